This design comes from an exercise in tuning for small area on the open sky130 flow, not from production work. Function was checked by simulation only, so behaviour that the tests miss may differ from the original. The runs stand in the order in which they began. Some may have run side by side, so a run need not build on the results above it, and the first need not be the original design. Some runs may be left out. An edit can pass the tests and still lose a function that they never use. Power is estimated from default activity; no workload was simulated.

File: design/flow/config.mk
export PLATFORM = sky130hd
export DESIGN_NAME = regfile_reader
export DESIGN_NICKNAME = regfile_reader
export VERILOG_FILES = /design/flow/design.v
export SDC_FILE = /design/flow/constraint.sdc
export NUM_CORES = 4
export LEC_CHECK = 0
export CAP_MARGIN = 20
export CORE_MARGIN = 2
export CORE_UTILIZATION = 30
export SLEW_MARGIN = 20
File: design/flow/design.v
package regfile_reader_pkg;
   localparam int XLEN      = 32;
   localparam int REG_COUNT = 32;
   localparam int AW        = $clog2(REG_COUNT);
   typedef logic [AW-1:0] reg_addr_t;
   localparam reg_addr_t REG_ZERO = '0;
endpackage
module regfile_reader_scoreboard #(
   parameter int REG_COUNT = regfile_reader_pkg::REG_COUNT,
   parameter int AW        = regfile_reader_pkg::AW
) (
   input  logic          clk,
   input  logic          rstn,
   input  logic          lock_enable,
   input  logic [AW-1:0] lock_dest,
   input  logic          reg_w_enable,
   input  logic [AW-1:0] reg_w_dest,
   input  logic [AW-1:0] rs1,
   input  logic [AW-1:0] rs2,
   output logic          blocked1,
   output logic          blocked2
);
   logic [REG_COUNT-1:0] busy;
   always_ff @(posedge clk or negedge rstn) begin
      if (!rstn) begin
         busy <= '0;
      end else begin
         if (reg_w_enable && reg_w_dest != regfile_reader_pkg::REG_ZERO)
            busy[reg_w_dest] <= 1'b0;
         if (lock_enable && lock_dest != regfile_reader_pkg::REG_ZERO)
            busy[lock_dest] <= 1'b1;
      end
   end
   always_comb begin
      blocked1 = (rs1 != regfile_reader_pkg::REG_ZERO) && busy[rs1] &&
                 !(reg_w_enable && reg_w_dest == rs1);
      blocked2 = (rs2 != regfile_reader_pkg::REG_ZERO) && busy[rs2] &&
                 !(reg_w_enable && reg_w_dest == rs2);
   end
endmodule
module regfile_reader #(
   parameter int XLEN      = regfile_reader_pkg::XLEN,
   parameter int REG_COUNT = regfile_reader_pkg::REG_COUNT,
   parameter int AW        = regfile_reader_pkg::AW
) (
   input  logic            clk,
   input  logic            rstn,
   input  logic            enabled,
   output logic            completed,
   input  logic [AW-1:0]   rs1,
   input  logic [AW-1:0]   rs2,
   output logic [XLEN-1:0] rs1_data,
   output logic [XLEN-1:0] rs2_data,
   input  logic            lock_enable,
   input  logic [AW-1:0]   lock_dest,
   input  logic            reg_w_enable,
   input  logic [AW-1:0]   reg_w_dest,
   input  logic [XLEN-1:0] reg_w_data,
   output logic            stalled
);
   logic [XLEN-1:0] regs [REG_COUNT];
   logic            blocked1, blocked2, hazard;
   logic [XLEN-1:0] op1, op2;
   regfile_reader_scoreboard #(.REG_COUNT(REG_COUNT), .AW(AW)) u_sb (
      .clk          (clk),
      .rstn         (rstn),
      .lock_enable  (lock_enable),
      .lock_dest    (lock_dest),
      .reg_w_enable (reg_w_enable),
      .reg_w_dest   (reg_w_dest),
      .rs1          (rs1),
      .rs2          (rs2),
      .blocked1     (blocked1),
      .blocked2     (blocked2)
   );
   assign hazard  = blocked1 || blocked2;
   assign stalled = enabled && hazard;
   always_comb begin
      op1 = regs[rs1];
      op2 = regs[rs2];
      if (reg_w_enable && reg_w_dest == rs1) op1 = reg_w_data;
      if (reg_w_enable && reg_w_dest == rs2) op2 = reg_w_data;
      if (rs1 == regfile_reader_pkg::REG_ZERO) op1 = '0;
      if (rs2 == regfile_reader_pkg::REG_ZERO) op2 = '0;
   end
   always_ff @(posedge clk or negedge rstn) begin
      if (!rstn) begin
         for (int i = 0; i < REG_COUNT; i++) regs[i] <= '0;
      end else if (reg_w_enable && reg_w_dest != regfile_reader_pkg::REG_ZERO) begin
         regs[reg_w_dest] <= reg_w_data;
      end
   end
   always_ff @(posedge clk or negedge rstn) begin
      if (!rstn) begin
         completed <= 1'b0;
         rs1_data  <= '0;
         rs2_data  <= '0;
      end else if (enabled && !hazard) begin
         completed <= 1'b1;
         rs1_data  <= op1;
         rs2_data  <= op2;
      end else begin
         completed <= 1'b0;
      end
   end
endmodule
File: design/flow/run.sh
#!/bin/bash
# synth_recipe.tcl (not shown) runs the flow's synth.tcl, then flattens the netlist and writes it again
# the make line also repeats each setting of config.mk as NAME=value (left out here)
make -C /OpenROAD-flow-scripts/flow DESIGN_CONFIG=/design/flow/config.mk WORK_HOME=/design/flow/orfs CLKGATE_MAP_FILE= SYNTH_SCRIPT=/design/flow/synth_recipe.tcl finish
File: design/flow/constraint.sdc
create_clock -name core_clock -period 6.0 [get_ports {clk}]
set_input_delay 1.2000 -clock core_clock [delete_from_list [all_inputs] [get_ports {clk}]]
set_output_delay 1.2000 -clock core_clock [all_outputs]
set_load 0.01 [all_outputs]
==> flow_summary_export.csv, run 1 <==
group,metric,value,unit
status,run_status,"no timing/DRC/antenna violations",
timing,rsz_0062_raised_after_global_routing,"false",
yosys,synth_fp_nets,4871,
hold_path,holdCritPathClass,"flip-flop to flip-flop",
power_and_ir_drop,share_comb_of_total_power,0.186,
die,std_cell_rows,158,
yosys,yosys.cell_types.count,78,
grt,globalRouteTotalUtil,0.3309,
place,port-buffer-count,122,
die,core_region_area,185000,sq um
setup_path,timing.setup.critical_path_class,"primary input to primary output",
timing,setup_violations,0,
setup_path,crit_chain,"clkdlybuf4s50_1, xor2_1, nor4_1, a31oi_4, and3_1, nor2_1, nor2_1, clkdlybuf4s50_1",
yosys,synth-async-reset-ratio,1.000,
setup_path,critical_path.top_delay_family,"buffers and inverters",
cts,worst_skew_pair.late_latency,0.84,ns
power_and_ir_drop,p_sw,7.254,mW
routing,total_met3_wirelength_after_detailed_routing,52510,microns
power_and_ir_drop,p_leak,28.61,nW
routing,drt_iter0_markers,11333,
yosys,synth.yosys.warnings,3,
die,die-area,189300,sq um
cts,post_cts.repair.setup_buffers,0,
routing,drt-total-wl,325000,microns
timing,fin_crit_sh,0.8694,
cts,tritoncts.num_buffers,119,
setup_path,cp-end-kind,"primary output",
routing,remaining_drc_errors,0,
power_and_ir_drop,maximum_ir_drop_on_the_vdd_rail,0.2594,mV
timing,final_hold_viol_count,0,
hold_path,min_from,"rs2_data[30]",
yosys,netlist_top_cells_area,"sky130_fd_sc_hd__dfrtp_1, sky130_fd_sc_hd__mux2_2, sky130_fd_sc_hd__a22oi_1",
die,design.portCount,123,
grt,antenna_found_initial,42,
finish,finalNetCount,4992,
finish,fillerInstances,18305,
setup_path,critical_path.max_stage_delay,0.72,ns
timing,timing.clock.skew,0.08376,ns
place,routabilityCongestion,1.057,
power_and_ir_drop,clock_power_share,0.354,
yosys,syn_avg_cell_area,11.61,sq um
yosys,post-synth-top-count-cell,"sky130_fd_sc_hd__dfrtp_1",
setup_path,rr_startpoint,"u_sb.busy[13]",
grt,first_global_vias,49541,
die,die_y,435.1,microns
routing,vias_per_cell,6.984,
place,dp_hpwl,204600,microns
timing,whs,0.4826,ns
grt,first_pass_grt_wire_length,434400,microns
routing,drtPass1Iterations,12,
timing,post-route-min-period,5.216,ns
routing,met2RoutedLength,123900,microns
yosys,synth_ff_type,"sky130_fd_sc_hd__dfrtp_1",
yosys,summed_instance_area_of_the_synthesized_netlist,55760,sq um
die,initial_core_util,0.3013,
finish,area_delta_synth_final,18.98,%
setup_path,timing.critical_path.buf_inv,2,
cts,clock_sinks,1089,
power_and_ir_drop,power.share.sequential,0.461,
die,die_w,435.1,microns
routing,metal_1_wl,117500,microns
grt,gr-total-overflow,0,
yosys,share_of_synthesized_area_occupied_by_flip_flops_and_latches,0.4887,
finish,final_layout_size_suffix_gt1_frac,0.3479,
routing,route.top_layer_used,"met5",
timing,tns,0,ns
timing,max_clock_freq,0.1917,GHz
cts,cts.hold.buffers_added,0,
yosys,synth_area_leader_cell,"sky130_fd_sc_hd__dfrtp_1",
run,cap_viol_max_count,0,
setup_path,critPathLaunch,"reg_w_dest[2]",
routing,avgRoutedWirePerCell,43.06,microns
routing,postRouteAntennaNets,0,
yosys,ff_latch_count_synth,1089,
cts,clk_pin_slew,0.06,ns
cts,cts-htree-levels,3,
timing,timing_worst_slew_pin_value,1.361,ns
timing,maxSlewViolCount,0,
yosys,synthesis.instances,4804,
yosys,synth_common_cells,"sky130_fd_sc_hd__dfrtp_1, sky130_fd_sc_hd__mux2_2, sky130_fd_sc_hd__a22oi_1, sky130_fd_sc_hd__clkbuf_1, sky130_fd_sc_hd__nand2_1",
setup_path,timing.critical_path.required,4.80,ns
setup_path,worst_ep_arrival_time,4.02,ns
cts,clock_tree.buffer_depth,3,
cts,tritoncts,"done",
yosys,synth_top_area_frac,0.4887,
grt,grt_max_degree,131,
cts,cts_resized,0,
yosys,synth-edff-count,0,
setup_path,cpMaxStageDelayCell,"sky130_fd_sc_hd__clkdlybuf4s50_1",
power_and_ir_drop,powerDensity,345.6,nW/um^2
power_and_ir_drop,p_int,15.67,mW
setup_path,critPathMaxFanout,13,
setup_path,critical_path.startpoint_type,"primary input",
cts,cell_chosen_for_the_clock_root,"sky130_fd_sc_hd__clkbuf_16",
routing,vias,52706,
timing,slew_headroom,0.08440,
power_and_ir_drop,power.share.switching,0.3164,
through the flow:
stage	utilization	power [mW]	cell area, sq um	setup slack, ns	instances
2_1_floorplan	-	12.27	55760	2.118	4804
3_3_place_gp	0.3346	14.54	61920	0.6230	7280
3_5_place_dp	0.3347	14.66	61930	0.6802	7281
4_1_cts	0.3577	22.66	66180	0.8253	7501
5_1_grt	0.3580	23.46	66250	0.7021	7512
6_report	0.3585	22.92	66340	0.7837	7547
routing by layer:
layer / track usage / vias to the layer above
li1: - / 18785
met1: 0.4048 / 26437
met2: 0.4348 / 5578
met3: 0.1747 / 1881
met4: 0.2414 / 25
met5: 0.01537 / -
flip-flops by register name (all words and copies together), names as in the netlist:
signal	count
rs1_data	32
completed	1
regs	992
rs2_data	32
u_sb.busy	32
logic make-up after synthesis:
| group | count (synthesis) | share of synthesized area |
|---|---|---|
| xor+xnor | 18 | 0.002827 |
| compound gates | 1197 | 0.1554 |
| simple gates | 839 | 0.07845 |
| mux | 1165 | 0.2372 |
| fa+ha+maj | 10 | 0.002244 |
| flops | 1089 | 0.4887 |
| buf+inv | 486 | 0.03514 |
path summary, 6_finish.rpt:
check / endpoint / slack (ns) / cells after the start
max: stalled / 0.78 / 8
min: rs2_data[30] / 0.48 / 2
max reg2reg: rs1_data[14] / 2.58 / 8
min reg2reg: rs2_data[30] / 0.48 / 2
max in group asynchronous: regs[25][1] / 3.98 / 2
min in group asynchronous: regs[27][2] / 0.50 / 1
power by group through the flow:
stage / Sequential [mW] / Combinational (mW) / Clock, mW
6_report: 10.6 / 4.26 / 8.11
3_5_place_dp: 10.5 / 4.11 / 0
5_1_grt: 10.6 / 4.44 / 8.38
2_1_floorplan: 9.94 / 2.33 / 0
4_1_cts: 10.4 / 4.12 / 8.10
3_3_place_gp: 10.5 / 4.03 / 0
cell usage in the layout, fill, tap and decap left out, types with 63 or more instances in the layout:
cell and instances:
sky130_fd_sc_hd__buf_4 300, sky130_fd_sc_hd__a22oi_1 587, sky130_fd_sc_hd__mux2_2 1038, sky130_fd_sc_hd__and3_1 92, sky130_fd_sc_hd__dfrtp_1 1089, sky130_fd_sc_hd__nand2_1 195
sky130_fd_sc_hd__mux2i_1 107, sky130_fd_sc_hd__clkdlybuf4s50_1 103, sky130_fd_sc_hd__a21oi_1 78, sky130_fd_sc_hd__a22o_1 64, sky130_fd_sc_hd__nor2_1 63, sky130_fd_sc_hd__nand4_1 110
sky130_fd_sc_hd__clkbuf_16 119, sky130_fd_sc_hd__o21ai_0 178, sky130_fd_sc_hd__nand3_1 66
cell type report:
cell class              instances  area (sq um)  share of cell area
clock inverters                56         900.9             0.01358
multi-input cells            3229         27210              0.4102
repair buffers                465          4342             0.06545
diodes                         43         107.6            0.001622
flip-flops and latches       1089         27250              0.4108
well taps                    2480          3103             0.04677
clock buffers                 164          3347             0.05045
inverters                      21         78.83            0.001188
worst reg2reg max path, cell delays in order (launching register included):
cell and delay, ns:
sky130_fd_sc_hd__dfrtp_1 0.40, sky130_fd_sc_hd__mux4_1 0.53, sky130_fd_sc_hd__mux4_2 0.49, sky130_fd_sc_hd__o22ai_1 0.20, sky130_fd_sc_hd__nor3_1 0.08, sky130_fd_sc_hd__or3_4 0.63
sky130_fd_sc_hd__inv_2 0.29, sky130_fd_sc_hd__buf_12 0.30, sky130_fd_sc_hd__mux2_2 0.41
==> run 2, diff against run 1 <==
==> design/flow/design.v (replaced) <==
package regfile_reader_pkg;
   localparam int XLEN      = 32;
   localparam int REG_COUNT = 32;
   localparam int AW        = $clog2(REG_COUNT);
   typedef logic [AW-1:0] reg_addr_t;
   localparam reg_addr_t REG_ZERO = '0;
endpackage
module regfile_reader_scoreboard #(
   parameter int REG_COUNT = regfile_reader_pkg::REG_COUNT
) (
   input  logic [REG_COUNT-1:1] busy,
   input  logic [REG_COUNT-1:1] wr_dec,
   input  logic [REG_COUNT-1:1] rs1_dec,
   input  logic [REG_COUNT-1:1] rs2_dec,
   output logic                 hazard
);
   logic [REG_COUNT-1:1] pend;
   assign pend   = busy & ~wr_dec;
   assign hazard = |((rs1_dec | rs2_dec) & pend);
endmodule
module regfile_reader_wbit (
   input  logic we,
   input  logic nwe,
   input  logic wd,
   input  logic q,
   output logic d
);
   assign d = (we & wd) | (nwe & q);
endmodule
module regfile_reader_aoi3 (
   input  logic [2:0] s,
   input  logic [2:0] a,
   output logic       y_n
);
   assign y_n = ~|(s & a);
endmodule
module regfile_reader_aoi2 (
   input  logic [1:0] s,
   input  logic [1:0] a,
   output logic       y_n
);
   assign y_n = ~|(s & a);
endmodule
module regfile_reader_or11n (
   input  logic [10:0] a_n,
   output logic        y
);
   assign y = ~&a_n;
endmodule
module regfile_reader_rdbit (
   input  logic [31:0] s,
   input  logic [31:0] a,
   output logic        y
);
   logic [10:0] t_n;
   for (genvar g = 0; g < 10; g++) begin : g_aoi
      regfile_reader_aoi3 u_aoi (.s(s[3*g +: 3]), .a(a[3*g +: 3]), .y_n(t_n[g]));
   end
   regfile_reader_aoi2 u_aoi2 (.s(s[31:30]), .a(a[31:30]), .y_n(t_n[10]));
   regfile_reader_or11n u_or (.a_n(t_n), .y(y));
endmodule
module regfile_reader #(
   parameter int XLEN      = regfile_reader_pkg::XLEN,
   parameter int REG_COUNT = regfile_reader_pkg::REG_COUNT,
   parameter int AW        = regfile_reader_pkg::AW
) (
   input  logic            clk,
   input  logic            rstn,
   input  logic            enabled,
   output logic            completed,
   input  logic [AW-1:0]   rs1,
   input  logic [AW-1:0]   rs2,
   output logic [XLEN-1:0] rs1_data,
   output logic [XLEN-1:0] rs2_data,
   input  logic            lock_enable,
   input  logic [AW-1:0]   lock_dest,
   input  logic            reg_w_enable,
   input  logic [AW-1:0]   reg_w_dest,
   input  logic [XLEN-1:0] reg_w_data,
   output logic            stalled
);
   logic [XLEN-1:0]      regs  [1:REG_COUNT-1];
   logic [XLEN-1:0]      nregs [1:REG_COUNT-1];
   logic [REG_COUNT-1:1] valid, nvalid, busy;
   logic [REG_COUNT-1:1] wr_dec, nwr_dec, lock_dec, rs1_dec, rs2_dec;
   logic [REG_COUNT-1:1] sel1, sel2;
   logic                 hazard, load;
   logic [XLEN-1:0]      op1, op2;
   always_comb begin
      for (int i = 1; i < REG_COUNT; i++) begin
         wr_dec[i]   = reg_w_enable && (reg_w_dest == AW'(i));
         lock_dec[i] = lock_enable && (lock_dest == AW'(i));
         rs1_dec[i]  = (rs1 == AW'(i));
         rs2_dec[i]  = (rs2 == AW'(i));
      end
   end
   assign nwr_dec = ~wr_dec;
   always_ff @(posedge clk or negedge rstn) begin
      if (!rstn) busy <= '0;
      else       busy <= lock_dec | (busy & nwr_dec);
   end
   regfile_reader_scoreboard #(.REG_COUNT(REG_COUNT)) u_sb (
      .busy    (busy),
      .wr_dec  (wr_dec),
      .rs1_dec (rs1_dec),
      .rs2_dec (rs2_dec),
      .hazard  (hazard)
   );
   assign stalled = enabled && hazard;
   assign load    = enabled && !hazard;
   for (genvar i = 1; i < REG_COUNT; i++) begin : g_row
      for (genvar b = 0; b < XLEN; b++) begin : g_bit
         regfile_reader_wbit u_w (
            .we (wr_dec[i]), .nwe (nwr_dec[i]), .wd (reg_w_data[b]),
            .q (regs[i][b]), .d (nregs[i][b]));
      end
   end
   assign nvalid = valid | wr_dec;
   always_ff @(posedge clk) begin
      for (int i = 1; i < REG_COUNT; i++) regs[i] <= nregs[i];
   end
   always_ff @(posedge clk or negedge rstn) begin
      if (!rstn) valid <= '0;
      else       valid <= nvalid;
   end
   assign sel1 = rs1_dec & nvalid & {(REG_COUNT-1){load}};
   assign sel2 = rs2_dec & nvalid & {(REG_COUNT-1){load}};
   for (genvar b = 0; b < XLEN; b++) begin : g_rd
      logic [31:0] a1, a2;
      assign a1[0] = rs1_data[b];
      assign a2[0] = rs2_data[b];
      for (genvar i = 1; i < REG_COUNT; i++) begin : g_a
         assign a1[i] = nregs[i][b];
         assign a2[i] = nregs[i][b];
      end
      regfile_reader_rdbit u_r1 (.s({sel1, !load}), .a(a1), .y(op1[b]));
      regfile_reader_rdbit u_r2 (.s({sel2, !load}), .a(a2), .y(op2[b]));
   end
   always_ff @(posedge clk or negedge rstn) begin
      if (!rstn) begin
         completed <= 1'b0;
         rs1_data  <= '0;
         rs2_data  <= '0;
      end else begin
         completed <= load;
         rs1_data  <= op1;
         rs2_data  <= op2;
      end
   end
endmodule
--- a/design/flow/config.mk
+++ b/design/flow/config.mk
@@ -11 +11,2 @@
 export SLEW_MARGIN = 20
+export SYNTH_HIERARCHICAL = 1
==> flow_summary_export.csv, run 2 <==
group,metric,value,unit
status,run_status,"no timing/DRC/antenna violations",
run,cap_viol_max_count,0,
yosys,synth_common_cells,"sky130_fd_sc_hd__a22o_1, sky130_fd_sc_hd__dfxtp_1, sky130_fd_sc_hd__a222oi_1, sky130_fd_sc_hd__nand4_1, sky130_fd_sc_hd__dfrtp_1",
timing,tns,0,ns
place,dp_hpwl,131300,microns
cts,cell_chosen_for_the_clock_root,"sky130_fd_sc_hd__clkbuf_16",
power_and_ir_drop,powerDensity,382.2,nW/um^2
routing,drt_iter0_markers,8995,
grt,first_global_vias,41209,
grt,antenna_found_initial,11,
die,std_cell_rows,139,
cts,worst_skew_pair.late_latency,0.76,ns
cts,cts_resized,0,
timing,final_hold_viol_count,0,
cts,cts-htree-levels,3,
timing,finalWorstSetupSlack,0.5255,ns
routing,vias,42846,
routing,route.top_layer_used,"met5",
cts,tritoncts.num_buffers,112,
yosys,synth_fp_nets,3638,
finish,layout.cells.most_common,"sky130_fd_sc_hd__a22o_1",
finish,finalNetCount,4138,
timing,whs,0.4344,ns
setup_path,cp-end-kind,"flip-flop",
finish,largest_register_ff_count,992,
timing,fin_crit_sh,0.9124,
die,die_w,383.3,microns
die,design.portCount,123,
routing,drtPass1Iterations,14,
routing,drt-total-wl,216800,microns
setup_path,worst_ep_arrival_time,6.16,ns
yosys,syn_avg_cell_area,12.06,sq um
timing,max_clock_freq,0.1827,GHz
timing,maxSlewViolCount,0,
die,core_region_area,143300,sq um
routing,total_met3_wirelength_after_detailed_routing,29970,microns
power_and_ir_drop,p_total,20.71,mW
cts,clk_pin_slew,0.06,ns
place,routabilityCongestion,0.9298,
setup_path,critPathMaxFanout,17,
grt,grt_max_degree,65,
routing,metal_1_wl,81570,microns
yosys,share_of_synthesized_area_occupied_by_flip_flops_and_latches,0.5336,
setup_path,crit_chain,"clkdlybuf4s50_1, nor2b_1, buf_4, nand2_2, clkinvlp_4, nand2b_1, o32ai_1, nor4_1, nand4_1, nand2b_4, inv_1, buf_4, nand3_1, nor3_4, buf_4, a222oi_1, nand4_1, or3_1",
setup_path,timing.setup.critical_path_class,"primary input to flip-flop",
timing,slew_headroom,0.1816,
setup_path,critical_path.max_stage_delay,0.95,ns
timing,rsz_0062_raised_after_global_routing,"false",
place,port-buffer-count,122,
finish,reg_with_most_ffs,"regs",
yosys,netlist_top_cells_area,"sky130_fd_sc_hd__dfxtp_1, sky130_fd_sc_hd__a22o_1, sky130_fd_sc_hd__a222oi_1",
setup_path,timing.critical_path.buf_inv,6,
timing,setup_violations,0,
power_and_ir_drop,p_leak,21.81,nW
routing,remaining_drc_errors,0,
routing,avgRoutedWirePerCell,35.64,microns
timing,timing.clock.skew,0.03867,ns
routing,vias_per_cell,7.042,
finish,largest_registers_ranked_by_flip_flop_count,"regs: 992 flops, rs1_data: 32 flops, rs2_data: 32 flops",
yosys,synthesis.instances,3581,
setup_path,critical_path.top_delay_family,"simple AND/OR/NAND/NOR gates",
yosys,synth.yosys.warnings,10,
finish,fillerInstances,13799,
place,pre_cts_ws,-0.1229,ns
power_and_ir_drop,maximum_ir_drop_on_the_vdd_rail,0.2279,mV
finish,finish.utilization,0.3781,
grt,globalRouteTotalUtil,0.2810,
cts,clock_sinks,1119,
cts,tritoncts,"done",
timing,timing_worst_slew_pin_value,1.224,ns
yosys,synth-async-reset-ratio,0.1135,
die,die-area,147000,sq um
grt,first_pass_grt_wire_length,304100,microns
yosys,synth_top_area_frac,0.4600,
finish,final_layout_size_suffix_gt1_frac,0.1694,
die,initial_core_util,0.3012,
yosys,synth-edff-count,0,
yosys,synth_area_leader_cell,"sky130_fd_sc_hd__dfxtp_1",
finish,area_delta_synth_final,25.52,%
routing,met2RoutedLength,89030,microns
cts,clock_tree.buffer_depth,3,
die,die_y,383.3,microns
timing,post-route-min-period,5.474,ns
yosys,synth_ff_type,"sky130_fd_sc_hd__dfxtp_1",
yosys,ff_latch_count_synth,1119,
grt,gr-total-overflow,0,
setup_path,critPathMostFrequentCell,"sky130_fd_sc_hd__buf_4",
routing,postRouteAntennaNets,0,
yosys,yosys.cell_types.count,38,
yosys,summed_instance_area_of_the_synthesized_netlist,43170,sq um
cts,cts.hold.buffers_added,0,
setup_path,critical_path.startpoint_type,"primary input",
finish,most_frequent_cells_in_the_layout,"sky130_fd_sc_hd__a22o_1, sky130_fd_sc_hd__dfxtp_1, sky130_fd_sc_hd__a222oi_1",
cts,post_cts.repair.setup_buffers,0,
yosys,post-synth-top-count-cell,"sky130_fd_sc_hd__a22o_1",
setup_path,cpMaxStageDelayCell,"sky130_fd_sc_hd__nor3_4",
hold_path,holdCritPathClass,"primary input to async pin",
setup_path,timing.critical_path.required,6.68,ns
==> run 2: routing by layer <==
metal  global-route usage  up-vias
met2               0.4019     3706
met3              0.08929      798
li1                     -    17188
met4               0.1807       14
met5             0.006498        -
met1               0.3631    21140
==> run 2: worst paths after layout <==
| check | start | end | slack [ns] | cells after the start |
|---|---|---|---|---|
| worst min-delay path | rstn | completed | 0.43 | 1 |
| min in group core_clock | valid[13] | valid[13] | 0.49 | 2 |
| worst min register to register | valid[13] | valid[13] | 0.49 | 2 |
| worst max-delay path | reg_w_dest[0] | rs2_data[31] | 0.53 | 18 |
| worst max register to register | busy[30] | rs2_data[31] | 1.97 | 13 |
| max in group asynchronous | rstn | rs2_data[17] | 4.17 | 2 |
==> run 2: worst reg2reg max path, cell delays in order (launching register included) <==
cell	delay [ns]
sky130_fd_sc_hd__dfrtp_1	0.39
sky130_fd_sc_hd__nand2b_1	0.18
sky130_fd_sc_hd__o32ai_1	0.13
sky130_fd_sc_hd__nor4_1	0.33
sky130_fd_sc_hd__nand4_1	0.20
sky130_fd_sc_hd__nand2b_4	0.19
sky130_fd_sc_hd__inv_1	0.21
sky130_fd_sc_hd__buf_4	0.17
sky130_fd_sc_hd__nand3_1	0.17
sky130_fd_sc_hd__nor3_4	0.95
sky130_fd_sc_hd__buf_4	0.39
sky130_fd_sc_hd__a222oi_1	0.12
sky130_fd_sc_hd__nand4_1	0.37
sky130_fd_sc_hd__or3_1	0.19
==> run 2: cell type report <==
type	count	area, sq um	area share
Multi-Input combinational cell	2318	20150	0.3719
Clock buffer	172	3382	0.06241
Clock inverter	40	515.5	0.009513
Tap cell	1903	2381	0.04394
Antenna cell	2	5.005	0.00009236
Sequential cell	1119	23040	0.4252
Timing Repair Buffer	450	4330	0.07992
Inverter	80	382.9	0.007066
==> run 2: metrics by stage <==
step           instance area, sq um  instances
6_report                      54190       6084
5_1_grt                       54180       6082
4_1_cts                       54180       6082
3_5_place_dp                  50280       5870
3_3_place_gp                  50270       5869
2_1_floorplan                 43570       3581
==> run 2: logic make-up (layout without fill, tap and decap cells) <==
logic type / count (synthesis) / in the layout / share of synthesized area
DFF: 1119 / 1119 / 0.5336
other: 0 / 2 / 0
AOI/OAI and AO/OA: 1773 / 1773 / 0.3814
and+or+nand+nor: 545 / 545 / 0.06849
buffers and inverters: 144 / 742 / 0.01646
==> run 2: Yosys stat by module, one instance, submodules excluded, a selection <==
module | copies in the design | flops+latches | area, sq um | cells inside
regfile_reader_aoi2 | 64 | 0 | 12.51 | 1
regfile_reader | 1 | 1119 | 25310 | 1547
regfile_reader_wbit | 992 | 0 | 8.758 | 1
regfile_reader_aoi3 | 640 | 0 | 10.01 | 1
regfile_reader_or11n | 64 | 0 | 23.77 | 4
==> run 2: power by group <==
part	leakage [nW]	total, mW	switching (mW)	internal [mW]
clock	1.93	7.50	3.18	4.31
sequential	9.86	9.61	0.646	8.97
combinational	10.0	3.60	2.01	1.59
total	21.8	20.7	5.84	14.9
==> run 3, diff against run 2 <==
--- a/design/flow/design.v
+++ b/design/flow/design.v
@@ -36,12 +36,5 @@
 endmodule
-module regfile_reader_aoi2 (
-   input  logic [1:0] s,
-   input  logic [1:0] a,
-   output logic       y_n
-);
-   assign y_n = ~|(s & a);
-endmodule
-module regfile_reader_or11n (
-   input  logic [10:0] a_n,
-   output logic        y
+module regfile_reader_nand4 (
+   input  logic [3:0] a_n,
+   output logic       y
 );
@@ -49,5 +42,28 @@
 endmodule
+module regfile_reader_nand3 (
+   input  logic [2:0] a_n,
+   output logic       y
+);
+   assign y = ~&a_n;
+endmodule
+module regfile_reader_nand2 (
+   input  logic s,
+   input  logic a,
+   output logic y_n
+);
+   assign y_n = ~(s & a);
+endmodule
+module regfile_reader_orhold (
+   input  logic [2:0] p,
+   input  logic       h,
+   input  logic       q,
+   output logic       y
+);
+   assign y = (h & q) | (|p);
+endmodule
 module regfile_reader_rdbit (
-   input  logic [31:0] s,
-   input  logic [31:0] a,
+   input  logic [30:0] s,
+   input  logic [30:0] a,
+   input  logic        h,
+   input  logic        q,
    output logic        y
@@ -55,2 +71,3 @@
    logic [10:0] t_n;
+   logic [2:0]  p;
    for (genvar g = 0; g < 10; g++) begin : g_aoi
@@ -58,4 +75,7 @@
    end
-   regfile_reader_aoi2 u_aoi2 (.s(s[31:30]), .a(a[31:30]), .y_n(t_n[10]));
-   regfile_reader_or11n u_or (.a_n(t_n), .y(y));
+   regfile_reader_nand2 u_n2 (.s(s[30]), .a(a[30]), .y_n(t_n[10]));
+   regfile_reader_nand4 u_o0 (.a_n(t_n[3:0]),  .y(p[0]));
+   regfile_reader_nand4 u_o1 (.a_n(t_n[7:4]),  .y(p[1]));
+   regfile_reader_nand3 u_o2 (.a_n(t_n[10:8]), .y(p[2]));
+   regfile_reader_orhold u_or (.p(p), .h(h), .q(q), .y(y));
 endmodule
@@ -128,11 +148,8 @@
    for (genvar b = 0; b < XLEN; b++) begin : g_rd
-      logic [31:0] a1, a2;
-      assign a1[0] = rs1_data[b];
-      assign a2[0] = rs2_data[b];
+      logic [30:0] a;
       for (genvar i = 1; i < REG_COUNT; i++) begin : g_a
-         assign a1[i] = nregs[i][b];
-         assign a2[i] = nregs[i][b];
+         assign a[i-1] = nregs[i][b];
       end
-      regfile_reader_rdbit u_r1 (.s({sel1, !load}), .a(a1), .y(op1[b]));
-      regfile_reader_rdbit u_r2 (.s({sel2, !load}), .a(a2), .y(op2[b]));
+      regfile_reader_rdbit u_r1 (.s(sel1), .a(a), .h(!load), .q(rs1_data[b]), .y(op1[b]));
+      regfile_reader_rdbit u_r2 (.s(sel2), .a(a), .h(!load), .q(rs2_data[b]), .y(op2[b]));
    end
==> design/flow/flow/run.sh (new file) <==
#!/bin/bash
# Standard ORFS layout (standard.sh) with two changes:
#  - ports are buffered with the smallest buffer (buf_1);
#  - CTS uses clkbuf_8 with larger sink clusters and inserts no dummy loads.
set -e
export BUFFER_PORTS_ARGS="-buffer_cell sky130_fd_sc_hd__buf_1"
export CTS_ARGS="-sink_clustering_enable -repair_clock_nets -dont_use_dummy_load -buf_list sky130_fd_sc_hd__clkbuf_8 -sink_clustering_size 14 -sink_clustering_max_diameter 120"
bash standard.sh > standard.log 2>&1
==> design/flow/standard.sh (new file) <==
#!/bin/bash
# synth_recipe.tcl (not shown) runs the flow's synth.tcl, then flattens the netlist and writes it again
# the make line also repeats each setting of config.mk as NAME=value (left out here)
make -C /OpenROAD-flow-scripts/flow DESIGN_CONFIG=/design/flow/config.mk WORK_HOME=/design/flow/orfs CLKGATE_MAP_FILE= SYNTH_SCRIPT=/design/flow/synth_recipe.tcl "${@:-finish}"
--- a/design/flow/config.mk
+++ b/design/flow/config.mk
@@ -7,6 +7,6 @@
 export LEC_CHECK = 0
-export CAP_MARGIN = 20
+export CAP_MARGIN = 15
 export CORE_MARGIN = 2
-export CORE_UTILIZATION = 30
-export SLEW_MARGIN = 20
+export CORE_UTILIZATION = 40
+export SLEW_MARGIN = 15
 export SYNTH_HIERARCHICAL = 1
removed: design/flow/run.sh
==> flow_summary_export.csv, run 3 <==
group,metric,value,unit
yosys,synth-async-reset-ratio,0.1135,
routing,postRouteAntennaNets,0,
yosys,share_of_synthesized_area_occupied_by_flip_flops_and_latches,0.5396,
die,std_cell_rows,119,
place,dp_cells,5276,
setup_path,crit-reg2reg-capture,"rs2_data[10]",
timing,tns,0,ns
setup_path,crit_chain,"buf_1, nor2_1, nand2_1, nor2_1, nor2_1, o32ai_1, nor4_2, nand4_1, nand2b_4, inv_1, nand4_1, buf_4, nor3_4, buf_4, a222oi_1, nand4_1, a2111o_1",
grt,grt_max_degree,106,
routing,avgRoutedWirePerCell,41.48,microns
setup_path,timing.reg2reg.worst_path_depth,14,
cts,tritoncts,"done",
finish,area_delta_synth_final,15.36,%
routing,vias_per_cell,8.047,
power_and_ir_drop,share_comb_of_total_power,0.190,
setup_path,critical_path.top_delay_family,"simple AND/OR/NAND/NOR gates",
place,routabilityCongestion,0.9957,
finish,most_frequent_cells_in_the_layout,"sky130_fd_sc_hd__a22o_1, sky130_fd_sc_hd__dfxtp_1, sky130_fd_sc_hd__a222oi_1",
power_and_ir_drop,power.share.sequential,0.577,
timing,timing.clock.skew,0.05687,ns
setup_path,critical_path.max_stage_delay,1.07,ns
setup_path,cpMaxStageDelayCell,"sky130_fd_sc_hd__nor3_4",
timing,whs,0.3969,ns
place,dp_hpwl,130900,microns
cts,clock_tree.buffer_depth,3,
grt,first_pass_grt_wire_length,306200,microns
die,die-area,109400,sq um
grt,globalRouteTotalUtil,0.3915,
timing,slew_headroom,0.06636,
hold_path,holdCritPathClass,"primary input to async pin",
yosys,synthesis.instances,3549,
cts,cts.hold.buffers_added,0,
die,die_y,330.7,microns
die,initial_core_util,0.4044,
cts,cell_chosen_for_the_clock_root,"sky130_fd_sc_hd__clkbuf_8",
finish,largest_register_ff_count,992,
grt,antenna_found_initial,17,
cts,cts_resized,0,
yosys,synth_fp_nets,3606,
power_and_ir_drop,p_int,11.54,mW
finish,layout.cells.most_common,"sky130_fd_sc_hd__a22o_1",
setup_path,critPathMaxFanout,12,
yosys,synth_ff_type,"sky130_fd_sc_hd__dfxtp_1",
power_and_ir_drop,power.share.switching,0.3015,
power_and_ir_drop,powerDensity,335.6,nW/um^2
timing,rsz_0062_raised_after_global_routing,"false",
yosys,summed_instance_area_of_the_synthesized_netlist,42690,sq um
finish,finalNetCount,4042,
die,core_region_area,105600,sq um
setup_path,critical_path.startpoint_type,"primary input",
setup_path,cp-end-kind,"flip-flop",
routing,remaining_drc_errors,0,
setup_path,rr_startpoint,"busy[15]",
timing,final_hold_viol_count,0,
routing,drt-total-wl,223400,microns
routing,vias,43332,
die,design.portCount,123,
yosys,yosys.cell_types.count,38,
finish,finish.cell_count_without_fillers,5385,
run,cap_viol_max_count,0,
timing,fin_crit_sh,0.9129,
setup_path,worst_ep_arrival_time,6.21,ns
yosys,ff_latch_count_synth,1119,
setup_path,timing.critical_path.buf_inv,4,
cts,worst_skew_pair.late_latency,0.80,ns
timing,timing_worst_slew_pin_value,1.396,ns
grt,gr-total-overflow,0,
status,run_status,"no timing/DRC/antenna violations",
setup_path,timing.critical_path.required,6.73,ns
setup_path,r2r_setup_slack,1.68,ns
power_and_ir_drop,clock_power_share,0.233,
timing,setup_violations,0,
timing,post-route-min-period,5.477,ns
cts,clock_sinks,1119,
cts,post_cts.repair.setup_buffers,0,
timing,max_clock_freq,0.1826,GHz
die,die_w,330.7,microns
routing,drt_iter0_markers,9967,
yosys,synth_area_leader_cell,"sky130_fd_sc_hd__dfxtp_1",
finish,final_layout_size_suffix_gt1_frac,0.1218,
yosys,netlist_top_cells_area,"sky130_fd_sc_hd__dfxtp_1, sky130_fd_sc_hd__a22o_1, sky130_fd_sc_hd__a222oi_1",
power_and_ir_drop,p_leak,20.25,nW
yosys,synth_common_cells,"sky130_fd_sc_hd__a22o_1, sky130_fd_sc_hd__dfxtp_1, sky130_fd_sc_hd__a222oi_1, sky130_fd_sc_hd__nand4_1, sky130_fd_sc_hd__dfrtp_1",
setup_path,timing.setup.critical_path_class,"primary input to flip-flop",
timing,maxSlewViolCount,0,
yosys,syn_avg_cell_area,12.03,sq um
yosys,synth.yosys.warnings,10,
cts,cts-htree-levels,3,
power_and_ir_drop,maximum_ir_drop_on_the_vdd_rail,0.1934,mV
power_and_ir_drop,p_total,16.53,mW
yosys,synth-edff-count,0,
power_and_ir_drop,p_sw,4.984,mW
setup_path,critPathLaunch,"rs1[0]",
yosys,synth_top_area_frac,0.4652,
cts,clk_pin_slew,0.10,ns
finish,reg_with_most_ffs,"regs",
finish,largest_registers_ranked_by_flip_flop_count,"regs: 992 flops, rs1_data: 32 flops, rs2_data: 32 flops",
cts,tritoncts.num_buffers,89,
grt,first_global_vias,40098,
yosys,post-synth-top-count-cell,"sky130_fd_sc_hd__a22o_1",
place,port-buffer-count,122,
routing,drtPass1Iterations,14,
## run 3: cell count changes in the layout (fill, tap and decap cells not counted), moves of 70 or more
cell	previous run	this run
sky130_fd_sc_hd__clkbuf_16	115	0
sky130_fd_sc_hd__buf_4	276	206
sky130_fd_sc_hd__clkdlybuf4s50_1	121	0
sky130_fd_sc_hd__buf_1	0	115
## run 3: cell type report
cell class	count	area, sq um
diodes	11	27.53
clock buffers	89	1225
fillers	9636	56320
inverters	80	300.3
multi-input cells	2318	19950
flip-flops and latches	1119	23040
well taps	1391	1740
repair buffers	377	2967
## run 3: kinds of logic (layout without fill, tap and decap cells)
logic type | Yosys count | in the layout | share of synthesized area
DFF | 1119 | 1119 | 0.5396
buffers and inverters | 112 | 546 | 0.01102
and+or+nand+nor | 545 | 545 | 0.06551
other | 0 | 11 | 0
AOI/OAI and AO/OA | 1773 | 1773 | 0.3838
## run 3: worst max path at each step
stage	to	slack, ns	cells after the start
2_1_floorplan	rs2_data[0]	-0.11	17
3_3_place_gp	rs2_data[12]	0.14	17
3_5_place_dp	rs2_data[12]	0.08	18
5_1_grt	rs2_data[10]	0.64	19
4_1_cts	rs2_data[10]	0.90	17
6_report	rs2_data[10]	0.52	17
## run 3: metrics by stage
step | setup slack, ns | cell area [sq um] | utilization
5_1_grt | 0.6389 | 49230 | 0.4663
3_3_place_gp | 0.1373 | 47800 | 0.4528
6_report | 0.5226 | 49250 | 0.4665
4_1_cts | 0.9003 | 49060 | 0.4647
2_1_floorplan | -0.1136 | 43220 | -
3_5_place_dp | 0.08194 | 47830 | 0.4531
## run 3: power by group through the flow
stage               registers, mW  clock network [mW]  logic, mW
global route                 9.65                4.08       3.33
detailed placement           9.67                   0       3.01
global placement             9.65                   0       2.97
finish                       9.53                3.85       3.15
floorplan                    9.52                   0       2.00
CTS                          9.51                3.84       3.04
## run 3: per-module statistics from Yosys, one instance, submodules excluded, a selection
module / flip-flops and latches / cell area [sq um] / cells / copies in the design
regfile_reader_nand4: 0 / 6.256 / 1 / 128
regfile_reader_nand3: 0 / 5.005 / 1 / 64
regfile_reader_wbit: 0 / 8.758 / 1 / 992
regfile_reader_aoi3: 0 / 10.01 / 1 / 640
regfile_reader_nand2: 0 / 3.754 / 1 / 64
regfile_reader: 1119 / 25070 / 1515 / 1
regfile_reader_orhold: 0 / 11.26 / 1 / 64
## run 3: per-layer routing
| layer | vias up | share of wire | track usage |
|---|---|---|---|
| met5 | - | 0.0023 | 0.01565 |
| met4 | 24 | 0.070 | 0.2442 |
| met3 | 1064 | 0.16 | 0.1797 |
| met2 | 4277 | 0.39 | 0.5270 |
| met1 | 21069 | 0.37 | 0.5021 |
| li1 | 16898 | - | - |
==> run 4, diff against run 3 <==
==> design/flow/run.sh (new file) <==
#!/bin/bash
# synth_recipe.tcl (not shown) runs the flow's synth.tcl, then flattens the netlist and writes it again
# the make line also repeats each setting of config.mk as NAME=value (left out here)
make -C /OpenROAD-flow-scripts/flow DESIGN_CONFIG=/design/flow/config.mk WORK_HOME=/design/flow/orfs CLKGATE_MAP_FILE= SYNTH_SCRIPT=/design/flow/synth_recipe.tcl finish
--- a/design/flow/config.mk
+++ b/design/flow/config.mk
@@ -10,2 +10,5 @@
 export CORE_UTILIZATION = 40
+export CTS_BUF_LIST = sky130_fd_sc_hd__clkbuf_8
+export CTS_CLUSTER_DIAMETER = 120
+export CTS_CLUSTER_SIZE = 14
 export SLEW_MARGIN = 15
removed: design/flow/flow/run.sh
removed: design/flow/standard.sh
==> flow_summary_export.csv, run 4 <==
group,metric,value,unit
cts,clock_sinks,1119,
cts,cts-htree-levels,3,
routing,vias_per_cell,8.007,
yosys,synth_area_leader_cell,"sky130_fd_sc_hd__dfxtp_1",
setup_path,timing.reg2reg.worst_path_depth,13,
timing,maxSlewViolCount,0,
yosys,synth_common_cells,"sky130_fd_sc_hd__a22o_1, sky130_fd_sc_hd__dfxtp_1, sky130_fd_sc_hd__a222oi_1, sky130_fd_sc_hd__nand4_1, sky130_fd_sc_hd__dfrtp_1",
power_and_ir_drop,maximum_ir_drop_on_the_vdd_rail,0.1788,mV
routing,vias,43668,
cts,clock_tree.buffer_depth,3,
yosys,synth-async-reset-ratio,0.1135,
yosys,syn_avg_cell_area,12.03,sq um
setup_path,rr_startpoint,"busy[15]",
setup_path,crit_chain,"clkdlybuf4s50_1, and4b_2, nand2_2, inv_2, nand2b_1, o32ai_1, nor4_1, nand4_1, nand2b_4, inv_1, nand3_1, buf_4, nor3_4, buf_4, a222oi_1, nand3_1, a2111o_1",
die,initial_core_util,0.4044,
cts,tritoncts,"done",
power_and_ir_drop,powerDensity,337.4,nW/um^2
routing,drt-total-wl,223900,microns
setup_path,critical_path.max_stage_delay,1.09,ns
yosys,synth_ff_type,"sky130_fd_sc_hd__dfxtp_1",
setup_path,r2r_setup_slack,1.56,ns
routing,avgRoutedWirePerCell,41.06,microns
routing,drtPass1Iterations,15,
setup_path,cpMaxStageDelayCell,"sky130_fd_sc_hd__nor3_4",
cts,cts_resized,0,
finish,layout.cells.most_common,"sky130_fd_sc_hd__a22o_1",
status,run_status,"no timing/DRC/antenna violations",
place,dp_cells,5301,
place,routabilityCongestion,1.043,
finish,most_frequent_cells_in_the_layout,"sky130_fd_sc_hd__a22o_1, sky130_fd_sc_hd__dfxtp_1, sky130_fd_sc_hd__a222oi_1",
hold_path,holdCritPathClass,"primary input to async pin",
timing,final_hold_viol_count,0,
setup_path,critPathMaxFanout,18,
yosys,post-synth-top-count-cell,"sky130_fd_sc_hd__a22o_1",
timing,timing_worst_slew_pin_value,1.422,ns
cts,worst_skew_pair.late_latency,0.86,ns
grt,first_global_vias,40905,
run,cap_viol_max_count,0,
timing,max_clock_freq,0.1748,GHz
grt,gr-total-overflow,0,
routing,postRouteAntennaNets,0,
power_and_ir_drop,p_leak,20.84,nW
grt,first_pass_grt_wire_length,310900,microns
finish,finalNetCount,4061,
yosys,ff_latch_count_synth,1119,
finish,largest_register_ff_count,992,
timing,rsz_0062_raised_after_global_routing,"false",
cts,cts.hold.buffers_added,0,
finish,reg_with_most_ffs,"regs",
die,core_region_area,105600,sq um
setup_path,critPathLaunch,"reg_w_dest[2]",
grt,antenna_found_initial,16,
yosys,synth_top_area_frac,0.4652,
setup_path,crit-reg2reg-capture,"rs1_data[24]",
setup_path,timing.setup.critical_path_class,"primary input to flip-flop",
finish,area_delta_synth_final,17.60,%
die,std_cell_rows,119,
finish,largest_registers_ranked_by_flip_flop_count,"regs: 992 flops, rs1_data: 32 flops, rs2_data: 32 flops",
die,die_w,330.7,microns
setup_path,timing.critical_path.required,6.75,ns
yosys,yosys.cell_types.count,38,
yosys,synth.yosys.warnings,10,
setup_path,critical_path.startpoint_type,"primary input",
timing,post-route-min-period,5.720,ns
yosys,netlist_top_cells_area,"sky130_fd_sc_hd__dfxtp_1, sky130_fd_sc_hd__a22o_1, sky130_fd_sc_hd__a222oi_1",
routing,drt_iter0_markers,11229,
die,die_y,330.7,microns
timing,tns,0,ns
yosys,synthesis.instances,3549,
yosys,synth-edff-count,0,
finish,final_layout_size_suffix_gt1_frac,0.1230,
timing,setup_violations,0,
grt,globalRouteTotalUtil,0.3951,
finish,finish.cell_count_without_fillers,5454,
timing,timing.clock.skew,0.08338,ns
timing,slew_headroom,0.04917,
cts,clk_pin_slew,0.10,ns
yosys,synth_fp_nets,3606,
timing,fin_crit_sh,0.9533,
cts,post_cts.repair.setup_buffers,0,
yosys,summed_instance_area_of_the_synthesized_netlist,42690,sq um
cts,cell_chosen_for_the_clock_root,"sky130_fd_sc_hd__clkbuf_8",
grt,grt_max_degree,79,
routing,remaining_drc_errors,0,
setup_path,cp-end-kind,"flip-flop",
yosys,share_of_synthesized_area_occupied_by_flip_flops_and_latches,0.5396,
place,dp_hpwl,132700,microns
place,port-buffer-count,122,
cts,tritoncts.num_buffers,89,
die,die-area,109400,sq um
die,design.portCount,123,
setup_path,worst_ep_arrival_time,6.47,ns
-- run 4: changes by cell type in the layout (fill, tap and decap cells not counted), moves of 3 or more --
cell / change
sky130_fd_sc_hd__clkinv_1: +6
sky130_fd_sc_hd__buf_4: +32
sky130_fd_sc_hd__inv_1: +48
sky130_fd_sc_hd__buf_1: -115
sky130_fd_sc_hd__diode_2: -5
sky130_fd_sc_hd__clkdlybuf4s50_1: +121
sky130_fd_sc_hd__buf_12: -16
sky130_fd_sc_hd__clkbuf_2: -6
sky130_fd_sc_hd__inv_2: -6
sky130_fd_sc_hd__inv_8: +3
-- run 4: report_power, final --
group / switching (mW) / internal, mW
Combinational: 1.89 / 1.46
Clock: 2.67 / 1.39
Sequential: 0.574 / 8.95
Total: 5.13 / 11.8
-- run 4: logic make-up after synthesis --
logic type	after synthesis	synth area share
AO/OA/AOI/OAI	1773	0.3838
flip-flops	1119	0.5396
AND/OR/NAND/NOR	545	0.06551
buffers and inverters	112	0.01102
-- run 4: cell type report --
type	instances	area [sq um]
fillers	9539	55360
well taps	1391	1740
diodes	6	15.01
inverters	80	300.3
multi-input cells	2318	19950
clock buffers	89	1225
clock inverters	55	254.0
flip-flops and latches	1119	23040
repair buffers	396	3681
-- run 4: worst max-delay path by stage --
stage | to | slack (ns) | depth (start not counted)
2_1_floorplan | rs2_data[0] | -0.11 | 17
3_3_place_gp | rs1_data[9] | -0.15 | 16
3_5_place_dp | rs1_data[24] | -0.15 | 17
4_1_cts | stalled | 0.62 | 11
5_1_grt | rs1_data[24] | 0.27 | 17
6_report | rs1_data[24] | 0.28 | 17
-- run 4: layer usage --
layer  wire length, microns  global-route usage  up-vias
met5                    264             0.01087        -
met2                  86790              0.5358     4516
met3                  38590              0.1824     1135
met1                  82050              0.5102    21043
li1                       -                   -    16954
met4                  16230              0.2280       20
-- run 4: critical path: cells and delay by family --
family / cells / cell delay (ns)
buffers and inverters: 5 / 1.64
AND/OR/NAND/NOR: 9 / 3.18
AO/OA/AOI/OAI: 3 / 0.42
-- run 4: Yosys stat by module (local to each module, per instance), a selection --
| module | copies in the design | cell area [sq um] |
|---|---|---|
| regfile_reader | 1 | 25070 |
| regfile_reader_aoi3 | 640 | 10.01 |
| regfile_reader_nand2 | 64 | 3.754 |
| regfile_reader_nand3 | 64 | 5.005 |
| regfile_reader_nand4 | 128 | 6.256 |
| regfile_reader_orhold | 64 | 11.26 |
| regfile_reader_wbit | 992 | 8.758 |
-- run 4: per-stage QoR --
stage	util	hold slack [ns]	area [sq um]	worst slack (ns)	power, mW
floorplan	-	0.4348	43220	-0.1136	11.52
global placement	0.4592	0.4705	48480	-0.1456	12.81
detailed placement	0.4610	0.4709	48670	-0.1505	12.87
CTS	0.4750	0.4847	50150	0.6172	16.77
global route	0.4754	0.4894	50190	0.2749	17.51
finish	0.4756	0.4353	50200	0.2805	16.94
==> run 5, diff against run 4 <==
--- a/design/flow/design.v
+++ b/design/flow/design.v
@@ -61,3 +61,3 @@
 );
-   assign y = (h & q) | (|p);
+   assign y = h ? q : |p;
 endmodule
@@ -145,4 +145,4 @@
    end
-   assign sel1 = rs1_dec & nvalid & {(REG_COUNT-1){load}};
-   assign sel2 = rs2_dec & nvalid & {(REG_COUNT-1){load}};
+   assign sel1 = rs1_dec & nvalid;
+   assign sel2 = rs2_dec & nvalid;
    for (genvar b = 0; b < XLEN; b++) begin : g_rd
==> design/flow/flow/run.sh (new file) <==
#!/bin/bash
# Standard ORFS layout (standard.sh) with two changes:
#  - ports are buffered with the smallest buffer (buf_1);
#  - CTS uses clkbuf_8 with larger sink clusters and inserts no dummy loads.
set -e
export BUFFER_PORTS_ARGS="-buffer_cell sky130_fd_sc_hd__buf_1"
export CTS_ARGS="-sink_clustering_enable -repair_clock_nets -dont_use_dummy_load -buf_list sky130_fd_sc_hd__clkbuf_8 -sink_clustering_size 14 -sink_clustering_max_diameter 120"
bash standard.sh > standard.log 2>&1
==> design/flow/standard.sh (new file) <==
#!/bin/bash
# synth_recipe.tcl (not shown) runs the flow's synth.tcl, then flattens the netlist and writes it again
# the make line also repeats each setting of config.mk as NAME=value (left out here)
make -C /OpenROAD-flow-scripts/flow DESIGN_CONFIG=/design/flow/config.mk WORK_HOME=/design/flow/orfs CLKGATE_MAP_FILE= SYNTH_SCRIPT=/design/flow/synth_recipe.tcl "${@:-finish}"
--- a/design/flow/config.mk
+++ b/design/flow/config.mk
@@ -10,5 +10,2 @@
 export CORE_UTILIZATION = 40
-export CTS_BUF_LIST = sky130_fd_sc_hd__clkbuf_8
-export CTS_CLUSTER_DIAMETER = 120
-export CTS_CLUSTER_SIZE = 14
 export SLEW_MARGIN = 15
removed: design/flow/run.sh
==> flow_summary_export.csv, run 5 <==
group,metric,value,unit
finish,finalNetCount,4069,
yosys,summed_instance_area_of_the_synthesized_netlist,42840,sq um
setup_path,worst_ep_arrival_time,3.84,ns
setup_path,rr_startpoint,"busy[10]",
yosys,ff_latch_count_synth,1119,
timing,timing_worst_slew_pin_value,1.233,ns
die,initial_core_util,0.4019,
cts,clock_sinks,1119,
place,post_dp_cell_area,46650,sq um
cts,cts.hold.buffers_added,0,
hold_path,min_from,"valid[4]",
finish,most_frequent_cells_in_the_layout,"sky130_fd_sc_hd__a22o_1, sky130_fd_sc_hd__dfxtp_1, sky130_fd_sc_hd__a222oi_1",
timing,max_clock_freq,0.1986,GHz
setup_path,timing.reg2reg.worst_path_depth,8,
place,port-buffer-count,122,
die,core_region_area,106600,sq um
routing,drtPass1Iterations,14,
power_and_ir_drop,powerDensity,349.7,nW/um^2
yosys,syn_avg_cell_area,11.70,sq um
place,dp_cells,5324,
yosys,share_of_synthesized_area_occupied_by_flip_flops_and_latches,0.5377,
status,run_status,"no timing/DRC/antenna violations",
grt,gr-total-overflow,0,
finish,final_layout_size_suffix_gt1_frac,0.09875,
setup_path,critPathMaxFanout,16,
run,cap_viol_max_count,0,
setup_path,cp-end-kind,"primary output",
grt,first_pass_grt_wire_length,292300,microns
finish,largest_register_ff_count,992,
grt,first_global_vias,39753,
timing,fin_crit_sh,0.8392,
timing,rsz_0062_raised_after_global_routing,"false",
die,die-area,109700,sq um
hold_path,worst_hold_path.num_cells,2,
setup_path,r2r_setup_slack,2.95,ns
power_and_ir_drop,maximum_ir_drop_on_the_vdd_rail,0.1579,mV
cts,tritoncts,"done",
setup_path,crit-reg2reg-capture,"rs2_data[16]",
yosys,synth_area_leader_cell,"sky130_fd_sc_hd__dfxtp_1",
cts,cell_chosen_for_the_clock_root,"sky130_fd_sc_hd__clkbuf_8",
routing,remaining_drc_errors,0,
timing,setup_violations,0,
yosys,synth.yosys.warnings,10,
grt,antenna_found_initial,15,
yosys,synth-async-reset-ratio,0.1135,
cts,tritoncts.num_buffers,89,
finish,area_delta_synth_final,11.81,%
routing,avgRoutedWirePerCell,38.78,microns
yosys,synth_common_cells,"sky130_fd_sc_hd__a22o_1, sky130_fd_sc_hd__dfxtp_1, sky130_fd_sc_hd__a222oi_1, sky130_fd_sc_hd__inv_1, sky130_fd_sc_hd__nand4_1",
routing,drt_iter0_markers,9128,
finish,largest_registers_ranked_by_flip_flop_count,"regs: 992 flops, rs1_data: 32 flops, rs2_data: 32 flops",
yosys,synth_fp_nets,3717,
die,design.portCount,123,
yosys,synthesis.instances,3660,
yosys,synth_ff_type,"sky130_fd_sc_hd__dfxtp_1",
finish,finish.cell_count_without_fillers,5422,
finish,final_area,47900,sq um
cts,clock_tree.buffer_depth,3,
cts,clk_pin_slew,0.09,ns
finish,layout.cells.most_common,"sky130_fd_sc_hd__a22o_1",
setup_path,critical_path.startpoint_type,"primary input",
routing,vias_per_cell,7.713,
routing,vias,41821,
die,die_w,331.3,microns
timing,timing.clock.skew,0.07434,ns
place,routabilityCongestion,0.9511,
timing,slew_headroom,0.1734,
setup_path,timing.setup.critical_path_class,"primary input to primary output",
yosys,netlist_top_cells_area,"sky130_fd_sc_hd__dfxtp_1, sky130_fd_sc_hd__a22o_1, sky130_fd_sc_hd__a222oi_1",
timing,final_hold_viol_count,0,
place,dp_hpwl,112200,microns
hold_path,holdPathEnd,"valid[4]",
cts,cts-htree-levels,3,
die,std_cell_rows,120,
routing,drt-total-wl,210300,microns
yosys,yosys.cell_types.count,36,
die,die_y,331.3,microns
setup_path,timing.critical_path.required,4.80,ns
timing,post-route-min-period,5.035,ns
yosys,post-synth-top-count-cell,"sky130_fd_sc_hd__a22o_1",
power_and_ir_drop,p_leak,19.17,nW
hold_path,holdCritPathClass,"flip-flop to flip-flop",
yosys,synth-edff-count,0,
cts,cts_resized,0,
cts,post_cts.repair.setup_buffers,0,
grt,globalRouteTotalUtil,0.3635,
cts,worst_skew_pair.late_latency,0.82,ns
grt,grt_max_degree,78,
yosys,synth_top_area_frac,0.4636,
setup_path,critPathLaunch,"reg_w_dest[0]",
timing,tns,0,ns
timing,maxSlewViolCount,0,
finish,reg_with_most_ffs,"regs",
routing,postRouteAntennaNets,0,
==> run 5: cell types whose count changed after synthesis, sizes merged, moves of 9 or more <==
cell    before  now
a2111o      64    0
a21oi       31   95
inv         80  142
nand2      110  101
nand3       77   66
nor4         4   68
==> run 5: worst max-delay path by stage <==
| stage | to | slack, ns | cells after the start |
|---|---|---|---|
| detailed placement | rs1_data[1] | 1.08 | 12 |
| global route | stalled | 0.94 | 10 |
| global placement | stalled | 1.02 | 10 |
| finish | stalled | 0.96 | 10 |
| CTS | stalled | 1.09 | 10 |
| floorplan | rs1_data[0] | 0.85 | 12 |
==> run 5: area by class of cell <==
class	instances	area, sq um
inverters	142	533.0
fillers	9990	58700
diodes	9	22.52
repair buffers	303	1869
multi-input cells	2357	19460
well taps	1403	1755
clock buffers	89	1225
flip-flops and latches	1119	23040
==> run 5: cell families after synthesis <==
| logic type | Yosys count | share of synthesized area |
|---|---|---|
| buffers and inverters | 184 | 0.01723 |
| DFF | 1119 | 0.5377 |
| AOI/OAI and AO/OA | 1773 | 0.3730 |
| and+or+nand+nor | 584 | 0.07205 |
==> run 5: report_power, final <==
group | total (mW) | internal, mW | switching [mW] | leakage, nW
logic | 3.36 | 1.31 | 2.04 | 8.75
registers | 9.55 | 9.00 | 0.546 | 9.77
clock network | 3.85 | 1.33 | 2.52 | 0.640
total | 16.8 | 11.6 | 5.11 | 19.2
==> run 5: critical path: stages <==
cell,delay [ns]
sky130_fd_sc_hd__buf_1,0.13
sky130_fd_sc_hd__and2_1,0.88
sky130_fd_sc_hd__nand2_2,0.13
sky130_fd_sc_hd__inv_2,0.10
sky130_fd_sc_hd__nand2b_1,0.10
sky130_fd_sc_hd__o32ai_1,0.08
sky130_fd_sc_hd__nor4_1,0.38
sky130_fd_sc_hd__nand4_1,0.38
sky130_fd_sc_hd__and2_1,0.30
sky130_fd_sc_hd__buf_1,0.13
==> run 5: modules after synthesis, one instance, submodules excluded, excerpt <==
| module | copies in the design | cells inside | area [sq um] | flip-flops and latches |
|---|---|---|---|---|
| regfile_reader | 1 | 1498 | 24980 | 1119 |
| regfile_reader_orhold | 64 | 3 | 15.01 | 0 |
| regfile_reader_aoi3 | 640 | 1 | 10.01 | 0 |
| regfile_reader_wbit | 992 | 1 | 8.758 | 0 |
| regfile_reader_nand4 | 128 | 1 | 6.256 | 0 |
| regfile_reader_nand3 | 64 | 1 | 5.005 | 0 |
| regfile_reader_nand2 | 64 | 1 | 3.754 | 0 |
==> run 5: stage by stage <==
step           power [mW]  hold slack [ns]  worst slack [ns]    util
3_5_place_dp        12.93           0.4590             1.075  0.4376
4_1_cts             16.64           0.4807             1.092  0.4491
6_report            16.75           0.4829            0.9649  0.4493
5_1_grt             17.36           0.5077            0.9372  0.4492
3_3_place_gp        12.84           0.4607             1.025  0.4376
2_1_floorplan       11.73           0.4243            0.8512       -
==> run 5: layer usage <==
layer  vias up  track usage  part of all wire
met5         -            0           0.00046
met4        16       0.2693             0.082
met3       915       0.1154              0.14
met2      3716       0.5241              0.41
met1     20253       0.4548              0.36
li1      16921            -                 -
==> run 6, diff against run 5 <==
==> design/flow/flow/run.sh (replaced) <==
#!/bin/bash
# Standard ORFS layout (standard.sh) with two changes:
#  - ports are buffered with the smallest buffer (buf_1);
#  - CTS uses clkbuf_8 with larger sink clusters and inserts no dummy loads.
set -e
export BUFFER_PORTS_ARGS="-buffer_cell sky130_fd_sc_hd__buf_1"
export CTS_ARGS="-sink_clustering_enable -repair_clock_nets -dont_use_dummy_load -buf_list sky130_fd_sc_hd__clkbuf_8 -sink_clustering_size 13 -sink_clustering_max_diameter 120"
bash standard.sh > standard.log 2>&1
==> flow_summary_export.csv, run 6 <==
group,metric,value,unit
timing,whs,0.4821,ns
run,cap_viol_max_count,0,
cts,cts-htree-levels,3,
timing,maxSlewViolCount,0,
cts,tritoncts.num_buffers,96,
timing,max_clock_freq,0.1986,GHz
status,run_status,"no timing/DRC/antenna violations",
setup_path,timing.critical_path.required,4.80,ns
yosys,netlist_top_cells_area,"sky130_fd_sc_hd__dfxtp_1, sky130_fd_sc_hd__a22o_1, sky130_fd_sc_hd__a222oi_1",
yosys,synth_fp_nets,3717,
timing,timing.clock.skew,0.07577,ns
finish,largest_registers_ranked_by_flip_flop_count,"regs: 992 flops, rs1_data: 32 flops, rs2_data: 32 flops",
timing,rsz_0062_raised_after_global_routing,"false",
yosys,yosys.cell_types.count,36,
die,die_y,331.3,microns
finish,finish.cell_count_without_fillers,5428,
place,dp_cells,5324,
setup_path,critical_path.top_delay_family,"simple AND/OR/NAND/NOR gates",
routing,remaining_drc_errors,0,
setup_path,r2r_setup_slack,2.97,ns
setup_path,cp-end-kind,"primary output",
grt,antenna_found_initial,15,
routing,postRouteAntennaNets,0,
hold_path,holdPathEnd,"valid[9]",
setup_path,cpMaxStageDelayCell,"sky130_fd_sc_hd__and2_1",
die,die-area,109700,sq um
yosys,synth_area_leader_cell,"sky130_fd_sc_hd__dfxtp_1",
die,die_w,331.3,microns
yosys,ff_latch_count_synth,1119,
place,pre_cts_ws,1.075,ns
cts,clk_pin_slew,0.09,ns
die,std_cell_rows,120,
routing,drtPass1Iterations,13,
yosys,syn_avg_cell_area,11.70,sq um
grt,first_global_vias,39823,
finish,largest_register_ff_count,992,
timing,slew_headroom,0.1438,
timing,finalWorstSetupSlack,0.9646,ns
routing,vias_per_cell,7.728,
finish,fillerInstances,10021,
yosys,synth_ff_type,"sky130_fd_sc_hd__dfxtp_1",
timing,setup_violations,0,
setup_path,crit-reg2reg-capture,"rs1_data[20]",
yosys,post-synth-top-count-cell,"sky130_fd_sc_hd__a22o_1",
routing,drt_iter0_markers,9088,
die,core_region_area,106600,sq um
setup_path,worst_ep_arrival_time,3.84,ns
finish,area_delta_synth_final,12.03,%
cts,cell_chosen_for_the_clock_root,"sky130_fd_sc_hd__clkbuf_8",
finish,most_frequent_cells_in_the_layout,"sky130_fd_sc_hd__a22o_1, sky130_fd_sc_hd__dfxtp_1, sky130_fd_sc_hd__a222oi_1",
yosys,synth.yosys.warnings,10,
finish,final_area,47990,sq um
cts,cts_resized,0,
timing,tns,0,ns
timing,post-route-min-period,5.035,ns
cts,post_cts.repair.setup_buffers,0,
setup_path,critical_path.startpoint_type,"primary input",
place,post_dp_cell_area,46650,sq um
finish,finalNetCount,4076,
setup_path,timing.setup.critical_path_class,"primary input to primary output",
setup_path,crit_chain,"buf_1, and2_1, nand2_2, inv_2, nand2b_1, o32ai_1, nor4_1, nand4_1, and2_1, buf_1",
finish,reg_with_most_ffs,"regs",
routing,avgRoutedWirePerCell,38.78,microns
grt,globalRouteTotalUtil,0.3641,
cts,cts.hold.buffers_added,0,
setup_path,timing.critical_path.buf_inv,3,
place,dp_hpwl,112200,microns
power_and_ir_drop,p_leak,19.22,nW
die,initial_core_util,0.4019,
finish,final_layout_size_suffix_gt1_frac,0.1003,
grt,gr-total-overflow,0,
grt,grt_max_degree,78,
yosys,synth_top_area_frac,0.4636,
hold_path,holdCritPathClass,"flip-flop to flip-flop",
place,port-buffer-count,122,
routing,vias,41950,
yosys,synth-edff-count,0,
yosys,synth-async-reset-ratio,0.1135,
setup_path,critPathMaxFanout,16,
cts,worst_skew_pair.late_latency,0.80,ns
setup_path,timing.reg2reg.worst_path_depth,8,
setup_path,critical_path.max_stage_delay,0.89,ns
grt,first_pass_grt_wire_length,292900,microns
timing,fin_crit_sh,0.8392,
yosys,synthesis.instances,3660,
setup_path,rr_startpoint,"busy[10]",
cts,tritoncts,"done",
finish,layout.cells.most_common,"sky130_fd_sc_hd__a22o_1",
cts,clock_sinks,1119,
routing,drt-total-wl,210500,microns
timing,timing_worst_slew_pin_value,1.277,ns
yosys,synth_common_cells,"sky130_fd_sc_hd__a22o_1, sky130_fd_sc_hd__dfxtp_1, sky130_fd_sc_hd__a222oi_1, sky130_fd_sc_hd__inv_1, sky130_fd_sc_hd__nand4_1",
die,design.portCount,123,
hold_path,min_from,"valid[9]",
power_and_ir_drop,powerDensity,351.4,nW/um^2
place,routabilityCongestion,0.9511,
yosys,summed_instance_area_of_the_synthesized_netlist,42840,sq um
hold_path,worst_hold_path.num_cells,2,
timing,final_hold_viol_count,0,
yosys,share_of_synthesized_area_occupied_by_flip_flops_and_latches,0.5377,
power_and_ir_drop,maximum_ir_drop_on_the_vdd_rail,0.1844,mV
cts,clock_tree.buffer_depth,3,
## run 6: cell counts after synthesis
No cell type changed its count.
## run 6: cells by family (layout without fill, tap and decap cells)
family | after synthesis | in the layout | synth area share
compound gates | 1773 | 1773 | 0.3730
flops | 1119 | 1119 | 0.5377
simple gates | 584 | 584 | 0.07205
buf+inv | 184 | 541 | 0.01723
other cells | 0 | 8 | 0
## run 6: where the power goes
part / internal, mW / switching (mW) / leakage, nW
Clock: 1.43 / 2.53 / 0.690
Combinational: 1.31 / 2.04 / 8.75
Sequential: 9.00 / 0.548 / 9.77
Total: 11.7 / 5.12 / 19.2
## run 6: layer usage
layer,vias to the layer above,share of wire,track usage
met5,-,0.00086,0.004776
met4,18,0.078,0.2561
met3,880,0.14,0.1184
met2,3717,0.41,0.5269
met1,20381,0.37,0.4570
li1,16954,-,-
## run 6: through the flow
step / power (mW) / util
2_1_floorplan: 11.73 / -
3_3_place_gp: 12.84 / 0.4376
3_5_place_dp: 12.93 / 0.4376
4_1_cts: 16.75 / 0.4500
5_1_grt: 17.49 / 0.4501
6_report: 16.86 / 0.4502
## run 6: cell type report
class | instances | area (sq um) | share of cell area
flip-flops and latches | 1119 | 23040 | 0.4800
well taps | 1403 | 1755 | 0.03658
diodes | 8 | 20.02 | 0.0004171
clock buffers | 96 | 1321 | 0.02753
multi-input cells | 2357 | 19460 | 0.4054
repair buffers | 303 | 1869 | 0.03895
inverters | 142 | 533.0 | 0.01111
## run 6: worst reg2reg max path: cells and delay by family, from the launching register on
family | cells | cell delay, ns
AND/OR/NAND/NOR | 4 | 1.72
buffers and inverters | 2 | 0.63
AO/OA/AOI/OAI | 2 | 0.16
flip-flops | 1 | 0.40
## run 6: per-module statistics from Yosys (local to each module, per instance), a selection
module | times used | cells inside | cell area, sq um | flops+latches
regfile_reader_nand4 | 128 | 1 | 6.256 | 0
regfile_reader_orhold | 64 | 3 | 15.01 | 0
regfile_reader_wbit | 992 | 1 | 8.758 | 0
regfile_reader_nand2 | 64 | 1 | 3.754 | 0
regfile_reader_aoi3 | 640 | 1 | 10.01 | 0
regfile_reader | 1 | 1498 | 24980 | 1119
regfile_reader_nand3 | 64 | 1 | 5.005 | 0
## run 6: worst max-delay path by stage
stage                        to  cells after the start          start
finish                  stalled                     10  reg_w_dest[0]
floorplan           rs1_data[0]                     12  reg_w_dest[4]
detailed placement  rs1_data[1]                     12  reg_w_dest[0]
global placement        stalled                     10  reg_w_dest[0]
global route            stalled                     10  reg_w_dest[4]
CTS                     stalled                     10  reg_w_dest[4]
==> run 7, diff against run 6 <==
--- a/design/flow/config.mk
+++ b/design/flow/config.mk
@@ -10,2 +10,3 @@
 export CORE_UTILIZATION = 40
+export PLACE_DENSITY = 0.72
 export SLEW_MARGIN = 15
==> flow_summary_export.csv, run 7 <==
group,metric,value,unit
cts,cts-htree-levels,3,
timing,final_hold_viol_count,0,
setup_path,timing.critical_path.required,4.80,ns
finish,final_layout_size_suffix_gt1_frac,0.09501,
routing,remaining_drc_errors,0,
setup_path,timing.setup.critical_path_class,"primary input to primary output",
setup_path,r2r_setup_slack,2.68,ns
cts,clk_pin_slew,0.10,ns
timing,timing.clock.skew,0.05345,ns
setup_path,worst_ep_arrival_time,3.95,ns
timing,post-route-min-period,5.150,ns
yosys,synthesis.instances,3660,
routing,drt_iter0_markers,10081,
timing,tns,0,ns
yosys,synth-async-reset-ratio,0.1135,
power_and_ir_drop,power.share.switching,0.3056,
setup_path,critical_path.max_stage_delay,0.76,ns
cts,clock_tree.buffer_depth,3,
timing,maxSlewViolCount,0,
grt,antenna_found_initial,10,
cts,worst_skew_pair.late_latency,0.80,ns
setup_path,crit-reg2reg-capture,"rs2_data[21]",
die,core_region_area,106600,sq um
routing,vias,42618,
setup_path,rr_startpoint,"busy[25]",
finish,layout.cells.most_common,"sky130_fd_sc_hd__a22o_1",
run,cap_viol_max_count,0,
yosys,synth-edff-count,0,
finish,finalNetCount,4069,
die,die-area,109700,sq um
die,die_w,331.3,microns
yosys,synth_area_leader_cell,"sky130_fd_sc_hd__dfxtp_1",
yosys,synth-simple-area-share,0.07205,
cts,tritoncts.num_buffers,96,
setup_path,cp-end-kind,"primary output",
routing,vias_per_cell,7.854,
cts,cts_resized,0,
timing,rsz_0062_raised_after_global_routing,"false",
finish,largest_registers_ranked_by_flip_flop_count,"regs: 992 flops, rs1_data: 32 flops, rs2_data: 32 flops",
yosys,synth_fp_nets,3717,
finish,reg_with_most_ffs,"regs",
place,port-buffer-count,122,
finish,area_delta_synth_final,11.84,%
cts,cts.hold.buffers_added,0,
power_and_ir_drop,powerDensity,352.8,nW/um^2
cts,cell_chosen_for_the_clock_root,"sky130_fd_sc_hd__clkbuf_8",
yosys,share_of_synthesized_cell_area_in_full_adder_half_adder_and_majority_cells,0,
grt,grt_max_degree,72,
die,std_cell_rows,120,
yosys,synth_compound_gate_area_share,0.3730,
finish,final_area,47910,sq um
yosys,largest_family_of_logic_cells_by_synthesized_area,"compound AO/OA/AOI/OAI gates",
status,run_status,"no timing/DRC/antenna violations",
place,pre_cts_ws,0.9595,ns
yosys,synth_top_area_frac,0.4636,
routing,drt-total-wl,206900,microns
place,post_dp_cell_area,46560,sq um
routing,avgRoutedWirePerCell,38.13,microns
finish,fillerInstances,9807,
die,design.portCount,123,
hold_path,holdCritPathClass,"primary input to async pin",
yosys,share_of_synthesized_area_occupied_by_flip_flops_and_latches,0.5377,
timing,max_clock_freq,0.1942,GHz
place,dp_hpwl,109200,microns
cts,post_cts.repair.setup_buffers,0,
yosys,synth_common_cells,"sky130_fd_sc_hd__a22o_1, sky130_fd_sc_hd__dfxtp_1, sky130_fd_sc_hd__a222oi_1, sky130_fd_sc_hd__inv_1, sky130_fd_sc_hd__nand4_1",
timing,slew_headroom,0.1589,
power_and_ir_drop,p_leak,19.13,nW
power_and_ir_drop,share_comb_of_total_power,0.201,
power_and_ir_drop,clock_power_share,0.234,
die,die_y,331.3,microns
yosys,post-synth-top-count-cell,"sky130_fd_sc_hd__a22o_1",
power_and_ir_drop,p_int,11.74,mW
yosys,synth_ff_type,"sky130_fd_sc_hd__dfxtp_1",
power_and_ir_drop,maximum_ir_drop_on_the_vdd_rail,0.1665,mV
setup_path,critical_path.startpoint_type,"primary input",
timing,fin_crit_sh,0.8584,
timing,finalWorstSetupSlack,0.8497,ns
yosys,netlist_top_cells_area,"sky130_fd_sc_hd__dfxtp_1, sky130_fd_sc_hd__a22o_1, sky130_fd_sc_hd__a222oi_1",
grt,globalRouteTotalUtil,0.3553,
grt,first_pass_grt_wire_length,288500,microns
die,initial_core_util,0.4019,
setup_path,timing.reg2reg.worst_path_depth,8,
timing,timing_worst_slew_pin_value,1.258,ns
cts,clock_sinks,1119,
place,routabilityCongestion,0.9885,
cts,tritoncts,"done",
yosys,summed_instance_area_of_the_synthesized_netlist,42840,sq um
routing,drtPass1Iterations,14,
yosys,synth.yosys.warnings,10,
setup_path,cpMaxStageDelayCell,"sky130_fd_sc_hd__and2_1",
finish,most_frequent_cells_in_the_layout,"sky130_fd_sc_hd__a22o_1, sky130_fd_sc_hd__dfxtp_1, sky130_fd_sc_hd__a222oi_1",
yosys,syn_avg_cell_area,11.70,sq um
setup_path,critPathMaxFanout,16,
yosys,post_synth_xor_area_fraction,0,
yosys,yosys-mux-area-fraction,0,
yosys,ff_latch_count_synth,1119,
finish,finish.utilization,0.4495,
grt,gr-total-overflow,0,
timing,setup_violations,0,
setup_path,crit_chain,"buf_1, and2_1, nand2_2, inv_2, nand2b_1, o32ai_1, nor4_1, nand4_1, and2_1, buf_1",
finish,largest_register_ff_count,992,
routing,postRouteAntennaNets,0,
power_and_ir_drop,power.share.sequential,0.565,
power_and_ir_drop,p_sw,5.166,mW
yosys,yosys.cell_types.count,36,
grt,first_global_vias,40406,
run 7: cell types whose count changed in the layout (fill, tap and decap cells not counted), sizes merged:
cell    before  now
inv        142  140
clkinv       0    2
diode        8   13
buf        293  295
clkbuf     106   97
run 7: worst max-delay path by stage:
stage	start	endpoint	slack [ns]	depth (start not counted)
2_1_floorplan	reg_w_dest[4]	rs1_data[0]	0.85	12
3_3_place_gp	reg_w_dest[4]	stalled	1.02	10
3_5_place_dp	reg_w_dest[4]	stalled	0.96	10
4_1_cts	reg_w_dest[4]	stalled	0.95	10
5_1_grt	reg_w_dest[0]	stalled	0.75	10
6_report	reg_w_dest[4]	stalled	0.85	10
run 7: final cells by class:
class	instances	area (sq um)	share of cell area
tap	1403	1755	0.03664
timing repair buffer	296	1780	0.03716
sequential	1119	23040	0.4808
clock buffer	96	1321	0.02758
inverter	142	533.0	0.01112
multi-input combinational	2357	19450	0.4060
antenna	13	32.53	0.0006790
run 7: power by group through the flow:
stage	clock network, mW	logic, mW	registers, mW
4_1_cts	3.89	3.27	9.54
6_report	3.95	3.40	9.55
3_3_place_gp	0	3.16	9.67
2_1_floorplan	0	2.12	9.62
3_5_place_dp	0	3.25	9.70
5_1_grt	4.18	3.61	9.68
run 7: routing by layer:
| metal | part of all wire | track usage | routed length (microns) | vias to the layer above |
|---|---|---|---|---|
| li1 | - | - | - | 16941 |
| met1 | 0.34 | 0.4253 | 70060 | 20255 |
| met2 | 0.40 | 0.4959 | 82090 | 4264 |
| met3 | 0.17 | 0.1570 | 35620 | 1152 |
| met4 | 0.091 | 0.2747 | 18920 | 6 |
| met5 | 0.0011 | 0.004776 | 226 | - |
run 7: cells by family (layout without fill, tap and decap cells):
family	count (synthesis)	count (layout)
AOI/OAI and AO/OA	1773	1773
DFF	1119	1119
and+or+nand+nor	584	584
buffers and inverters	184	534
other	0	13
run 7: modules after synthesis, one instance, submodules excluded, a selection:
| module | flops+latches | area (sq um) | cells inside | times used |
|---|---|---|---|---|
| regfile_reader_nand3 | 0 | 5.005 | 1 | 64 |
| regfile_reader_wbit | 0 | 8.758 | 1 | 992 |
| regfile_reader_aoi3 | 0 | 10.01 | 1 | 640 |
| regfile_reader | 1119 | 24980 | 1498 | 1 |
| regfile_reader_nand2 | 0 | 3.754 | 1 | 64 |
| regfile_reader_orhold | 0 | 15.01 | 3 | 64 |
| regfile_reader_nand4 | 0 | 6.256 | 1 | 128 |
run 7: stage by stage:
step,instances,power [mW],hold WS [ns]
2_1_floorplan,3660,11.73,0.4243
3_3_place_gp,5317,12.83,0.4660
3_5_place_dp,5317,12.95,0.4658
4_1_cts,5413,16.71,0.4809
5_1_grt,5417,17.47,0.4755
6_report,5426,16.90,0.4607
run 7: worst max-delay path: cells and delay by family:
kind	cells	cell delay, ns
compound gates	1	0.08
buf+inv	3	0.38
simple gates	6	2.29
==> run 8, diff against run 7 <==
==> design/flow/flow/run.sh (replaced) <==
#!/bin/bash
# Standard ORFS layout (standard.sh) with two changes:
#  - ports are buffered with the smallest buffer (buf_1);
#  - CTS uses clkbuf_8 with larger sink clusters and inserts no dummy loads.
set -e
export BUFFER_PORTS_ARGS="-buffer_cell sky130_fd_sc_hd__buf_1"
export CTS_ARGS="-sink_clustering_enable -repair_clock_nets -dont_use_dummy_load -buf_list sky130_fd_sc_hd__clkbuf_8 -sink_clustering_size 15 -sink_clustering_max_diameter 120"
bash standard.sh > standard.log 2>&1
==> flow_summary_export.csv, run 8 <==
group,metric,value,unit
die,design.portCount,123,
setup_path,r2r_setup_slack,2.60,ns
timing,whs,0.4943,ns
setup_path,crit_chain,"buf_1, and2_1, nand2_2, inv_2, nand2b_1, o32ai_1, nor4_1, nand4_1, and2_1, buf_1",
routing,drt-total-wl,206500,microns
grt,first_pass_grt_wire_length,288300,microns
cts,cts-htree-levels,3,
cts,tritoncts.num_buffers,84,
place,dp_hpwl,109200,microns
timing,rsz_0062_raised_after_global_routing,"false",
finish,largest_registers_ranked_by_flip_flop_count,"regs: 992 flops, rs1_data: 32 flops, rs2_data: 32 flops",
place,port-buffer-count,122,
cts,clock_tree.buffer_depth,3,
setup_path,cpMaxStageDelayCell,"sky130_fd_sc_hd__and2_1",
finish,finalNetCount,4057,
status,run_status,"no timing/DRC/antenna violations",
hold_path,holdCritPathClass,"flip-flop to flip-flop",
timing,timing.clock.skew,0.06328,ns
cts,cts.hold.buffers_added,0,
setup_path,critical_path.max_stage_delay,0.79,ns
cts,clk_pin_slew,0.09,ns
cts,post_cts.repair.setup_buffers,0,
setup_path,timing.reg2reg.worst_path_depth,8,
power_and_ir_drop,clock_power_share,0.222,
routing,postRouteAntennaNets,0,
timing,timing_worst_slew_pin_value,1.245,ns
cts,clock_sinks,1119,
cts,cts_resized,0,
timing,setup_violations,0,
setup_path,timing.critical_path.buf_inv,3,
cts,cell_chosen_for_the_clock_root,"sky130_fd_sc_hd__clkbuf_8",
yosys,yosys.cell_types.count,36,
yosys,synth_fp_nets,3717,
yosys,synthesis.instances,3660,
yosys,synth_area_leader_cell,"sky130_fd_sc_hd__dfxtp_1",
power_and_ir_drop,power.share.switching,0.3056,
yosys,synth-edff-count,0,
setup_path,rr_startpoint,"busy[25]",
setup_path,critical_path.top_delay_family,"simple AND/OR/NAND/NOR gates",
yosys,summed_instance_area_of_the_synthesized_netlist,42840,sq um
timing,tns,0,ns
die,die_y,331.3,microns
power_and_ir_drop,p_leak,19.05,nW
power_and_ir_drop,share_comb_of_total_power,0.204,
yosys,syn_avg_cell_area,11.70,sq um
setup_path,worstSetupEndpoint,"stalled",
setup_path,worst_ep_arrival_time,3.99,ns
die,core_region_area,106600,sq um
timing,post-route-min-period,5.185,ns
finish,layout.cells.most_common,"sky130_fd_sc_hd__a22o_1",
routing,avgRoutedWirePerCell,38.18,microns
routing,drtPass1Iterations,22,
setup_path,critical_path.startpoint_type,"primary input",
grt,grt_max_degree,72,
yosys,share_of_synthesized_area_occupied_by_flip_flops_and_latches,0.5377,
hold_path,worst_hold_path.num_cells,2,
grt,gr-total-overflow,0,
timing,slew_headroom,0.1675,
yosys,synth_top_area_frac,0.4636,
finish,final_layout_size_suffix_gt1_frac,0.09230,
finish,reg_with_most_ffs,"regs",
power_and_ir_drop,power.share.sequential,0.573,
die,initial_core_util,0.4019,
yosys,synth.yosys.warnings,10,
routing,drt_iter0_markers,9823,
die,die-area,109700,sq um
yosys,synth_common_cells,"sky130_fd_sc_hd__a22o_1, sky130_fd_sc_hd__dfxtp_1, sky130_fd_sc_hd__a222oi_1, sky130_fd_sc_hd__inv_1, sky130_fd_sc_hd__nand4_1",
routing,remaining_drc_errors,0,
place,pre_cts_ws,0.9595,ns
cts,worst_skew_pair.late_latency,0.74,ns
timing,maxSlewViolCount,0,
grt,globalRouteTotalUtil,0.3548,
setup_path,crit-reg2reg-capture,"rs2_data[6]",
setup_path,cp-end-kind,"primary output",
finish,area_delta_synth_final,11.43,%
yosys,netlist_top_cells_area,"sky130_fd_sc_hd__dfxtp_1, sky130_fd_sc_hd__a22o_1, sky130_fd_sc_hd__a222oi_1",
finish,most_frequent_cells_in_the_layout,"sky130_fd_sc_hd__a22o_1, sky130_fd_sc_hd__dfxtp_1, sky130_fd_sc_hd__a222oi_1",
cts,tritoncts,"done",
place,routabilityCongestion,0.9885,
power_and_ir_drop,maximum_ir_drop_on_the_vdd_rail,0.1836,mV
run,cap_viol_max_count,0,
yosys,post-synth-top-count-cell,"sky130_fd_sc_hd__a22o_1",
routing,vias_per_cell,7.894,
grt,first_global_vias,40340,
setup_path,timing.critical_path.required,4.80,ns
yosys,synth-async-reset-ratio,0.1135,
timing,finalWorstSetupSlack,0.8147,ns
die,die_w,331.3,microns
yosys,synth_ff_type,"sky130_fd_sc_hd__dfxtp_1",
power_and_ir_drop,powerDensity,349.1,nW/um^2
setup_path,critPathLaunch,"reg_w_dest[4]",
yosys,ff_latch_count_synth,1119,
setup_path,count_of_cell_instances_traversed_by_the_critical_path,10,
setup_path,timing.setup.critical_path_class,"primary input to primary output",
timing,fin_crit_sh,0.8642,
timing,max_clock_freq,0.1929,GHz
grt,antenna_found_initial,11,
power_and_ir_drop,p_sw,5.092,mW
routing,vias,42697,
setup_path,critPathMaxFanout,16,
power_and_ir_drop,p_int,11.57,mW
die,std_cell_rows,120,
timing,final_hold_viol_count,0,
finish,largest_register_ff_count,992,
-- run 8: cell counts after synthesis --
Identical to the previous run, type by type.
-- run 8: worst min path at each step --
stage	end	slack (ns)	start
4_1_cts	valid[25]	0.49	valid[25]
6_report	valid[6]	0.49	valid[6]
3_3_place_gp	valid[29]	0.47	valid[29]
3_5_place_dp	valid[25]	0.47	valid[25]
2_1_floorplan	valid[31]	0.42	valid[31]
5_1_grt	valid[6]	0.51	valid[6]
-- run 8: power by group through the flow --
stage / registers, mW / logic (mW) / clock network [mW]
2_1_floorplan: 9.62 / 2.12 / 0
3_3_place_gp: 9.67 / 3.16 / 0
3_5_place_dp: 9.70 / 3.25 / 0
4_1_cts: 9.54 / 3.27 / 3.67
5_1_grt: 9.68 / 3.61 / 3.94
6_report: 9.55 / 3.40 / 3.71
-- run 8: final cells by class --
type                            count  area (sq um)
Timing Repair Buffer              296          1780
Sequential cell                  1119         23040
Inverter                          142         533.0
Clock buffer                       84          1156
Tap cell                         1403          1755
Antenna cell                        8         20.02
Fill cell                        9797         58870
Multi-Input combinational cell   2357         19450
-- run 8: Yosys stat by module, one instance, submodules excluded, a selection --
| module | cells inside | flops+latches | copies in the design |
|---|---|---|---|
| regfile_reader | 1498 | 1119 | 1 |
| regfile_reader_nand4 | 1 | 0 | 128 |
| regfile_reader_orhold | 3 | 0 | 64 |
| regfile_reader_nand2 | 1 | 0 | 64 |
| regfile_reader_wbit | 1 | 0 | 992 |
| regfile_reader_aoi3 | 1 | 0 | 640 |
| regfile_reader_nand3 | 1 | 0 | 64 |
-- run 8: per-layer routing --
metal  vias up  GRT usage  wire [microns]
met5         -   0.002605              71
met4        11     0.2814           19240
met3      1141     0.1605           35680
met2      4342     0.4949           81920
met1     20308     0.4201           69600
li1      16895          -               -
-- run 8: cell families after synthesis --
| kind of cell | after synthesis | synth area share |
|---|---|---|
| DFF | 1119 | 0.5377 |
| and+or+nand+nor | 584 | 0.07205 |
| buffers and inverters | 184 | 0.01723 |
| AOI/OAI and AO/OA | 1773 | 0.3730 |
-- run 8: worst reg2reg max path, stage by stage, from the launching register on --
cell and delay (ns):
sky130_fd_sc_hd__dfrtp_1 0.41, sky130_fd_sc_hd__inv_1 0.13, sky130_fd_sc_hd__o32ai_1 0.12, sky130_fd_sc_hd__nor4_1 0.54, sky130_fd_sc_hd__nand4_1 0.48, sky130_fd_sc_hd__nand2b_4 0.74
sky130_fd_sc_hd__buf_12 0.45, sky130_fd_sc_hd__nor4_1 0.31, sky130_fd_sc_hd__a21oi_1 0.09
-- run 8: through the flow --
step | utilization | total power, mW | std cells | cell area (sq um)
after global routing | 0.4477 | 17.24 | 5405 | 47730
after global placement | 0.4368 | 12.83 | 5317 | 46560
after CTS | 0.4476 | 16.48 | 5401 | 47720
final | 0.4478 | 16.66 | 5409 | 47740
after detailed placement | 0.4368 | 12.95 | 5317 | 46560
after floorplan | - | 11.73 | 3660 | 42840
==> run 9, diff against run 8 <==
==> design/flow/flow/run.sh (replaced) <==
#!/bin/bash
# Standard ORFS layout (standard.sh) with two changes:
#  - ports are buffered with the smallest buffer (buf_1);
#  - CTS uses clkbuf_8 with larger sink clusters and inserts no dummy loads.
set -e
export BUFFER_PORTS_ARGS="-buffer_cell sky130_fd_sc_hd__buf_1"
export CTS_ARGS="-sink_clustering_enable -repair_clock_nets -dont_use_dummy_load -buf_list sky130_fd_sc_hd__clkbuf_8 -sink_clustering_size 16 -sink_clustering_max_diameter 100"
bash standard.sh > standard.log 2>&1
==> flow_summary_export.csv, run 9 <==
group,metric,value,unit
die,core_region_area,106600,sq um
finish,reg_with_most_ffs,"regs",
timing,tns,0,ns
power_and_ir_drop,p_leak,19.02,nW
status,run_status,"no timing/DRC/antenna violations",
yosys,synth_ff_type,"sky130_fd_sc_hd__dfxtp_1",
grt,first_global_vias,40429,
cts,clock_sinks,1119,
yosys,summed_instance_area_of_the_synthesized_netlist,42840,sq um
grt,grt_max_degree,72,
power_and_ir_drop,clock_power_share,0.219,
power_and_ir_drop,maximum_ir_drop_on_the_vdd_rail,0.1780,mV
yosys,synth_fp_nets,3717,
grt,globalRouteTotalUtil,0.3551,
grt,gr-total-overflow,0,
timing,whs,0.4931,ns
cts,worst_skew_pair.late_latency,0.75,ns
yosys,netlist_top_cells_area,"sky130_fd_sc_hd__dfxtp_1, sky130_fd_sc_hd__a22o_1, sky130_fd_sc_hd__a222oi_1",
cts,clock_tree.buffer_depth,3,
yosys,synth_common_cells,"sky130_fd_sc_hd__a22o_1, sky130_fd_sc_hd__dfxtp_1, sky130_fd_sc_hd__a222oi_1, sky130_fd_sc_hd__inv_1, sky130_fd_sc_hd__nand4_1",
power_and_ir_drop,share_comb_of_total_power,0.205,
cts,cts_resized,0,
cts,cell_chosen_for_the_clock_root,"sky130_fd_sc_hd__clkbuf_8",
setup_path,cp-end-kind,"primary output",
finish,largest_registers_ranked_by_flip_flop_count,"regs: 992 flops, rs1_data: 32 flops, rs2_data: 32 flops",
finish,finalNetCount,4053,
power_and_ir_drop,p_total,16.59,mW
cts,tritoncts,"done",
yosys,synth_top_area_frac,0.4636,
finish,largest_register_ff_count,992,
cts,cts.hold.buffers_added,0,
timing,max_clock_freq,0.1942,GHz
die,die_y,331.3,microns
die,die_w,331.3,microns
yosys,ff_latch_count_synth,1119,
setup_path,timing.setup.critical_path_class,"primary input to primary output",
routing,remaining_drc_errors,0,
yosys,share_of_synthesized_area_occupied_by_flip_flops_and_latches,0.5377,
run,cap_viol_max_count,0,
finish,most_frequent_cells_in_the_layout,"sky130_fd_sc_hd__a22o_1, sky130_fd_sc_hd__dfxtp_1, sky130_fd_sc_hd__a222oi_1",
timing,post-route-min-period,5.150,ns
yosys,synth-async-reset-ratio,0.1135,
setup_path,critPathMaxFanout,16,
power_and_ir_drop,power.share.switching,0.3060,
place,dp_hpwl,109200,microns
routing,drt_iter0_markers,9476,
yosys,synth_area_leader_cell,"sky130_fd_sc_hd__dfxtp_1",
grt,global_route_met1_usage,0.4209,
timing,slew_headroom,0.1293,
timing,final_hold_viol_count,0,
timing,maxSlewViolCount,0,
power_and_ir_drop,p_int,11.51,mW
finish,final_area,47680,sq um
power_and_ir_drop,p_sw,5.076,mW
yosys,yosys.cell_types.count,36,
hold_path,holdCritPathClass,"flip-flop to flip-flop",
yosys,synth.yosys.warnings,10,
yosys,synth-edff-count,0,
routing,drt-total-wl,206800,microns
grt,globalRouteMet2Util,0.4960,
routing,vias_per_cell,7.913,
die,std_cell_rows,120,
place,port-buffer-count,122,
timing,finalWorstSetupSlack,0.8499,ns
place,pre_cts_ws,0.9595,ns
yosys,synthesis.instances,3660,
setup_path,worst_ep_arrival_time,3.95,ns
place,post_dp_cell_area,46560,sq um
power_and_ir_drop,power.share.sequential,0.576,
grt,antenna_found_initial,11,
routing,postRouteAntennaNets,0,
timing,setup_violations,0,
timing,rsz_0062_raised_after_global_routing,"false",
die,initial_core_util,0.4019,
power_and_ir_drop,powerDensity,348.0,nW/um^2
die,die-area,109700,sq um
grt,grt_busiest_layer,"met2",
routing,avgRoutedWirePerCell,38.25,microns
yosys,syn_avg_cell_area,11.70,sq um
setup_path,timing.critical_path.required,4.80,ns
finish,area_delta_synth_final,11.30,%
setup_path,critical_path.startpoint_type,"primary input",
routing,vias,42769,
timing,fin_crit_sh,0.8583,
routing,drtPass1Iterations,14,
cts,cts-htree-levels,3,
cts,tritoncts.num_buffers,80,
grt,first_pass_grt_wire_length,288300,microns
finish,layout.cells.most_common,"sky130_fd_sc_hd__a22o_1",
die,design.portCount,123,
yosys,post-synth-top-count-cell,"sky130_fd_sc_hd__a22o_1",
timing,timing_worst_slew_pin_value,1.302,ns
timing,timing.clock.skew,0.06217,ns
grt,groute.layer.met3.usage,0.1632,
place,routabilityCongestion,0.9885,
cts,post_cts.repair.setup_buffers,0,
cts,clk_pin_slew,0.09,ns
finish,final_layout_size_suffix_gt1_frac,0.09139,
==> run 9: final cells by class <==
| class | instances | area [sq um] |
|---|---|---|
| fillers | 9816 | 58920 |
| flip-flops and latches | 1119 | 23040 |
| multi-input cells | 2357 | 19450 |
| repair buffers | 296 | 1780 |
| well taps | 1403 | 1755 |
| clock buffers | 80 | 1101 |
| inverters | 142 | 533.0 |
| diodes | 8 | 20.02 |
==> run 9: cells by family after synthesis <==
logic type	share of synthesized area
flops	0.5377
buf+inv	0.01723
simple gates	0.07205
compound gates	0.3730
==> run 9: critical path, stage by stage <==
cell and delay [ns]:
sky130_fd_sc_hd__buf_1 0.14, sky130_fd_sc_hd__and2_1 0.78, sky130_fd_sc_hd__nand2_2 0.11, sky130_fd_sc_hd__inv_2 0.09, sky130_fd_sc_hd__nand2b_1 0.10, sky130_fd_sc_hd__o32ai_1 0.07
sky130_fd_sc_hd__nor4_1 0.55, sky130_fd_sc_hd__nand4_1 0.46, sky130_fd_sc_hd__and2_1 0.31, sky130_fd_sc_hd__buf_1 0.13
==> run 9: routing by layer <==
layer,routed length (microns),part of all wire
met1,70260,0.34
met2,81800,0.40
met3,35560,0.17
met5,88,0.00043
met4,19050,0.092
==> run 9: final timing paths <==
| check | start | to | slack, ns | depth (start not counted) |
|---|---|---|---|---|
| max | reg_w_dest[4] | stalled | 0.85 | 10 |
| min | valid[6] | valid[6] | 0.49 | 2 |
| max reg2reg | busy[25] | rs2_data[28] | 2.65 | 8 |
| min reg2reg | valid[6] | valid[6] | 0.49 | 2 |
| max in group asynchronous | rstn | rs1_data[20] | 4.31 | 2 |
| min in group asynchronous | rstn | valid[2] | 0.52 | 1 |
==> run 9: Yosys stat by module (local to each module, per instance), a selection <==
module / times used / cell area [sq um] / flip-flops and latches / cells inside
regfile_reader_nand3: 64 / 5.005 / 0 / 1
regfile_reader_nand2: 64 / 3.754 / 0 / 1
regfile_reader_wbit: 992 / 8.758 / 0 / 1
regfile_reader_aoi3: 640 / 10.01 / 0 / 1
regfile_reader_nand4: 128 / 6.256 / 0 / 1
regfile_reader_orhold: 64 / 15.01 / 0 / 3
regfile_reader: 1 / 24980 / 1119 / 1498
==> run 9: stage by stage <==
step | instances | utilization
floorplan | 3660 | -
global placement | 5317 | 0.4368
detailed placement | 5317 | 0.4368
CTS | 5397 | 0.4471
global route | 5400 | 0.4472
finish | 5405 | 0.4473
==> run 9: power by group through the flow <==
stage,Combinational [mW],Sequential (mW),Clock [mW]
floorplan,2.12,9.62,0
global placement,3.16,9.67,0
detailed placement,3.25,9.70,0
CTS,3.27,9.54,3.60
global route,3.61,9.68,3.85
finish,3.40,9.55,3.64

==> separate check: timing with driven ports <==
No port has a modelled driver above. Below, the same layouts with a new extraction and two added sets of constraints. Step 1 sets driving cells, clkbuf_16 on the clock port and buf_2 on the other inputs (assumed; they add their load-dependent delay and slew). Step 2 times the ports against the registers' clock, not the clock port: input delays grow and output delays shrink by t, the midpoint of the rising clock arrivals with the driver on. Slacks: no drivers / after step 1 / after step 2; pairs: no drivers / after step 1.
| run | t (ns) | setup WS [ns] | worst register clock-pin slew, ns |
|---|---|---|---|
| run 1 | 0.880 | 0.784 / 0.763 / 0.503 | 0.07 / 0.07 |
| run 2 | 0.807 | 0.526 / 0.571 / -0.236 | 0.07 / 0.07 |
| run 3 | 0.846 | 0.523 / 0.562 / -0.284 | 0.11 / 0.11 |
| run 4 | 0.896 | 0.280 / 0.333 / -0.563 | 0.12 / 0.12 |
| run 5 | 0.850 | 0.965 / 0.941 / 0.927 | 0.12 / 0.12 |
| run 6 | 0.841 | 0.965 / 0.941 / 0.888 | 0.10 / 0.10 |
| run 7 | 0.830 | 0.850 / 0.799 / 0.785 | 0.10 / 0.10 |
| run 8 | 0.784 | 0.815 / 0.768 / 0.723 | 0.12 / 0.12 |
| run 9 | 0.789 | 0.850 / 0.803 / 0.762 | 0.11 / 0.11 |
Met with ideal ports but missed after step 2: setup timing in run 2, run 3 and run 4. For run 4, which loses most, drivers alone change the setup slack by +0.053 ns; drivers and shift together by -0.843 ns.
